Source: an optimization exercise on an open RTL-to-GDS flow (aim: small area and a short achievable clock period). Production flows keep margins and buffers that such runs may drop.
In this exercise RTL edits were held to simulation tests only and were not proved equivalent to the original.
Runs are listed by start time; runs that overlapped did not see each other's results, and the first one shown may already differ from the original design.
Not every run is shown, and edits may drop behaviour that the tests do not exercise.
The clock cells of runs 8 to 10 and 12 come from the design's own scripts or RTL, not from TritonCTS.
The flow treats the clock pin as an ideal source. Dropping or thinning the clock tree relies on that and would not hold on a real chip.

### design.v
module ahb_sram_slave #(
  parameter int                    ADDR_WIDTH  = 32,
  parameter int                    DATA_WIDTH  = 32,
  parameter int                    DEPTH       = 64,
  parameter logic [ADDR_WIDTH-1:0] BASE        = 32'h4000_0100,
  parameter int                    WAIT_STATES = 1,
  parameter bit                    READ_ONLY   = 1'b0
) (
  input  logic                  HCLK,
  input  logic                  HRESETn,
  input  logic                  HSELx,
  input  logic [ADDR_WIDTH-1:0] HADDR,
  input  logic                  HWRITE,
  input  logic [2:0]            HSIZE,
  input  logic [2:0]            HBURST,
  input  logic [3:0]            HPROT,
  input  logic [1:0]            HTRANS,
  input  logic                  HMASTLOCK,
  input  logic                  HREADY,
  input  logic [DATA_WIDTH-1:0] HWDATA,
  output logic                  HREADYOUT,
  output logic                  HRESP,
  output logic [DATA_WIDTH-1:0] HRDATA
);
  localparam int BYTES     = DATA_WIDTH / 8;
  localparam int LANE_BITS = $clog2(BYTES);
  localparam int IDX_BITS  = $clog2(DEPTH);
  localparam int WIN_BITS  = LANE_BITS + IDX_BITS;
  localparam logic [3:0] WS = 4'(WAIT_STATES);
  typedef enum logic [1:0] {
    S_IDLE = 2'd0,
    S_WAIT = 2'd1,
    S_ERR1 = 2'd2,
    S_ERR2 = 2'd3
  } state_t;
  state_t r_state;
  state_t w_state_next;
  logic                 r_valid;
  logic                 r_wr;
  logic                 r_err;
  logic [IDX_BITS-1:0]  r_idx;
  logic [BYTES-1:0]     r_strb;
  logic [3:0]           r_cnt;
  logic [DATA_WIDTH-1:0] r_mem [DEPTH];
  logic                w_in_window;
  logic                w_size_err;
  logic                w_align_err;
  logic                w_ro_err;
  logic                w_err;
  logic                w_can_accept;
  logic                w_accept;
  logic [IDX_BITS-1:0] w_idx;
  logic [BYTES-1:0]    w_strb;
  logic                w_commit;
  logic                w_rd_en;
  logic                w_unused;
  assign w_in_window = (HADDR[ADDR_WIDTH-1:WIN_BITS] == BASE[ADDR_WIDTH-1:WIN_BITS]);
  assign w_size_err  = (HSIZE > 3'(LANE_BITS));
  assign w_ro_err    = READ_ONLY && HWRITE;
  always_comb begin
    w_align_err = 1'b0;
    for (int b = 0; b < LANE_BITS; b++) begin
      if ((3'(b) < HSIZE) && HADDR[b]) begin
        w_align_err = 1'b1;
      end
    end
  end
  assign w_err = ~w_in_window | w_size_err | w_align_err | w_ro_err;
  assign w_idx = HADDR[LANE_BITS +: IDX_BITS];
  for (genvar gi = 0; gi < BYTES; gi++) begin : g_strb
    assign w_strb[gi] = ((LANE_BITS'(gi) >> HSIZE) == (HADDR[LANE_BITS-1:0] >> HSIZE));
  end
  assign w_can_accept = (r_state == S_IDLE) || (r_state == S_ERR2);
  assign w_accept     = w_can_accept & HSELx & HREADY & HTRANS[1];
  assign w_unused = ^{HBURST, HPROT, HMASTLOCK, HTRANS[0]};
  always_ff @(posedge HCLK or negedge HRESETn) begin
    if (!HRESETn) begin
      r_state <= S_IDLE;
    end else begin
      r_state <= w_state_next;
    end
  end
  always_comb begin
    w_state_next = r_state;
    case (r_state)
      S_IDLE, S_ERR2: begin
        if (w_accept) begin
          if (w_err) begin
            w_state_next = S_ERR1;
          end else if (WS != 4'd0) begin
            w_state_next = S_WAIT;
          end else begin
            w_state_next = S_IDLE;
          end
        end else begin
          w_state_next = S_IDLE;
        end
      end
      S_WAIT: begin
        if (r_cnt == 4'd1) begin
          w_state_next = S_IDLE;
        end
      end
      S_ERR1:  w_state_next = S_ERR2;
      default: w_state_next = S_IDLE;
    endcase
  end
  always_comb begin
    HREADYOUT = 1'b1;
    HRESP     = 1'b0;
    case (r_state)
      S_WAIT: begin
        HREADYOUT = 1'b0;
        HRESP     = 1'b0;
      end
      S_ERR1: begin
        HREADYOUT = 1'b0;
        HRESP     = 1'b1;
      end
      S_ERR2: begin
        HREADYOUT = 1'b1;
        HRESP     = 1'b1;
      end
      default: begin
        HREADYOUT = 1'b1;
        HRESP     = 1'b0;
      end
    endcase
  end
  always_ff @(posedge HCLK or negedge HRESETn) begin
    if (!HRESETn) begin
      r_valid <= 1'b0;
      r_wr    <= 1'b0;
      r_err   <= 1'b0;
      r_idx   <= '0;
      r_strb  <= '0;
      r_cnt   <= 4'd0;
    end else begin
      if (w_accept) begin
        r_valid <= 1'b1;
        r_wr    <= HWRITE;
        r_err   <= w_err;
        r_idx   <= w_idx;
        r_strb  <= w_strb;
        r_cnt   <= WS;
      end else begin
        if (w_can_accept) begin
          r_valid <= 1'b0;
        end
        if (r_state == S_WAIT) begin
          r_cnt <= r_cnt - 4'd1;
        end
      end
    end
  end
  assign w_commit = (r_state == S_IDLE) & r_valid & ~r_err & r_wr;
  always_ff @(posedge HCLK) begin
    if (w_commit) begin
      for (int b = 0; b < BYTES; b++) begin
        if (r_strb[b]) begin
          r_mem[r_idx][b*8 +: 8] <= HWDATA[b*8 +: 8];
        end
      end
    end
  end
  assign w_rd_en = r_valid & ~r_err & ~r_wr;
  assign HRDATA  = w_rd_en ? r_mem[r_idx] : '0;
endmodule
### constraint.sdc
create_clock -name core_clock -period 6.0 [get_ports {HCLK}]
set_input_delay 1.2000 -clock core_clock [delete_from_list [all_inputs] [get_ports {HCLK}]]
set_output_delay 1.2000 -clock core_clock [all_outputs]
set_load 0.01 [all_outputs]
### run.sh
#!/bin/bash
# synth_recipe.tcl (not shown) runs the flow's synth.tcl, then flattens the netlist and writes it again
# the make line also repeats each setting of config.mk as NAME=value (left out here)
make -C /OpenROAD-flow-scripts/flow DESIGN_CONFIG=/design/flow/config.mk WORK_HOME=/design/flow/orfs CLKGATE_MAP_FILE= SYNTH_SCRIPT=/design/flow/synth_recipe.tcl finish
### config.mk
export PLATFORM = sky130hd
export DESIGN_NAME = ahb_sram_slave
export DESIGN_NICKNAME = ahb_sram_slave
export VERILOG_FILES = /design/flow/design.v
export SDC_FILE = /design/flow/constraint.sdc
export NUM_CORES = 4
export LEC_CHECK = 0
export CAP_MARGIN = 20
export CORE_MARGIN = 2
export CORE_UTILIZATION = 40
export SETUP_SLACK_MARGIN = 0.2
export SLEW_MARGIN = 20
==> results of run 1 <==
synth_stat cells, types with 3 or more instances:
cell       count
a2111oi_2     13
a211oi_1      40
a21boi_0      14
a21oi_1       45
a221o_1        4
a221oi_1     240
a222oi_1      15
a22o_1        83
a22oi_1      447
a31oi_1       52
and2_1        18
and3_1         6
and3b_1        5
buf_1         27
buf_2        142
buf_4         22
buf_6         11
clkbuf_1     166
dfrtp_1       19
edfxtp_1    2048
ha_1           6
inv_1          8
mux2_2        92
mux2i_1      102
mux4_2        38
nand2_1      133
nand2b_1       7
nand3_1       58
nand4_1       16
nor2_1       328
nor2b_1       14
nor3_1        39
nor4_1        20
o21a_1         3
o21ai_0       78
o221ai_1      29
o22a_1        40
o22ai_1      175
o32ai_1       14
or2_1         11
or2_2         16
critical path, delay by kind of cell (launching register included):
kind,cells,cell delay [ns]
compound gates,5,1.78
buf+inv,3,1.14
flops,1,0.64
simple gates,1,0.22
stage by stage:
step / util, % / instances / setup WS (ns) / hold slack (ns)
finish: 46.2 / 7710 / 0.154 / 0.493
global route: 46.2 / 7702 / 0.133 / 0.536
CTS: 46.2 / 7697 / 0.104 / 0.497
detailed placement: 42.7 / 7296 / 0.480 / 0.481
global placement: 42.7 / 7296 / 0.480 / 0.478
floorplan: - / 4676 / 2.86 / 0.453
repair_timing:
action / in CTS / in global routing
gates resized for setup: 43 / 10
pin swaps: 8 / 1
endpoints found under the setup margin: 32 / 18
hold buffers: 0 / 0
setup buffers: 24 / 3
cells by family after synthesis:
kind of cell | share of synthesized area [%]
AO/OA/AOI/OAI | 12.4
XOR/XNOR | 0.0330
adder cells (fa/ha/maj) | 0.0942
buffers and inverters | 2.21
flip-flops | 77.8
multiplexers | 3.66
AND/OR/NAND/NOR | 3.84
worst paths after layout:
kind / start / to / slack, ns / depth (start not counted)
worst min-delay path: r_valid / r_valid / 0.49 / 2
min in group asynchronous: HRESETn / r_strb[1] / 0.85 / 1
max in group asynchronous: HRESETn / r_idx[0] / 4.51 / 1
worst min register to register: r_valid / r_valid / 0.49 / 2
worst max-delay path: r_idx[0] / HRDATA[11] / 0.15 / 9
worst max register to register: r_idx[5] / r_mem[9][28] / 1.81 / 6
per-layer routing:
layer  up-vias  track usage [%]
li1      19763                -
met1     24916             33.4
met2      3089             38.6
met3       581             5.67
met4        14             12.6
met5         -                0
placed cells by master (no fill, tap or decap), types with 51 or more instances in the layout:
cell type / n
buf_4: 238
o21ai_0: 75
nand2_1: 121
a22o_1: 83
clkdlybuf4s50_1: 74
o22ai_1: 175
a221oi_1: 240
clkinv_1: 51
clkbuf_16: 205
mux2i_1: 102
edfxtp_1: 2048
nor2_1: 320
nand3_1: 56
mux2_2: 92
a22oi_1: 447
area by class of cell:
| type | count | area (sq um) | area share (%) |
|---|---|---|---|
| tap | 2640 | 3300 | 3.61 |
| multi-input combinational | 2232 | 16300 | 17.9 |
| sequential | 2067 | 62000 | 67.8 |
| timing repair buffer | 375 | 3330 | 3.64 |
| antenna | 10 | 25.0 | 0.0274 |
| clock buffer | 257 | 5350 | 5.85 |
| clock inverter | 120 | 1030 | 1.12 |
| inverter | 9 | 40.0 | 0.0438 |
sequential cells by signal (all words and copies together), names as in the netlist:
name,cells
r_err,1
r_cnt,4
r_mem,2048
r_idx,6
r_wr,1
r_valid,1
r_strb,4
r_state,2
==> flow_metrics.tcl, run 1 <==
set metrics [dict create \
    cts_buffer_depth 3 \
    dp_hpwl_mm 166 \
    coreArea_sq_mm 0.198 \
    synth_top_cell_by_area "edfxtp_1" \
    grt_antenna_before_repair 16 \
    hold_viol_final 0 \
    synth_top_area_share_pct 77.2 \
    finalCriticalPeriod_ns 5.85 \
    slew_headroom_pct 20.9 \
    crit_slowest_cell "a2111oi_4" \
    ios 116 \
    tightest_slew_ns 1.18 \
    ant_nets 0 \
    firstDrtPassIters 6 \
    grt_pass1_vias 46440 \
    numPortBuffers 106 \
    ys_types 64 \
    fill_cells 16772 \
    fin_skew_ns 0.0331 \
    setup_tns_ns 0 \
    dr_total_vias 48363 \
    endpoint_kind "primary output" \
    layout-drive-gt1-share_pct 15.9 \
    cp.arrival_ns 4.65 \
    stdcell_area_sq_mm 0.0914 \
    period_share_pct 97.4 \
    die_x_um 450 \
    placementRows 163 \
    synthesis.area_sq_mm 0.0797 \
    synth_edf_count 2048 \
    crit_required_ns 4.80 \
    synthArstFlopShare_pct 0.919 \
    drtIter0Drc 7239 \
    critPathMaxFanout 12 \
    rsz0062_at_grt "yes" \
    synth_flop_cell "edfxtp_1" \
    syn_area_per_cell_sq_um 17.0 \
    synth_seq_cells 2067 \
    synth_fp_nets 4764 \
    drc_errors 0 \
    routabilityCongestion 0.889 \
    hold_path.class "reg2reg" \
    drv_cap 0 \
    area_growth_pct 14.7 \
    top_layer "met5" \
    critPathKind "reg2out" \
    grt_max_degree 92 \
    wl_met2_mm 119 \
    worstSkewPairLatency_ns 0.87 \
    drv_slew 0 \
    cts_tree "done" \
    synthTopCellsByArea "edfxtp_1 77%, a22oi_1 4.2%, a221oi_1 2.6%" \
    drt-total-wl_mm 261 \
    max_freq_mhz 171 \
    path_cells "buf_12, nand2b_2, buf_4, o22ai_1, a21oi_1, o21ai_0, a2111oi_4, a31oi_2, clkdlybuf4s50_1" \
    wirelength_met1_mm 99.7 \
    cts_num_sinks 2067 \
    grt_usage_pct 25.0 \
    nets 4976 \
    htreeDepth 4 \
    die-area_sq_mm 0.203 \
    syn_inst 4676 \
    clockRootBuffer "clkbuf_16" \
    fp.dieH_um 450 \
    setup.worst_path.start_class "flip-flop" \
    routed_via_density 6.27 \
    cts_buffers 203 \
    outcome "finished clean" \
    grt_pass1_wl_mm 360 \
    start_util_pct 40.3 \
    placedInstanceArea_sq_mm 0.0844 \
    ys_warn_count 1 \
    grt_overflow 0 \
    synth_seq_area_share_pct 77.8 \
    wl_met3_mm 27.4 \
    setup_violations 0 \
    path_clk_slew_ns 0.06 \
    cpPeakStageDelay_ns 0.76 \
    wl_per_cell_um 33.8 \
]
Power of run 1 is not shown: the default activity estimate is doubtful for this run.
==> run 2: changes to the inputs <==
==> design.v (replaced) <==
module ahb_sram_slave #(
  parameter int                    ADDR_WIDTH  = 32,
  parameter int                    DATA_WIDTH  = 32,
  parameter int                    DEPTH       = 64,
  parameter logic [ADDR_WIDTH-1:0] BASE        = 32'h4000_0100,
  parameter int                    WAIT_STATES = 1,
  parameter bit                    READ_ONLY   = 1'b0
) (
  input  logic                  HCLK,
  input  logic                  HRESETn,
  input  logic                  HSELx,
  input  logic [ADDR_WIDTH-1:0] HADDR,
  input  logic                  HWRITE,
  input  logic [2:0]            HSIZE,
  input  logic [2:0]            HBURST,
  input  logic [3:0]            HPROT,
  input  logic [1:0]            HTRANS,
  input  logic                  HMASTLOCK,
  input  logic                  HREADY,
  input  logic [DATA_WIDTH-1:0] HWDATA,
  output logic                  HREADYOUT,
  output logic                  HRESP,
  output logic [DATA_WIDTH-1:0] HRDATA
);
  localparam int BYTES     = DATA_WIDTH / 8;
  localparam int LANE_BITS = $clog2(BYTES);
  localparam int IDX_BITS  = $clog2(DEPTH);
  localparam int WIN_BITS  = LANE_BITS + IDX_BITS;
  logic                  r_busy;     
  logic                  r_resp;     
  logic                  r_wpend;    
  logic [IDX_BITS-1:0]   r_idx;
  logic [BYTES-1:0]      r_strb;
  logic [DATA_WIDTH-1:0] r_rdata;
  logic [DATA_WIDTH-1:0] r_mem [DEPTH];
  logic             w_in_window;
  logic             w_err;
  logic             w_accept;
  logic [BYTES-1:0] w_strb;
  logic             w_unused;
  assign w_in_window = (HADDR[ADDR_WIDTH-1:WIN_BITS] == BASE[ADDR_WIDTH-1:WIN_BITS]);
  assign w_err = ~w_in_window | HSIZE[2] | (HSIZE[1] & HSIZE[0])
               | (HSIZE[0] & HADDR[0]) | (HSIZE[1] & (HADDR[1] | HADDR[0]))
               | (READ_ONLY && HWRITE);
  assign w_strb[0] = HSIZE[1] | (~HADDR[1] & (HSIZE[0] | ~HADDR[0]));
  assign w_strb[1] = HSIZE[1] | (~HADDR[1] & (HSIZE[0] |  HADDR[0]));
  assign w_strb[2] = HSIZE[1] | ( HADDR[1] & (HSIZE[0] | ~HADDR[0]));
  assign w_strb[3] = HSIZE[1] | ( HADDR[1] & (HSIZE[0] |  HADDR[0]));
  assign w_accept = ~r_busy & HSELx & HREADY & HTRANS[1];
  assign w_unused = ^{HBURST, HPROT, HMASTLOCK, HTRANS[0]};
  always_ff @(posedge HCLK or negedge HRESETn) begin
    if (!HRESETn) begin
      r_busy  <= 1'b0;
      r_resp  <= 1'b0;
      r_wpend <= 1'b0;
    end else begin
      r_busy <= w_accept;
      if (r_busy) begin
        r_wpend <= r_wpend;
        r_resp  <= r_resp;
      end else begin
        r_wpend <= w_accept & ~w_err & HWRITE;
        r_resp  <= w_accept & w_err;
      end
    end
  end
  assign HREADYOUT = ~r_busy;
  assign HRESP     = r_resp;
  always_ff @(posedge HCLK) begin
    if (w_accept) begin
      r_idx  <= HADDR[LANE_BITS +: IDX_BITS];
      r_strb <= w_strb;
    end
  end
  logic                  w_commit;
  logic [BYTES-1:0]      w_lane;      
  logic [DEPTH-1:0]      w_sel;       
  logic [DATA_WIDTH-1:0] w_mem [DEPTH];
  assign w_commit = ~r_busy & r_wpend;
  assign w_lane   = {BYTES{w_commit}} & r_strb;
  for (genvar w = 0; w < DEPTH; w++) begin : g_word
    assign w_sel[w] = (r_idx == IDX_BITS'(w));
    for (genvar b = 0; b < BYTES; b++) begin : g_lane
      logic w_we;
      logic w_hold;
      assign w_we   = w_sel[w] & w_lane[b];
      assign w_hold = ~w_we;
      for (genvar i = 0; i < 8; i++) begin : g_bit
        ahb_sram_bit u_bit (
          .clk (HCLK),
          .we  (w_we),
          .hold(w_hold),
          .d   (HWDATA[b*8+i]),
          .q   (w_mem[w][b*8+i])
        );
      end
    end
  end
  localparam int NGRP = (DEPTH + 2) / 3;    
  logic [DATA_WIDTH-1:0] w_rd;
  for (genvar i = 0; i < DATA_WIDTH; i++) begin : g_rbit
    logic [NGRP-1:0] w_part_n;
    for (genvar g = 0; g < NGRP; g++) begin : g_grp
      if (3*g + 2 < DEPTH) begin : g_three
        ahb_sram_ao3n u_ao (
          .s0(w_sel[3*g]), .d0(w_mem[3*g][i]),
          .s1(w_sel[3*g+1]), .d1(w_mem[3*g+1][i]),
          .s2(w_sel[3*g+2]), .d2(w_mem[3*g+2][i]),
          .y_n(w_part_n[g])
        );
      end else begin : g_one
        assign w_part_n[g] = ~(w_sel[3*g] & w_mem[3*g][i]);
      end
    end
    assign w_rd[i] = ~&w_part_n;
  end
  always_ff @(posedge HCLK) begin
    r_rdata <= w_rd;
  end
  assign HRDATA = r_rdata;
endmodule
module ahb_sram_bit (
  input  logic clk,
  input  logic we,
  input  logic hold,
  input  logic d,
  output logic q
);
  always_ff @(posedge clk) begin
    q <= (q & hold) | (d & we);
  end
endmodule
module ahb_sram_ao3n (
  input  logic s0, d0,
  input  logic s1, d1,
  input  logic s2, d2,
  output logic y_n
);
  assign y_n = ~((s0 & d0) | (s1 & d1) | (s2 & d2));
endmodule
--- a/config.mk
+++ b/config.mk
@@ -12 +12,2 @@
 export SLEW_MARGIN = 20
+export SYNTH_HIERARCHICAL = 1
==> run 2 against run 1 <==
Compared with the run above:
- still clean on timing, DRC and antenna
- clock-buffer cell count increased by 54
- flip-flop and latch count increased by 26
- maximum frequency increased by 30%
- design area decreased by 8.8%
- clock skew increased by 0.0088 ns
- die area decreased by 10%
==> flow_metrics.tcl, run 2 <==
set metrics [dict create \
    cpPeakStageDelay_ns 0.98 \
    cts_tree "done" \
    layout-drive-gt1-share_pct 7.87 \
    synthArstFlopShare_pct 0.143 \
    crit_family "simple AND/OR/NAND/NOR gates" \
    drv_cap 0 \
    grt_usage_pct 27.9 \
    start_util_pct 40.1 \
    ys_types 28 \
    ios 116 \
    drt-total-wl_mm 265 \
    drv_slew 0 \
    hold_viol_final 0 \
    synth_fp_nets 5980 \
    ant_nets 0 \
    synth_commonest_cells "2080 x dfxtp_1, 2048 x a22o_1, 672 x a222oi_1" \
    crit_required_ns 6.68 \
    outcome "finished clean" \
    clockRootBuffer "clkbuf_16" \
    die_x_um 426 \
    synth_flop_cell "dfxtp_1" \
    htreeDepth 4 \
    syn_inst 5898 \
    area_growth_pct 16.8 \
    coreArea_sq_mm 0.178 \
    reg_top3 "g_word.g_lane.g_bit.u_bit.q x2048, r_rdata x32, r_idx x6" \
    dr_total_vias 59615 \
    slew_headroom_pct 21.9 \
    critPathKind "reg2reg" \
    drtIter0Drc 9294 \
    synth_most_common_cell "dfxtp_1" \
    finalCriticalPeriod_ns 4.48 \
    synth_top_area_share_pct 58.4 \
    dp_hpwl_mm 174 \
    cts.repair.resized 0 \
    grt_pass1_vias 56084 \
    grt_antenna_before_repair 6 \
    post_cts_buffers 0 \
    critPathMaxFanout 36 \
    stdcell_area_sq_mm 0.0833 \
    largest_reg_flops 2048 \
    hold_path.class "reg2reg" \
    cts_buffers 207 \
    finalNonFillerCells 8809 \
    grt_max_degree 65 \
    setup_violations 0 \
    post-route-util_pct 46.9 \
    worstSkewPairLatency_ns 0.87 \
    max_freq_mhz 223 \
    grt_overflow 0 \
    endpoint_kind "flip-flop" \
    period_share_pct 74.7 \
    syn_area_per_cell_sq_um 12.1 \
    crit_slowest_cell "nor4_1" \
    routabilityCongestion 0.911 \
    routed_via_density 6.77 \
    final_cell_mix "2080 x dfxtp_1, 2048 x a22o_1, 672 x a222oi_1" \
    synth_top_cell_by_area "dfxtp_1" \
    synth_seq_area_share_pct 58.9 \
    grt_pass1_wl_mm 384 \
    synth_seq_cells 2093 \
    fin_skew_ns 0.0419 \
    tightest_slew_ns 1.16 \
    nets 6356 \
    hold_buffers 0 \
    path_clk_slew_ns 0.06 \
    placedInstanceArea_sq_mm 0.0760 \
    rsz0062_at_grt "no" \
    synthTopCellsByArea "dfxtp_1 58%, a22o_1 25%, a222oi_1 9.4%" \
    path_cells "nand2b_1, nor3_1, nand2_1, inv_2, a222oi_1, nand4_1, nor4_1, nand3_1" \
    wl_per_cell_um 30.0 \
    die-area_sq_mm 0.182 \
    cp_num_buf_inv 1 \
    layout_commonest_cell "dfxtp_1" \
    top_register "g_word.g_lane.g_bit.u_bit.q" \
    synthesis.area_sq_mm 0.0714 \
    cts_num_sinks 2093 \
    synth_edf_count 10 \
    placementRows 155 \
    drc_errors 0 \
    cts_buffer_depth 3 \
    fp.dieH_um 426 \
    firstDrtPassIters 12 \
    cp.arrival_ns 5.16 \
    ys_warn_count 9 \
    dp.cells 8420 \
    numPortBuffers 106 \
    setup_tns_ns 0 \
    setup.worst_path.start_class "flip-flop" \
]
-- run 2: cell types whose count changed after synthesis, sizes merged, moves of 175 or more --
cell	before	now
o22ai	175	0
a221oi	240	0
a22o	83	2048
nand2	133	376
a222oi	15	672
dfxtp	0	2080
edfxtp	2048	10
a22oi	447	0
-- run 2: per-layer routing --
metal	vias to the layer above	routed length, um	track usage, %
met5	-	13	0
met1	29624	114000	39.5
met2	3517	112000	40.6
met4	2	12100	12.5
li1	25935	-	-
met3	537	26800	5.96
-- run 2: final timing paths --
| kind | start | to | slack, ns | depth (start not counted) |
|---|---|---|---|---|
| max | r_idx[1] | r_rdata[17] | 1.52 | 8 |
| min | g_word[63].g_lane[0].g_bit[4].u_bit.q | r_rdata[4] | 0.47 | 2 |
| max reg2reg | r_idx[1] | r_rdata[17] | 1.52 | 8 |
| min reg2reg | g_word[63].g_lane[0].g_bit[4].u_bit.q | r_rdata[4] | 0.47 | 2 |
| max in group asynchronous | HRESETn | r_wpend | 5.31 | 1 |
| min in group asynchronous | HRESETn | r_resp | 0.53 | 1 |
-- run 2: cell type report --
type | instances | area (sq um)
clock inverters | 68 | 1130
multi-input cells | 3644 | 28700
repair buffers | 231 | 1910
fillers | 16048 | 94500
inverters | 97 | 364
diodes | 10 | 25.0
flip-flops and latches | 2093 | 42000
clock buffers | 311 | 6180
well taps | 2355 | 2950
-- run 2: cell families (layout without fill, tap and decap cells) --
group	count (synthesis)	after routing	synth area share [%]
AOI/OAI and AO/OA	2728	2728	34.7
DFF	2093	2093	58.9
and+or+nand+nor	916	916	5.60
buffers and inverters	161	707	0.870
other	0	10	0
-- run 2: worst register-to-register path, stage by stage (launching register included) --
cell and delay (ns):
edfxtp_1 0.51, nand2b_1 0.22, nor3_1 0.12, nand2_1 0.69, inv_2 0.66, a222oi_1 0.77
nand4_1 0.23, nor4_1 0.98, nand3_1 0.15
-- run 2: metrics by stage --
| step | hold WS (ns) | worst slack, ns |
|---|---|---|
| floorplan | 0.440 | 3.68 |
| global placement | 0.454 | 1.63 |
| detailed placement | 0.459 | 1.89 |
| CTS | 0.472 | 1.90 |
| global route | 0.491 | 1.59 |
| finish | 0.473 | 1.52 |
-- run 2: modules after synthesis (local to each module, per instance) --
module          cell area (sq um)  copies in the design
ahb_sram_slave               5700                     1
ahb_sram_bit                 28.8                  2048
ahb_sram_ao3n                10.0                   672
Power of run 2 is not shown: the default activity estimate is doubtful for this run.
==> run 3: changes to the inputs <==
--- a/config.mk
+++ b/config.mk
@@ -9,4 +9,6 @@
 export CORE_MARGIN = 2
-export CORE_UTILIZATION = 40
-export SETUP_SLACK_MARGIN = 0.2
+export CORE_UTILIZATION = 65
+export CTS_BUF_LIST = sky130_fd_sc_hd__clkbuf_8 sky130_fd_sc_hd__clkbuf_16
+export CTS_CLUSTER_SIZE = 24
+export SETUP_SLACK_MARGIN = 3.0
 export SLEW_MARGIN = 20
==> run 3 against run 2 <==
Compared with the run above:
- utilization up 30 points
- area after synthesis stayed put
- clock-buffer cell count fell by 73
- critical path depth rose by 2
- hold slack lost 0.0051 ns
- synthesized cell count is the same
- highest routed layer unchanged
- clock skew is 0.015 ns lower
- maximum frequency up 27%
- critical path type unchanged
- critical endpoint is now r_rdata[20]
- still clean on timing, DRC and antenna
- final cell count is 9.2% lower
- design area up 0.91%
- first-iteration DRC count is 33% higher
- register-to-register slack improved by 0.94 ns
==> flow_metrics.tcl, run 3 <==
set metrics [dict create \
    fin_skew_ns 0.0272 \
    finalCriticalPeriod_ns 3.54 \
    path_clk_slew_ns 0.06 \
    largest_reg_flops 2048 \
    final_cell_mix "2072 x dfxtp_1, 2048 x a22o_1, 672 x a222oi_1" \
    routabilityCongestion 0.936 \
    synthArstFlopShare_pct 0.143 \
    wl_per_cell_um 32.6 \
    ys_types 28 \
    outcome "finished clean" \
    drt-total-wl_mm 260 \
    numPortBuffers 106 \
    start_util_pct 65.6 \
    slew_headroom_pct 17.2 \
    hold_buffers 0 \
    ys_warn_count 9 \
    hold_viol_final 0 \
    coreArea_sq_mm 0.109 \
    synth_most_common_cell "dfxtp_1" \
    grt_antenna_before_repair 7 \
    hold_path.class "reg2reg" \
    period_share_pct 59.0 \
    layout-drive-gt1-share_pct 12.6 \
    synth_seq_area_share_pct 58.9 \
    setup_tns_ns 0 \
    critPathMaxFanout 6 \
    synthTopCellsByArea "dfxtp_1 58%, a22o_1 25%, a222oi_1 9.4%" \
    drc_errors 0 \
    reg_top3 "g_word.g_lane.g_bit.u_bit.q x2048, r_rdata x32, r_idx x6" \
    synthesis.area_sq_mm 0.0714 \
    setup.worst_path.start_class "flip-flop" \
    drtIter0Drc 12353 \
    placementRows 121 \
    max_freq_mhz 282 \
    htreeDepth 4 \
    dr_total_vias 62909 \
    worstRegToRegCells 10 \
    cts_tree "done" \
    drv_cap 0 \
    synth_flop_cell "dfxtp_1" \
    synth_edf_count 10 \
    syn_inst 5898 \
    grt_pass1_vias 59303 \
    routed_via_density 7.87 \
    die_x_um 335 \
    layout_commonest_cell "dfxtp_1" \
    clockRootBuffer "clkbuf_16" \
    whs_path_depth 2 \
    synth_commonest_cells "2080 x dfxtp_1, 2048 x a22o_1, 672 x a222oi_1" \
    cts_num_sinks 2093 \
    top_register "g_word.g_lane.g_bit.u_bit.q" \
    critPathKind "reg2reg" \
    cts_buffer_depth 3 \
    grt_max_degree 65 \
    worstSkewPairLatency_ns 0.81 \
    grt_pass1_wl_mm 381 \
    area_growth_pct 17.8 \
    whs_ns 0.468 \
    synth_seq_cells 2093 \
    synth_fp_nets 5980 \
    syn_area_per_cell_sq_um 12.1 \
    ant_nets 0 \
    tightest_slew_ns 1.24 \
    dp_hpwl_mm 157 \
    ios 116 \
    stdcell_area_sq_mm 0.0841 \
    synth_top_area_share_pct 58.4 \
    endpoint_kind "flip-flop" \
    firstDrtPassIters 13 \
    cts_buffers 194 \
    synth_top_cell_by_area "dfxtp_1" \
    nets 6515 \
    grt_overflow 0 \
    cp.arrival_ns 4.19 \
    setup_violations 0 \
    fp.dieH_um 335 \
    rsz0062_at_grt "yes" \
    die-area_sq_mm 0.112 \
    placedInstanceArea_sq_mm 0.0747 \
    drv_slew 0 \
    crit_required_ns 6.65 \
    grt_usage_pct 44.5 \
]
run 3: cell counts after synthesis:
No cell type changed its count.
run 3: final cells by class:
cell class	count	area (sq um)
diodes	4	10.0
clock buffers	238	5540
clock inverters	105	724
fillers	6919	24800
inverters	97	571
multi-input cells	3644	29800
flip-flops and latches	2093	42000
well taps	1414	1770
repair buffers	392	3590
repair inverters	11	82.6
run 3: per-stage QoR:
stage               utilization [%]  std cells  setup slack (ns)
floorplan                         -       5898              3.68
global placement               68.6       7467              1.63
detailed placement             68.6       7469              1.55
CTS                            76.8       7969              2.83
global route                   77.2       7994              2.54
finish                         77.2       7998              2.46
run 3: worst paths after layout:
check	to	start	slack, ns
max in group asynchronous	r_busy	HRESETn	5.27
worst min-delay path	r_rdata[9]	g_word[63].g_lane[1].g_bit[1].u_bit.q	0.47
worst max-delay path	r_rdata[20]	r_idx[0]	2.46
worst max register to register	r_rdata[20]	r_idx[0]	2.46
min in group asynchronous	r_resp	HRESETn	0.59
worst min register to register	r_rdata[9]	g_word[63].g_lane[1].g_bit[1].u_bit.q	0.47
run 3: what timing repair did:
action | in CTS | in global routing
setup endpoints to repair | 1504 | 715
pin swaps | 90 | 74
setup buffers | 144 | 25
gates cloned | 13 | 0
resized for setup | 298 | 69
run 3: cells by family (layout without fill, tap and decap cells):
logic type / after synthesis / after routing / synth area share (%)
AOI/OAI and AO/OA: 2728 / 2728 / 34.7
buffers and inverters: 161 / 843 / 0.870
DFF: 2093 / 2093 / 58.9
other: 0 / 4 / 0
and+or+nand+nor: 916 / 916 / 5.60
run 3: layer usage:
| layer | up-vias | routed length (um) | track usage, % |
|---|---|---|---|
| li1 | 26256 | - | - |
| met1 | 30768 | 98200 | 60.9 |
| met2 | 5003 | 108000 | 62.2 |
| met3 | 868 | 39600 | 14.7 |
| met4 | 14 | 14500 | 24.0 |
| met5 | - | 143 | 0 |
run 3: Yosys stat by module (local to each module, per instance):
module          cell area (sq um)  cells inside  times used
ahb_sram_bit                 28.8             2        2048
ahb_sram_ao3n                10.0             1         672
ahb_sram_slave               5700          1130           1
run 3: worst max-delay path, stage by stage, from the launching register on:
cell,delay [ns]
edfxtp_1,0.54
buf_4,0.21
nand2_2,0.12
nor2_2,0.16
nand2_4,0.20
clkinvlp_4,0.18
buf_4,0.19
a222oi_1,0.53
nand4_1,0.66
nor4_2,0.50
nand3_1,0.12
Power of run 3 is not shown: the default activity estimate is doubtful for this run.
==> run 4: changes to the inputs <==
--- a/design.v
+++ b/design.v
@@ -34,2 +34,4 @@
   logic [DATA_WIDTH-1:0] r_rdata;
+  logic [DEPTH-1:0]      r_rsel;     
+  logic [BYTES-1:0]      r_lane;     
   logic [DATA_WIDTH-1:0] r_mem [DEPTH];
@@ -55,3 +57,5 @@
       r_wpend <= 1'b0;
+      r_lane  <= '0;
     end else begin
+      r_lane <= {BYTES{r_busy & r_wpend}} & r_strb;
       r_busy <= w_accept;
@@ -69,2 +73,7 @@
   always_ff @(posedge HCLK) begin
+    for (int w = 0; w < DEPTH; w++) begin
+      r_rsel[w] <= (HADDR[LANE_BITS +: IDX_BITS] == IDX_BITS'(w));
+    end
+  end
+  always_ff @(posedge HCLK) begin
     if (w_accept) begin
@@ -74,8 +83,4 @@
   end
-  logic                  w_commit;
-  logic [BYTES-1:0]      w_lane;      
   logic [DEPTH-1:0]      w_sel;       
   logic [DATA_WIDTH-1:0] w_mem [DEPTH];
-  assign w_commit = ~r_busy & r_wpend;
-  assign w_lane   = {BYTES{w_commit}} & r_strb;
   for (genvar w = 0; w < DEPTH; w++) begin : g_word
@@ -85,3 +90,3 @@
       logic w_hold;
-      assign w_we   = w_sel[w] & w_lane[b];
+      assign w_we   = w_sel[w] & r_lane[b];
       assign w_hold = ~w_we;
@@ -105,5 +110,5 @@
         ahb_sram_ao3n u_ao (
-          .s0(w_sel[3*g]), .d0(w_mem[3*g][i]),
-          .s1(w_sel[3*g+1]), .d1(w_mem[3*g+1][i]),
-          .s2(w_sel[3*g+2]), .d2(w_mem[3*g+2][i]),
+          .s0(r_rsel[3*g]), .d0(w_mem[3*g][i]),
+          .s1(r_rsel[3*g+1]), .d1(w_mem[3*g+1][i]),
+          .s2(r_rsel[3*g+2]), .d2(w_mem[3*g+2][i]),
           .y_n(w_part_n[g])
@@ -111,3 +116,3 @@
       end else begin : g_one
-        assign w_part_n[g] = ~(w_sel[3*g] & w_mem[3*g][i]);
+        assign w_part_n[g] = ~(r_rsel[3*g] & w_mem[3*g][i]);
       end
--- a/config.mk
+++ b/config.mk
@@ -9,6 +9,4 @@
 export CORE_MARGIN = 2
-export CORE_UTILIZATION = 65
-export CTS_BUF_LIST = sky130_fd_sc_hd__clkbuf_8 sky130_fd_sc_hd__clkbuf_16
-export CTS_CLUSTER_SIZE = 24
-export SETUP_SLACK_MARGIN = 3.0
+export CORE_UTILIZATION = 60
+export SETUP_SLACK_MARGIN = 3.2
 export SLEW_MARGIN = 20
==> run 4 against run 3 <==
Compared with the run above:
- still clean on timing, DRC and antenna
- area after synthesis up 2.9%
- global-route usage down 6.1 points
- die area up 11%
- flip-flop and latch count up 68
- critical path depth down 5
- clock-buffer cell count up 84
- hold slack better by 0.0057 ns
- design area about the same
- routed wire length down 3.4%
- critical path type unchanged
==> flow_metrics.tcl, run 4 <==
set metrics [dict create \
    worstSkewPairLatency_ns 0.84 \
    cts_tree "done" \
    ys_types 31 \
    crit_family "simple AND/OR/NAND/NOR gates" \
    htreeDepth 4 \
    ios 116 \
    hold_viol_final 0 \
    ant_nets 0 \
    critPathMaxFanout 8 \
    drv_cap 0 \
    fill_cells 9030 \
    drt-total-wl_mm 252 \
    dr_total_vias 60007 \
    fin_skew_ns 0.0261 \
    synth_seq_cells 2161 \
    critPathKind "reg2reg" \
    cp.arrival_ns 3.90 \
    hold_path.class "reg2reg" \
    drv_slew 0 \
    max_freq_mhz 314 \
    synth_edf_count 10 \
    setup_tns_ns 0 \
    largest_reg_flops 2048 \
    rsz0062_at_grt "yes" \
    start_util_pct 60.4 \
    nets 6381 \
    setup_violations 0 \
    cpPeakStageDelay_ns 1.09 \
    synth_top_area_share_pct 58.4 \
    grt_antenna_before_repair 5 \
    cts_buffers 205 \
    ys_warn_count 9 \
    synthesis.area_sq_mm 0.0735 \
    drc_errors 0 \
    grt_usage_pct 38.5 \
    period_share_pct 53.1 \
    cts_buffer_depth 3 \
    routed_via_density 7.42 \
    firstDrtPassIters 12 \
    synthTopCellsByArea "dfxtp_1 58%, a22o_1 24%, a222oi_1 9.2%" \
    outcome "finished clean" \
    synth_flop_cell "dfxtp_1" \
    hold_buffers 0 \
    path_cells "and2b_1, nand3_1, nor2_1, nand2_1, a22o_1" \
    path_clk_slew_ns 0.06 \
    whs_ns 0.474 \
    dp_hpwl_mm 158 \
    placementRows 128 \
    synth_commonest_cells "2144 x dfxtp_1, 2048 x a22o_1, 672 x a222oi_1" \
    layout_commonest_cell "dfxtp_1" \
    clockRootBuffer "clkbuf_16" \
    coreArea_sq_mm 0.122 \
    wl_per_cell_um 31.1 \
    synth_seq_area_share_pct 59.1 \
    synth_most_common_cell "dfxtp_1" \
    slew_headroom_pct 13.3 \
    top_usage_layer "met2" \
    layout-drive-gt1-share_pct 8.57 \
    die_x_um 354 \
    syn_area_per_cell_sq_um 12.3 \
    drtIter0Drc 9689 \
    area_growth_pct 14.4 \
    synth_top_cell_by_area "dfxtp_1" \
    routabilityCongestion 0.936 \
    crit_slowest_cell "nor2_1" \
    numPortBuffers 106 \
    grt_max_degree 91 \
    gr-usage-met2_pct 57.8 \
    crit_required_ns 6.71 \
    grt_util_met3_pct 9.42 \
    die-area_sq_mm 0.125 \
    grt_pass1_wl_mm 367 \
    finalCriticalPeriod_ns 3.19 \
    grt_overflow 0 \
    final_cell_mix "2141 x dfxtp_1, 2048 x a22o_1, 672 x a222oi_1" \
    synth_fp_nets 6041 \
    endpoint_kind "flip-flop" \
    top_register "g_word.g_lane.g_bit.u_bit.q" \
    use_met1_pct 51.4 \
    cts_num_sinks 2161 \
    synthArstFlopShare_pct 0.324 \
    reg_top3 "g_word.g_lane.g_bit.u_bit.q x2048, r_rsel x64, r_rdata x32" \
    syn_inst 5959 \
    grt_pass1_vias 56336 \
    setup.worst_path.start_class "flip-flop" \
    fp.dieH_um 354 \
    cp_num_buf_inv 0 \
    tightest_slew_ns 1.30 \
]
run 4: final cells by class:
cell class                 count  area (sq um)  share of cell area, %
antenna                        2          5.00                0.00595
clock buffer                 322          6260                   7.45
clock inverter                47           569                  0.677
inverter                      18          67.6                 0.0804
multi-input combinational   3711         30100                   35.8
sequential                  2161         43400                   51.7
tap                         1625          2030                   2.42
timing repair buffer         202          1590                   1.90
run 4: final timing paths:
| kind | endpoint | slack [ns] | cells after the start | start |
|---|---|---|---|---|
| max | g_word[27].g_lane[0].g_bit[5].u_bit.q | 2.81 | 5 | r_idx[2] |
| min | r_rdata[29] | 0.47 | 2 | g_word[63].g_lane[3].g_bit[5].u_bit.q |
| max reg2reg | g_word[27].g_lane[0].g_bit[5].u_bit.q | 2.81 | 5 | r_idx[2] |
| min reg2reg | r_rdata[29] | 0.47 | 2 | g_word[63].g_lane[3].g_bit[5].u_bit.q |
| max in group asynchronous | r_lane[1] | 5.08 | 1 | HRESETn |
| min in group asynchronous | r_busy | 0.65 | 1 | HRESETn |
run 4: logic make-up (layout without fill, tap and decap cells):
kind of cell | after synthesis | after routing | synth area share (%)
AOI/OAI and AO/OA | 2760 | 2760 | 34.0
DFF | 2161 | 2161 | 59.1
and+or+nand+nor | 951 | 951 | 6.48
other | 0 | 2 | 0
buffers and inverters | 87 | 589 | 0.463
run 4: worst register-to-register path, delay by kind of cell (launching register included):
kind	cells	cell delay, ns
simple gates	4	2.29
flops	1	0.47
compound gates	1	0.32
run 4: timing repair:
action | CTS | global route
setup buffers | 1 | 0
setup endpoints to repair | 781 | 1399
pin swaps | 0 | 1
resized for setup | 78 | 43
run 4: metal layers:
layer  share of wire [%]  up-vias
met5               0.015        -
met4                 5.8        6
met3                  11      677
met2                  44     3783
met1                  39    29373
li1                    -    26168
run 4: per-stage QoR:
stage | setup slack [ns] | util (%) | area [sq um] | cells
after CTS | 3.06 | 68.9 | 83800 | 8086
final | 2.81 | 69.0 | 84000 | 8088
after floorplan | 3.97 | - | 73500 | 5959
after global routing | 2.85 | 69.0 | 84000 | 8087
after global placement | 2.92 | 63.2 | 76900 | 7716
after detailed placement | 2.95 | 63.2 | 76900 | 7716
run 4: modules after synthesis, one instance, submodules excluded:
module | area (sq um) | flip-flops and latches
ahb_sram_bit | 28.8 | 1
ahb_sram_ao3n | 10.0 | 0
ahb_sram_slave | 7800 | 113
Power of run 4 is not shown: the default activity estimate is doubtful for this run.
==> run 5: changes to the inputs <==
--- a/design.v
+++ b/design.v
@@ -30,9 +30,8 @@
   logic                  r_resp;     
-  logic                  r_wpend;    
-  logic [IDX_BITS-1:0]   r_idx;
-  logic [BYTES-1:0]      r_strb;
+  logic                  r_wr;       
+  logic [BYTES-1:0]      r_strb;     
+  logic [DEPTH-1:0]      r_rsel;     
+  logic [DEPTH-1:0]      r_wsel;     
+  logic [BYTES-1:0]      r_lane;     
   logic [DATA_WIDTH-1:0] r_rdata;
-  logic [DEPTH-1:0]      r_rsel;     
-  logic [BYTES-1:0]      r_lane;     
-  logic [DATA_WIDTH-1:0] r_mem [DEPTH];
   logic             w_in_window;
@@ -54,16 +53,11 @@
     if (!HRESETn) begin
-      r_busy  <= 1'b0;
-      r_resp  <= 1'b0;
-      r_wpend <= 1'b0;
-      r_lane  <= '0;
+      r_busy <= 1'b0;
+      r_resp <= 1'b0;
+      r_lane <= '0;
     end else begin
-      r_lane <= {BYTES{r_busy & r_wpend}} & r_strb;
       r_busy <= w_accept;
-      if (r_busy) begin
-        r_wpend <= r_wpend;
-        r_resp  <= r_resp;
-      end else begin
-        r_wpend <= w_accept & ~w_err & HWRITE;
-        r_resp  <= w_accept & w_err;
+      if (!r_busy) begin
+        r_resp <= w_accept & w_err;
       end
+      r_lane <= {BYTES{r_busy & r_wr}} & r_strb;
     end
@@ -73,2 +67,4 @@
   always_ff @(posedge HCLK) begin
+    r_wr   <= w_accept & ~w_err & HWRITE;
+    r_strb <= w_strb;
     for (int w = 0; w < DEPTH; w++) begin
@@ -76,13 +72,6 @@
     end
+    r_wsel <= r_rsel;
   end
-  always_ff @(posedge HCLK) begin
-    if (w_accept) begin
-      r_idx  <= HADDR[LANE_BITS +: IDX_BITS];
-      r_strb <= w_strb;
-    end
-  end
-  logic [DEPTH-1:0]      w_sel;       
   logic [DATA_WIDTH-1:0] w_mem [DEPTH];
   for (genvar w = 0; w < DEPTH; w++) begin : g_word
-    assign w_sel[w] = (r_idx == IDX_BITS'(w));
     for (genvar b = 0; b < BYTES; b++) begin : g_lane
@@ -90,3 +79,3 @@
       logic w_hold;
-      assign w_we   = w_sel[w] & r_lane[b];
+      assign w_we   = r_wsel[w] & r_lane[b];
       assign w_hold = ~w_we;
@@ -110,3 +99,3 @@
         ahb_sram_ao3n u_ao (
-          .s0(r_rsel[3*g]), .d0(w_mem[3*g][i]),
+          .s0(r_rsel[3*g]),   .d0(w_mem[3*g][i]),
           .s1(r_rsel[3*g+1]), .d1(w_mem[3*g+1][i]),
--- a/config.mk
+++ b/config.mk
@@ -10,3 +10,5 @@
 export CORE_UTILIZATION = 60
-export SETUP_SLACK_MARGIN = 3.2
+export CTS_CLUSTER_DIAMETER = 100
+export CTS_CLUSTER_SIZE = 25
+export SETUP_SLACK_MARGIN = 3.3
 export SLEW_MARGIN = 20
==> run 5 against run 4 <==
Compared with the run above:
- clock-buffer cell count fell by 218
- via count fell by 4.0%
- non-clock buffer count rose by 5
- clock skew hardly changed
- first-iteration DRC count fell by 5.1%
- critical path depth unchanged
- setup slack better by 0.43 ns
- area after synthesis about the same
- flip-flop and latch count increased by 58
- largest cell class unchanged
- highest routed layer unchanged
==> flow_metrics.tcl, run 5 <==
set metrics [dict create \
    outcome "finished clean" \
    rsz0062_at_grt "no" \
    synthXorXnorAreaFrac_pct 0 \
    drc_errors 0 \
    max_freq_mhz 363 \
    fp.dieH_um 354 \
    multi_input_area_sq_mm 0.0279 \
    synth_top_cell_by_area "dfxtp_1" \
    synthTopCellsByArea "dfxtp_1 60%, a22o_1 24%, a222oi_1 9.2%" \
    synth_seq_cells 2219 \
    cts_tree "done" \
    routabilityCongestion 0.878 \
    largest_reg_flops 2048 \
    whs_path_depth 1 \
    cts_num_sinks 2219 \
    dr_total_vias 57606 \
    layout-drive-gt1-share_pct 4.60 \
    wl_per_cell_um 30.0 \
    synth_comb_area_leader "compound AO/OA/AOI/OAI gates" \
    ios 116 \
    ys_types 27 \
    drtIter0Drc 9195 \
    synthArstFlopShare_pct 0.270 \
    synth_seq_area_share_pct 60.5 \
    grt_overflow 0 \
    layout_commonest_cell "dfxtp_1" \
    r2r_end "r_rdata[19]" \
    fin_skew_ns 0.0262 \
    reg_top3 "g_word.g_lane.g_bit.u_bit.q x2048, r_rsel x64, r_wsel x64" \
    ys_warn_count 9 \
    coreArea_sq_mm 0.122 \
    grt_pass1_vias 54415 \
    cpPeakStageDelay_ns 0.91 \
    tightest_slew_ns 1.15 \
    ff2ff_setup_slack_ns 3.25 \
    clockRootBuffer "clkbuf_16" \
    die_x_um 354 \
    rr_startpoint "r_rsel[18]" \
    critPathKind "reg2reg" \
    period_share_pct 45.9 \
    grt_antenna_before_repair 8 \
    synth-simple-area-share_pct 3.91 \
    firstDrtPassIters 10 \
    worstRegToRegCells 5 \
    start_util_pct 60.4 \
    placementRows 128 \
    synth_fp_nets 5978 \
    dp_hpwl_mm 154 \
    synthesis.area_sq_mm 0.0734 \
    setup_tns_ns 0 \
    htreeDepth 3 \
    area_growth_pct 8.49 \
    drv_cap 0 \
    cp.arrival_ns 3.32 \
    syn_inst 5896 \
    synth-compound-area-share_pct 34.0 \
    hold_buffers 0 \
    ant_nets 0 \
    hold_path.class "reg2reg" \
    synth_top_area_share_pct 60.3 \
    finalCriticalPeriod_ns 2.75 \
    worstHoldStart "r_strb[0]" \
    crit_required_ns 6.56 \
    drv_slew 0 \
    top_register "g_word.g_lane.g_bit.u_bit.q" \
    syn_area_per_cell_sq_um 12.5 \
    worstSkewPairLatency_ns 0.74 \
    die-area_sq_mm 0.125 \
    numPortBuffers 106 \
    setup_violations 0 \
    hold_end "r_lane[0]" \
    muxShareOfSynthArea_pct 0 \
    grt_pass1_wl_mm 348 \
    synth_commonest_cells "2213 x dfxtp_1, 2048 x a22o_1, 672 x a222oi_1" \
    grt_max_degree 65 \
    grt_usage_pct 35.7 \
    seqCellArea_sq_mm 0.0445 \
    routed_via_density 7.39 \
    placedInstanceArea_sq_mm 0.0769 \
    critPathMaxFanout 33 \
    hold_viol_final 0 \
    crit_slowest_cell "nor4_1" \
    slew_headroom_pct 23.1 \
    path_clk_slew_ns 0.10 \
    nets 6247 \
    yosys.area_share.adder_pct 0 \
    path_cells "buf_4, a222oi_1, nand4_1, nor4_1, nand2_1" \
    stdcell_area_sq_mm 0.0797 \
    drt-total-wl_mm 234 \
    final_cell_mix "2194 x dfxtp_1, 2048 x a22o_1, 672 x a222oi_1" \
    synth_flop_cell "dfxtp_1" \
    cts_buffers 98 \
    cts_buffer_depth 3 \
    setup.worst_path.start_class "flip-flop" \
    fill_cells 9470 \
    endpoint_kind "flip-flop" \
    synth_most_common_cell "dfxtp_1" \
    synth_edf_count 0 \
]
## run 5: worst max-delay path, delay by kind of cell, from the launching register on
| kind | cells | cell delay (ns) |
|---|---|---|
| AND/OR/NAND/NOR | 3 | 1.41 |
| AO/OA/AOI/OAI | 1 | 0.56 |
| flip-flops | 1 | 0.31 |
| buffers and inverters | 1 | 0.28 |
## run 5: final cells by class
cell class                      count  share of cell area (%)
Sequential cell                  2219                    55.9
Multi-Input combinational cell   3381                    35.1
Clock buffer                      104                    3.24
Tap cell                         1625                    2.55
Timing Repair Buffer              207                    2.04
Inverter                          258                    1.22
Clock inverter                      2                  0.0220
Antenna cell                        4                  0.0126
## run 5: layer usage
metal	global-route usage, %	share of wire, %
met1	48.8	41
met2	56.7	46
met3	6.10	8.8
met4	13.7	4.3
met5	0	0.048
## run 5: kinds of logic (layout without fill, tap and decap cells)
logic type	after synthesis	after routing
other	0	4
flip-flops	2219	2219
AND/OR/NAND/NOR	622	622
AO/OA/AOI/OAI	2759	2759
buffers and inverters	296	571
## run 5: timing repair
item | 4_1_cts | 5_1_grt
gates resized for setup | 67 | 15
endpoints found under the setup margin | 39 | 15
setup buffers | 1 | 0
## run 5: worst max path at each step
stage,startpoint,end,slack [ns],cells past startpoint
floorplan,HADDR[9],r_resp,4.01,4
global placement,r_rsel[21],r_rdata[15],3.21,5
detailed placement,r_rsel[21],r_rdata[8],3.19,5
CTS,r_rdata[29],HRDATA[29],3.06,1
global route,r_rsel[18],r_rdata[19],3.30,5
finish,r_rsel[18],r_rdata[19],3.25,5
## run 5: modules after synthesis (local to each module, per instance)
| module | flops+latches | area (sq um) |
|---|---|---|
| ahb_sram_ao3n | 0 | 10.0 |
| ahb_sram_bit | 1 | 28.8 |
| ahb_sram_slave | 171 | 7770 |
## run 5: through the flow
| stage | instances | util (%) | hold WS, ns | worst slack, ns |
|---|---|---|---|---|
| floorplan | 5896 | - | 0.385 | 4.01 |
| global placement | 7689 | 63.3 | 0.442 | 3.21 |
| detailed placement | 7689 | 63.3 | 0.443 | 3.19 |
| CTS | 7796 | 65.5 | 0.456 | 3.06 |
| global route | 7796 | 65.5 | 0.470 | 3.30 |
| finish | 7800 | 65.5 | 0.456 | 3.25 |
Power of run 5 is not shown: the default activity estimate is doubtful for this run.
==> run 6: changes to the inputs <==
--- a/design.v
+++ b/design.v
@@ -32,4 +32,3 @@
   logic [BYTES-1:0]      r_strb;     
-  logic [DEPTH-1:0]      r_rsel;     
-  logic [DEPTH-1:0]      r_wsel;     
+  logic [DEPTH-1:0]      r_sel;      
   logic [BYTES-1:0]      r_lane;     
@@ -68,7 +67,8 @@
     r_wr   <= w_accept & ~w_err & HWRITE;
-    r_strb <= w_strb;
-    for (int w = 0; w < DEPTH; w++) begin
-      r_rsel[w] <= (HADDR[LANE_BITS +: IDX_BITS] == IDX_BITS'(w));
+    if (!r_busy) begin
+      r_strb <= w_strb;
+      for (int w = 0; w < DEPTH; w++) begin
+        r_sel[w] <= (HADDR[LANE_BITS +: IDX_BITS] == IDX_BITS'(w));
+      end
     end
-    r_wsel <= r_rsel;
   end
@@ -79,3 +79,3 @@
       logic w_hold;
-      assign w_we   = r_wsel[w] & r_lane[b];
+      assign w_we   = r_sel[w] & r_lane[b];
       assign w_hold = ~w_we;
@@ -99,5 +99,5 @@
         ahb_sram_ao3n u_ao (
-          .s0(r_rsel[3*g]),   .d0(w_mem[3*g][i]),
-          .s1(r_rsel[3*g+1]), .d1(w_mem[3*g+1][i]),
-          .s2(r_rsel[3*g+2]), .d2(w_mem[3*g+2][i]),
+          .s0(r_sel[3*g]),   .d0(w_mem[3*g][i]),
+          .s1(r_sel[3*g+1]), .d1(w_mem[3*g+1][i]),
+          .s2(r_sel[3*g+2]), .d2(w_mem[3*g+2][i]),
           .y_n(w_part_n[g])
@@ -105,3 +105,3 @@
       end else begin : g_one
-        assign w_part_n[g] = ~(r_rsel[3*g] & w_mem[3*g][i]);
+        assign w_part_n[g] = ~(r_sel[3*g] & w_mem[3*g][i]);
       end
--- a/config.mk
+++ b/config.mk
@@ -9,6 +9,6 @@
 export CORE_MARGIN = 2
-export CORE_UTILIZATION = 60
+export CORE_UTILIZATION = 70
 export CTS_CLUSTER_DIAMETER = 100
 export CTS_CLUSTER_SIZE = 25
-export SETUP_SLACK_MARGIN = 3.3
+export SETUP_SLACK_MARGIN = 3.5
 export SLEW_MARGIN = 20
==> run 6 against run 5 <==
Compared with the run above:
- flip-flop and latch count shrank 64
- final cell count shrank 3.2%
- non-clock buffer count grew 57
- sequential share of layout area shrank 0.35 points
- die area shrank 15%
- critical endpoint is now r_rdata[29]
- largest cell class unchanged
==> flow_metrics.tcl, run 6 <==
set metrics [dict create \
    grt_pass1_vias 53726 \
    synthesis.area_sq_mm 0.0728 \
    coreArea_sq_mm 0.103 \
    syn_area_per_cell_sq_um 12.5 \
    drt-total-wl_mm 216 \
    setup.worst_path.start_class "flip-flop" \
    layout_commonest_cell "dfxtp_1" \
    reg_top3 "g_word.g_lane.g_bit.u_bit.q x2048, r_sel x64, r_rdata x32" \
    final_cell_mix "2054 x dfxtp_1, 2048 x a22o_1, 672 x a222oi_1" \
    crit_required_ns 6.58 \
    top_usage_layer "met2" \
    drv_slew 0 \
    top_register "g_word.g_lane.g_bit.u_bit.q" \
    worstSkewPairLatency_ns 0.73 \
    whs_ns 0.473 \
    cp.arrival_ns 3.14 \
    clockRootBuffer "clkbuf_16" \
    ant_nets 0 \
    start_util_pct 70.5 \
    routed_via_density 7.69 \
    use_met1_pct 55.1 \
    path_cells "buf_4, a222oi_1, nand4_1, nor4_2, nand2_1" \
    grt_max_degree 70 \
    synthTopCellsByArea "dfxtp_1 57%, a22o_1 25%, a222oi_1 9.2%" \
    hold_path.class "reg2reg" \
    nets 6238 \
    synthArstFlopShare_pct 0.278 \
    max_freq_mhz 391 \
    endpoint_kind "flip-flop" \
    cts_num_sinks 2155 \
    grt_pass1_wl_mm 325 \
    drc_errors 0 \
    critPathMaxFanout 36 \
    setup_violations 0 \
    hold_viol_final 0 \
    grt_antenna_before_repair 3 \
    ys_warn_count 9 \
    cts_buffer_depth 3 \
    ys_types 28 \
    cpPeakStageDelay_ns 0.67 \
    tightest_slew_ns 1.06 \
    synth_edf_count 68 \
    htreeDepth 3 \
    numPortBuffers 106 \
    routabilityCongestion 0.879 \
    finalCriticalPeriod_ns 2.56 \
    post-route-util_pct 76.5 \
    layout-drive-gt1-share_pct 5.99 \
    fin_skew_ns 0.0234 \
    firstDrtPassIters 11 \
    placementRows 118 \
    synth_top_area_share_pct 57.2 \
    dr_total_vias 58045 \
    grt_util_met3_pct 8.05 \
    synth_seq_cells 2155 \
    dp_hpwl_mm 134 \
    synth_seq_area_share_pct 60.2 \
    die-area_sq_mm 0.107 \
    synth_most_common_cell "dfxtp_1" \
    synth_top_cell_by_area "dfxtp_1" \
    wl_per_cell_um 28.6 \
    drtIter0Drc 10538 \
    fill_cells 6810 \
    ios 116 \
    largest_reg_flops 2048 \
    die_x_um 327 \
    period_share_pct 42.6 \
    rsz0062_at_grt "yes" \
    gr-usage-met2_pct 57.0 \
    synth_commonest_cells "2081 x dfxtp_1, 2048 x a22o_1, 672 x a222oi_1" \
    fp.dieH_um 327 \
    diodes 0 \
    cts_tree "done" \
    syn_inst 5833 \
    placedInstanceArea_sq_mm 0.0760 \
    area_growth_pct 8.58 \
    drv_cap 0 \
    setup_tns_ns 0 \
    path_clk_slew_ns 0.10 \
    synth_flop_cell "dfxtp_1" \
    slew_headroom_pct 29.5 \
    cts_buffers 96 \
    outcome "finished clean" \
    stdcell_area_sq_mm 0.0791 \
    synth_fp_nets 5915 \
    grt_overflow 0 \
    crit_slowest_cell "a222oi_1" \
    critPathKind "reg2reg" \
    grt_usage_pct 38.6 \
]
## run 6: changes by cell type after synthesis
cell      delta
buf_2        +4
clkbuf_1     -3
dfxtp_1    -132
edfxtp_1    +68
## run 6: final timing paths
kind | startpoint | end | cells past startpoint | slack, ns
worst max-delay path | r_sel[3] | r_rdata[29] | 5 | 3.44
worst min-delay path | r_strb[0] | r_lane[0] | 1 | 0.47
worst max register to register | r_sel[3] | r_rdata[29] | 5 | 3.44
worst min register to register | r_strb[0] | r_lane[0] | 1 | 0.47
max in group asynchronous | HRESETn | r_lane[1] | 1 | 5.04
min in group asynchronous | HRESETn | r_resp | 1 | 0.71
## run 6: critical path, delay by kind of cell, from the launching register on
kind / cells / cell delay [ns]
AOI/OAI and AO/OA: 1 / 0.67
DFF: 1 / 0.38
and+or+nand+nor: 3 / 1.03
buffers and inverters: 1 / 0.32
## run 6: metal layers
layer,up-vias,share of wire [%]
met5,-,0.021
met4,6,4.6
met3,498,12
met2,3767,43
met1,28371,41
li1,25403,-
## run 6: logic make-up after synthesis
| logic type | Yosys count | synth area share (%) |
|---|---|---|
| and+or+nand+nor | 622 | 3.94 |
| AOI/OAI and AO/OA | 2759 | 34.3 |
| buffers and inverters | 297 | 1.59 |
| DFF | 2155 | 60.2 |
## run 6: cell type report
type / count / area (sq um) / area share, %
sequential: 2155 / 43900 / 55.5
multi-input combinational: 3381 / 27900 / 35.2
inverter: 258 / 972 / 1.23
clock buffer: 112 / 2570 / 3.25
tap: 1380 / 1730 / 2.18
clock inverter: 3 / 37.5 / 0.0475
timing repair buffer: 264 / 2020 / 2.56
## run 6: per-module statistics from Yosys, one instance, submodules excluded
module | area [sq um] | cells | copies in the design
ahb_sram_slave | 7170 | 1065 | 1
ahb_sram_bit | 28.8 | 2 | 2048
ahb_sram_ao3n | 10.0 | 1 | 672
## run 6: repair_timing
action	CTS	global route
gates resized for setup	161	8
pin swaps	0	2
cloned	0	0
setup buffers	43	14
endpoints found under the setup margin	64	24
hold buffers	0	0
## run 6: through the flow
stage          instances  setup slack, ns
6_report            7553             3.44
5_1_grt             7553             3.40
4_1_cts             7539             3.40
3_5_place_dp        7381             3.20
3_3_place_gp        7381             3.20
2_1_floorplan       5833             3.53
Power of run 6 is not shown: the default activity estimate is doubtful for this run.
==> run 7: changes to the inputs <==
--- a/design.v
+++ b/design.v
@@ -29,2 +29,3 @@
   logic                  r_busy;     
+  logic                  r_ready;    
   logic                  r_resp;     
@@ -52,7 +53,9 @@
     if (!HRESETn) begin
-      r_busy <= 1'b0;
-      r_resp <= 1'b0;
+      r_busy  <= 1'b0;
+      r_ready <= 1'b1;
+      r_resp  <= 1'b0;
       r_lane <= '0;
     end else begin
-      r_busy <= w_accept;
+      r_busy  <= w_accept;
+      r_ready <= ~w_accept;
       if (!r_busy) begin
@@ -63,3 +66,3 @@
   end
-  assign HREADYOUT = ~r_busy;
+  assign HREADYOUT = r_ready;
   assign HRESP     = r_resp;
--- a/config.mk
+++ b/config.mk
@@ -12,3 +12,3 @@
 export CTS_CLUSTER_SIZE = 25
-export SETUP_SLACK_MARGIN = 3.5
+export SETUP_SLACK_MARGIN = 3.6
 export SLEW_MARGIN = 20
==> run 7 against run 6 <==
Compared with the run above:
- still clean on timing, DRC and antenna
- area after synthesis barely moved
- via count rose by 0.32%
- global-route usage rose by 0.19 points
- maximum frequency rose by 0.61%
- utilization rose by 0.12 points
- clock skew barely moved
- routed wire length rose by 0.99%
- critical path depth fell by 4
- register-to-register slack improved by 0.11 ns
- highest routed layer unchanged
==> flow_metrics.tcl, run 7 <==
set metrics [dict create \
    tightest_slew_ns 1.04 \
    hold_viol_final 0 \
    numPortBuffers 106 \
    critPathLaunch "r_ready" \
    worstHoldStart "r_strb[1]" \
    synth_top_cell_by_area "dfxtp_1" \
    cts_buffer_depth 3 \
    rr_startpoint "r_sel[8]" \
    dr_total_vias 58229 \
    crit_slowest_cell "dfstp_2" \
    period_share_pct 42.4 \
    synth-simple-area-share_pct 3.94 \
    finalCriticalPeriod_ns 2.54 \
    setup.worst_path.start_class "flip-flop" \
    dp_hpwl_mm 136 \
    clockRootBuffer "clkbuf_16" \
    drv_cap 0 \
    final_cell_mix "2055 x dfxtp_1, 2048 x a22o_1, 672 x a222oi_1" \
    routabilityCongestion 0.882 \
    area_growth_pct 8.69 \
    critPathKind "reg2out" \
    routed_via_density 7.72 \
    layout-drive-gt1-share_pct 6.10 \
    syn_inst 5834 \
    max_freq_mhz 394 \
    crit_family "flip-flops" \
    coreArea_sq_mm 0.103 \
    drt-total-wl_mm 218 \
    synthesis.area_sq_mm 0.0729 \
    worstSkewPairLatency_ns 0.72 \
    cpPeakStageDelay_ns 0.54 \
    endpoint_kind "primary output" \
    grt_pass1_vias 53403 \
    firstDrtPassIters 9 \
    synth_comb_area_leader "compound AO/OA/AOI/OAI gates" \
    grt_antenna_before_repair 6 \
    fp.dieH_um 327 \
    synth_flop_cell "dfxtp_1" \
    hold_end "r_lane[1]" \
    grt_pass1_wl_mm 326 \
    whs_path_depth 1 \
    rsz0062_at_grt "yes" \
    synthArstFlopShare_pct 0.325 \
    grt_usage_pct 38.8 \
    die-area_sq_mm 0.107 \
    layout_commonest_cell "dfxtp_1" \
    synth_edf_count 68 \
    grt_overflow 0 \
    yosys.area_share.adder_pct 0 \
    r2r_end "r_rdata[6]" \
    setup_violations 0 \
    cts_num_sinks 2156 \
    path_cells "buf_6" \
    synthTopCellsByArea "dfxtp_1 57%, a22o_1 25%, a222oi_1 9.2%" \
    reg_top3 "g_word.g_lane.g_bit.u_bit.q x2048, r_sel x64, r_rdata x32" \
    hold_path.class "reg2reg" \
    synthXorXnorAreaFrac_pct 0 \
    synth_seq_area_share_pct 60.2 \
    ant_nets 0 \
    grt_max_degree 65 \
    worstRegToRegCells 5 \
    drc_errors 0 \
    crit_required_ns 4.80 \
    ios 116 \
    hold_buffers 0 \
    outcome "finished clean" \
    nets 6237 \
    cts_tree "done" \
    fin_skew_ns 0.0237 \
    ys_warn_count 9 \
    synth_most_common_cell "dfxtp_1" \
    ff2ff_setup_slack_ns 3.55 \
    muxShareOfSynthArea_pct 0 \
    cts_buffers 96 \
    drtIter0Drc 10068 \
    setup_tns_ns 0 \
    synth-compound-area-share_pct 34.2 \
    syn_area_per_cell_sq_um 12.5 \
    wl_per_cell_um 28.9 \
    ys_types 30 \
    start_util_pct 70.5 \
    die_x_um 327 \
    top_register "g_word.g_lane.g_bit.u_bit.q" \
    placementRows 118 \
    synth_fp_nets 5916 \
    htreeDepth 3 \
    cp.arrival_ns 1.34 \
    critPathMaxFanout 1 \
    largest_reg_flops 2048 \
    cp_num_buf_inv 1 \
    synth_commonest_cells "2081 x dfxtp_1, 2048 x a22o_1, 672 x a222oi_1" \
    fill_cells 6827 \
    synth_top_area_share_pct 57.2 \
    slew_headroom_pct 30.7 \
    drv_slew 0 \
    synth_seq_cells 2156 \
    path_clk_slew_ns 0.10 \
]
-- run 7: cell types whose count changed in the layout (fill, tap and decap cells not counted), moves of 3 or more --
cell / before / now
a211oi_1: 31 / 26
a211oi_2: 1 / 6
buf_2: 63 / 39
buf_6: 1 / 27
clkbuf_1: 11 / 8
clkbuf_16: 101 / 97
nor4_1: 29 / 20
nor4_2: 7 / 12
nor4_4: 0 / 3
-- run 7: timing repair --
item,CTS,global route
setup endpoints to repair,74,47
pin swaps,2,11
resized for setup,195,17
setup buffers,49,6
endpoints found under the hold margin,0,0
-- run 7: cell type report --
cell class	count	area [sq um]	area share [%]
Tap cell	1380	1730	2.18
Timing Repair Buffer	262	2150	2.71
Multi-Input combinational cell	3380	28000	35.3
Sequential cell	2156	43900	55.4
Clock buffer	105	2460	3.10
Inverter	259	972	1.23
Clock inverter	1	20.0	0.0253
Antenna cell	1	2.50	0.00316
-- run 7: stage by stage --
step / utilization (%) / worst slack [ns] / hold slack [ns] / area, sq um / std cells
floorplan: - / 3.63 / 0.442 / 72900 / 5834
global placement: 73.6 / 3.16 / 0.456 / 76100 / 7382
detailed placement: 73.6 / 3.18 / 0.461 / 76100 / 7382
CTS: 76.5 / 3.43 / 0.483 / 79100 / 7537
global route: 76.6 / 3.41 / 0.502 / 79200 / 7543
finish: 76.6 / 3.46 / 0.481 / 79200 / 7544
-- run 7: cell families (layout without fill, tap and decap cells) --
kind of cell	count (synthesis)	count (layout)
other	0	1
buffers and inverters	298	627
AO/OA/AOI/OAI	2759	2759
AND/OR/NAND/NOR	621	621
flip-flops	2156	2156
-- run 7: how the worst max path moves through the flow --
| stage | to | slack [ns] | cells past startpoint |
|---|---|---|---|
| 4_1_cts | HREADYOUT | 3.43 | 1 |
| 6_report | HREADYOUT | 3.46 | 1 |
| 5_1_grt | HREADYOUT | 3.41 | 1 |
| 2_1_floorplan | r_wr | 3.63 | 4 |
| 3_3_place_gp | r_rdata[2] | 3.16 | 5 |
| 3_5_place_dp | r_rdata[2] | 3.18 | 5 |
-- run 7: layer usage --
layer  vias to the layer above  track usage (%)  wire length (um)
li1                      25407                -                 -
met1                     28571             56.1             87500
met2                      3775             57.9             94300
met3                       466             7.29             26700
met4                        10             14.9              9440
met5                         -                0                57
-- run 7: Yosys stat by module (local to each module, per instance) --
module / times used / flops+latches
ahb_sram_bit: 2048 / 1
ahb_sram_slave: 1 / 108
ahb_sram_ao3n: 672 / 0
Power of run 7 is not shown: the default activity estimate is doubtful for this run.
==> run 8: changes to the inputs <==
==> flow/run.sh (new file) <==
#!/bin/bash
# The standard layout, with the clock tree built by flow/mycts_hook.tcl
# (run by ORFS's cts step as its PRE_CTS_TCL hook) instead of TritonCTS.
set -euo pipefail
here=$(pwd)
bash standard.sh PRE_CTS_TCL="$here/flow/mycts_hook.tcl" finish > "$here/standard_flow.log" 2>&1
==> flow/mycts_hook.tcl (new file) <==
# PRE_CTS_TCL hook: replaces TritonCTS's tree with a two-level tree.
#   clock port -> NROOT root buffers (one per quadrant of the leaves)
#              -> leaf buffers, one per cluster of about LEAF flip-flops
#              -> flip-flop clock pins
# The rest of ORFS's cts.tcl (legalisation, timing repair) runs unchanged.

# Capacity-limited k-means on points {x y}; returns {assignment centroids}.
proc my_kmeans {pts k iters} {
  set n [llength $pts]
  # seed: points spread along a serpentine order of rows
  set keyed {}
  for {set p 0} {$p < $n} {incr p} {
    lassign [lindex $pts $p] x y
    set row [expr {int($y / 40000)}]
    set key [expr {$row * 100000000.0 + (($row % 2) ? -$x : $x)}]
    lappend keyed [list $key $p]
  }
  set keyed [lsort -real -index 0 $keyed]
  set cent {}
  for {set i 0} {$i < $k} {incr i} {
    set p [lindex $keyed [expr {int(($i + 0.5) * $n / $k)}] 1]
    lappend cent [lindex $pts $p]
  }
  set cap [expr {int(ceil(double($n) / $k * 1.15))}]
  set asg [lrepeat $n 0]
  for {set it 0} {$it < $iters} {incr it} {
    set cnt [lrepeat $k 0]
    set cand {}
    for {set p 0} {$p < $n} {incr p} {
      lassign [lindex $pts $p] px py
      set best {}
      for {set c 0} {$c < $k} {incr c} {
        lassign [lindex $cent $c] cx cy
        lappend best [list [expr {abs($px - $cx) + abs($py - $cy)}] $c]
      }
      set best [lrange [lsort -real -index 0 $best] 0 7]
      lappend cand [list [lindex $best 0 0] $p [lmap b $best {lindex $b 1}]]
    }
    foreach e [lsort -real -index 0 $cand] {
      lassign $e d p cl
      set pick [lindex $cl 0]
      foreach c $cl {
        if {[lindex $cnt $c] < $cap} { set pick $c; break }
      }
      lset asg $p $pick
      lset cnt $pick [expr {[lindex $cnt $pick] + 1}]
    }
    set sx [lrepeat $k 0.0]
    set sy [lrepeat $k 0.0]
    for {set p 0} {$p < $n} {incr p} {
      set c [lindex $asg $p]
      lassign [lindex $pts $p] px py
      lset sx $c [expr {[lindex $sx $c] + $px}]
      lset sy $c [expr {[lindex $sy $c] + $py}]
    }
    for {set c 0} {$c < $k} {incr c} {
      set m [lindex $cnt $c]
      if {$m > 0} {
        lset cent $c [list [expr {[lindex $sx $c] / $m}] [expr {[lindex $sy $c] / $m}]]
      }
    }
  }
  return [list $asg $cent]
}

proc my_pin {inst out} {
  foreach t [$inst getITerms] {
    if {$out && [$t isOutputSignal]} { return $t }
    if {!$out && [$t isInputSignal]} { return $t }
  }
  error "no pin on [$inst getName]"
}

proc my_clock_tree {clkport leafsize nroot leafcell rootcell} {
  set block [ord::get_db_block]
  set db [ord::get_db]
  set net [$block findNet $clkport]
  set sinks {}
  set pts {}
  foreach it [$net getITerms] {
    set inst [$it getInst]
    set m [$inst getMaster]
    lassign [$inst getLocation] x y
    lappend sinks $it
    lappend pts [list [expr {$x + [$m getWidth] / 2}] [expr {$y + [$m getHeight] / 2}]]
  }
  set n [llength $sinks]
  set k [expr {int(ceil(double($n) / $leafsize))}]
  puts "bench cts: $n sinks, $k leaf buffers, $nroot root buffers"
  lassign [my_kmeans $pts $k 12] asg cent
  set lm [$db findMaster $leafcell]
  set rm [$db findMaster $rootcell]
  set leafnets {}
  set leafinsts {}
  for {set c 0} {$c < $k} {incr c} {
    set bi [odb::dbInst_create $block $lm "clkbuf_leaf_${c}_$clkport"]
    set ln [odb::dbNet_create $block "clknet_leaf_${c}_$clkport"]
    $ln setSigType CLOCK
    lassign [lindex $cent $c] cx cy
    $bi setLocation [expr {int($cx)}] [expr {int($cy)}]
    $bi setPlacementStatus PLACED
    [my_pin $bi 1] connect $ln
    lappend leafnets $ln
    lappend leafinsts $bi
  }
  for {set p 0} {$p < $n} {incr p} {
    set it [lindex $sinks $p]
    $it disconnect
    $it connect [lindex $leafnets [lindex $asg $p]]
  }
  lassign [my_kmeans $cent $nroot 12] rasg rcent
  set rnets {}
  for {set r 0} {$r < $nroot} {incr r} {
    set ri [odb::dbInst_create $block $rm "clkbuf_root_${r}_$clkport"]
    set rn [odb::dbNet_create $block "clknet_root_${r}_$clkport"]
    $rn setSigType CLOCK
    lassign [lindex $rcent $r] cx cy
    $ri setLocation [expr {int($cx)}] [expr {int($cy)}]
    $ri setPlacementStatus PLACED
    [my_pin $ri 1] connect $rn
    [my_pin $ri 0] connect $net
    lappend rnets $rn
  }
  for {set c 0} {$c < $k} {incr c} {
    [my_pin [lindex $leafinsts $c] 0] connect [lindex $rnets [lindex $rasg $c]]
  }
  $net setSigType CLOCK
  set_propagated_clock [all_clocks]
}

rename clock_tree_synthesis my_tritoncts
proc clock_tree_synthesis {args} {
  my_clock_tree HCLK 22 4 sky130_fd_sc_hd__clkbuf_16 sky130_fd_sc_hd__clkbuf_16
}
==> standard.sh (new file) <==
#!/bin/bash
# synth_recipe.tcl (not shown) runs the flow's synth.tcl, then flattens the netlist and writes it again
# the make line also repeats each setting of config.mk as NAME=value (left out here)
make -C /OpenROAD-flow-scripts/flow DESIGN_CONFIG=/design/flow/config.mk WORK_HOME=/design/flow/orfs CLKGATE_MAP_FILE= SYNTH_SCRIPT=/design/flow/synth_recipe.tcl "${@:-finish}"
--- a/config.mk
+++ b/config.mk
@@ -10,6 +10,5 @@
 export CORE_UTILIZATION = 70
-export CTS_CLUSTER_DIAMETER = 100
-export CTS_CLUSTER_SIZE = 25
-export SETUP_SLACK_MARGIN = 3.6
+export SETUP_SLACK_MARGIN = 3.8
 export SLEW_MARGIN = 20
 export SYNTH_HIERARCHICAL = 1
+export TNS_END_PERCENT = 10
removed: run.sh
==> run 8 against run 7 <==
Compared with the run above:
- register-to-register slack gained 0.08 ns
- setup slack gained 0.055 ns
- utilization grew 0.82 points
- synthesized cell count is the same
- critical path depth is the same
- hold slack gained 0.0038 ns
- maximum frequency grew 2.2%
==> flow_metrics.tcl, run 8 <==
set metrics [dict create \
    outcome "finished clean" \
    syn_area_per_cell_sq_um 12.5 \
    drt-total-wl_mm 222 \
    diodes 0 \
    max_freq_mhz 402 \
    nets 6277 \
    finalNonFillerCells 7573 \
    synth_fp_nets 5916 \
    hold_path.class "reg2reg" \
    drc_errors 0 \
    synth_seq_cells 2156 \
    placementRows 118 \
    reg_top3 "g_word.g_lane.g_bit.u_bit.q x2048, r_sel x64, r_rdata x32" \
    fin_skew_ns 0.113 \
    worstRegToRegCells 5 \
    synth_seq_area_share_pct 60.2 \
    synth_most_common_cell "dfxtp_1" \
    grt_max_degree 70 \
    ant_nets 0 \
    firstDrtPassIters 10 \
    start_util_pct 70.5 \
    layout_commonest_cell "dfxtp_1" \
    crit_slowest_cell "dfstp_2" \
    synth_top_cell_by_area "dfxtp_1" \
    ff2ff_setup_slack_ns 3.63 \
    dp.cells 7383 \
    period_share_pct 41.4 \
    whs_path_depth 2 \
    routabilityCongestion 0.900 \
    synth_flop_cell "dfxtp_1" \
    layout-drive-gt1-share_pct 7.04 \
    drv_cap 0 \
    synthesis.area_sq_mm 0.0729 \
    dp_hpwl_mm 135 \
    setup.worst_path.start_class "flip-flop" \
    wl_per_cell_um 29.4 \
    hold_viol_final 0 \
    synth_commonest_cells "2081 x dfxtp_1, 2048 x a22o_1, 672 x a222oi_1" \
    synthTopCellsByArea "dfxtp_1 57%, a22o_1 25%, a222oi_1 9.2%" \
    fp.dieH_um 327 \
    final_cell_mix "2053 x dfxtp_1, 2048 x a22o_1, 672 x a222oi_1" \
    setup_violations 0 \
    numPortBuffers 106 \
    synth_top_area_share_pct 57.2 \
    drtIter0Drc 10139 \
    grt_usage_pct 38.7 \
    syn_inst 5834 \
    r2r_end "r_rdata[7]" \
    setup_tns_ns 0 \
    synthArstFlopShare_pct 0.325 \
    cp_num_buf_inv 1 \
    rr_startpoint "r_sel[8]" \
    largest_reg_flops 2048 \
    grt_antenna_before_repair 8 \
    coreArea_sq_mm 0.103 \
    ys_warn_count 9 \
    worstSkewPairLatency_ns 0.65 \
    tightest_slew_ns 1.02 \
    die_x_um 327 \
    ios 116 \
    placedInstanceArea_sq_mm 0.0761 \
    worstHoldStart "g_word[63].g_lane[0].g_bit[6].u_bit.q" \
    die-area_sq_mm 0.107 \
    rsz0062_at_grt "yes" \
    crit_family "flip-flops" \
    path_cells "buf_6" \
    slew_headroom_pct 31.8 \
    drv_slew 0 \
    routed_via_density 7.72 \
    cpPeakStageDelay_ns 0.54 \
    synth_edf_count 68 \
    top_register "g_word.g_lane.g_bit.u_bit.q" \
    finalCriticalPeriod_ns 2.49 \
    grt_pass1_wl_mm 329 \
    grt_overflow 0 \
    grt_pass1_vias 53963 \
    crit_required_ns 4.80 \
    ys_types 30 \
    endpoint_kind "primary output" \
    cp.arrival_ns 1.29 \
    area_growth_pct 9.85 \
    dr_total_vias 58501 \
    critPathMaxFanout 1 \
    stdcell_area_sq_mm 0.0800 \
    critPathKind "reg2out" \
    hold_end "r_rdata[6]" \
    path_clk_slew_ns 0.09 \
]
==> run 8: Yosys stat by module (local to each module, per instance) <==
| module | copies in the design | cells | flip-flops and latches | cell area, sq um |
|---|---|---|---|---|
| ahb_sram_bit | 2048 | 2 | 1 | 28.8 |
| ahb_sram_ao3n | 672 | 1 | 0 | 10.0 |
| ahb_sram_slave | 1 | 1066 | 108 | 7210 |
==> run 8: per-layer routing <==
metal	vias to the layer above	GRT usage, %	wire, um
li1	25435	-	-
met1	28706	56.0	87100
met2	3865	57.6	95700
met3	483	7.69	30100
met4	12	14.6	9480
met5	-	0	89
==> run 8: cell families after synthesis <==
kind of cell | Yosys count | share of synthesized area (%)
simple gates | 621 | 3.94
compound gates | 2759 | 34.2
flops | 2156 | 60.2
buf+inv | 298 | 1.61
==> run 8: layout make-up <==
class	instances	area [sq um]
flip-flops and latches	2156	43900
multi-input cells	3380	28100
fillers	6757	23300
repair buffers	296	2740
plain buffers	102	2550
well taps	1380	1730
inverters	259	976
==> run 8: how the worst max path moves through the flow <==
stage / cells past startpoint / to / startpoint
2_1_floorplan: 4 / r_wr / r_busy
3_3_place_gp: 5 / r_rdata[8] / r_sel[3]
3_5_place_dp: 5 / r_rdata[9] / r_sel[3]
4_1_cts: 1 / HREADYOUT / r_ready
5_1_grt: 1 / HREADYOUT / r_ready
6_report: 1 / HREADYOUT / r_ready
==> run 8: metrics by stage <==
| stage | hold slack [ns] | utilization, % | setup WS (ns) |
|---|---|---|---|
| 6_report | 0.484 | 77.5 | 3.51 |
| 2_1_floorplan | 0.442 | - | 3.98 |
| 4_1_cts | 0.487 | 76.8 | 3.51 |
| 5_1_grt | 0.499 | 77.5 | 3.51 |
| 3_5_place_dp | 0.467 | 73.6 | 3.13 |
| 3_3_place_gp | 0.457 | 73.6 | 3.16 |
==> run 8: repair_timing <==
item,CTS,global route
setup buffers,57,24
setup endpoints to repair,419,1251
resized for setup,197,98
cloned,0,7
pin swaps,28,65
hold buffers,0,0
Power of run 8 is not shown: the default activity estimate is doubtful for this run.
==> run 9: changes to the inputs <==
--- a/design.v
+++ b/design.v
@@ -98,3 +98,5 @@
   for (genvar i = 0; i < DATA_WIDTH; i++) begin : g_rbit
-    logic [NGRP-1:0] w_part_n;
+    logic [23:0] w_part_n;     
+    logic [7:0]  w_l2;
+    logic [3:0]  w_l3_n;
     for (genvar g = 0; g < NGRP; g++) begin : g_grp
@@ -111,3 +113,11 @@
     end
-    assign w_rd[i] = ~&w_part_n;
+    assign w_part_n[23:NGRP] = '1;
+    for (genvar j = 0; j < 7; j++) begin : g_l2
+      ahb_sram_nand3 u_n3 (.a(w_part_n[3*j]), .b(w_part_n[3*j+1]), .c(w_part_n[3*j+2]), .y(w_l2[j]));
+    end
+    assign w_l2[7] = ~w_part_n[21];
+    for (genvar j = 0; j < 4; j++) begin : g_l3
+      ahb_sram_nor2 u_o2 (.a(w_l2[2*j]), .b(w_l2[2*j+1]), .y(w_l3_n[j]));
+    end
+    assign w_rd[i] = ~&w_l3_n;
   end
@@ -137 +147,13 @@
 endmodule
+module ahb_sram_nand3 (
+  input  logic a, b, c,
+  output logic y
+);
+  assign y = ~(a & b & c);
+endmodule
+module ahb_sram_nor2 (
+  input  logic a, b,
+  output logic y
+);
+  assign y = ~(a | b);
+endmodule
==> run 9 against run 8 <==
Compared with the run above:
- die area up 0.48%
- register-to-register slack worse by 0.04 ns
- hold slack worse by 0.0010 ns
- final cell count up 1.7%
- critical path type unchanged
==> flow_metrics.tcl, run 9 <==
set metrics [dict create \
    fp.dieH_um 327 \
    synth_seq_area_share_pct 59.9 \
    finalCriticalPeriod_ns 2.42 \
    syn_area_per_cell_sq_um 12.3 \
    critPathKind "reg2out" \
    firstDrtPassIters 10 \
    grt_max_degree 69 \
    routed_via_density 7.66 \
    grt_pass1_wl_mm 337 \
    die_x_um 327 \
    synth_edf_count 68 \
    rsz0062_at_grt "yes" \
    crit_required_ns 4.80 \
    layout_commonest_cell "dfxtp_1" \
    cpPeakStageDelay_ns 0.53 \
    whs_ns 0.483 \
    top_register "g_word.g_lane.g_bit.u_bit.q" \
    synthTopCellsByArea "dfxtp_1 57%, a22o_1 24%, a222oi_1 9.2%" \
    max_freq_mhz 413 \
    dr_total_vias 58992 \
    place_ws_ns 2.99 \
    drv_cap 0 \
    period_share_pct 40.3 \
    drtIter0Drc 9931 \
    path_clk_slew_ns 0.08 \
    setup_tns_ns 0 \
    synth_seq_cells 2156 \
    grt_antenna_before_repair 11 \
    synthesis.area_sq_mm 0.0732 \
    largest_reg_flops 2048 \
    hold_viol_final 0 \
    ios 116 \
    synth_top_cell_by_area "dfxtp_1" \
    synth_most_common_cell "dfxtp_1" \
    critPathMaxFanout 1 \
    outcome "finished clean" \
    die-area_sq_mm 0.107 \
    worstSkewPairLatency_ns 0.61 \
    drc_errors 0 \
    ant_nets 0 \
    syn_inst 5961 \
    synth_top_area_share_pct 56.9 \
    synthArstFlopShare_pct 0.325 \
    drt-total-wl_mm 226 \
    start_util_pct 70.6 \
    drv_slew 0 \
    coreArea_sq_mm 0.104 \
    synth_fp_nets 6043 \
    slew_headroom_pct 26.7 \
    crit_slowest_cell "dfstp_2" \
    ys_warn_count 9 \
    cp_num_buf_inv 1 \
    layout-drive-gt1-share_pct 6.24 \
    final_cell_mix "2062 x dfxtp_1, 2048 x a22o_1, 672 x a222oi_1" \
    path_cells "buf_6" \
    setup_slack_ns 3.58 \
    grt_usage_pct 39.9 \
    endpoint_kind "primary output" \
    nets 6401 \
    placementRows 118 \
    area_growth_pct 9.18 \
    crit_family "flip-flops" \
    cp.arrival_ns 1.22 \
    grt_overflow 0 \
    hold_path.class "reg2reg" \
    fin_skew_ns 0.0369 \
    tightest_slew_ns 1.10 \
    synth_flop_cell "dfxtp_1" \
    reg_top3 "g_word.g_lane.g_bit.u_bit.q x2048, r_sel x64, r_rdata x32" \
    numPortBuffers 106 \
    setup.worst_path.start_class "flip-flop" \
    grt_pass1_vias 55348 \
    synth_commonest_cells "2081 x dfxtp_1, 2048 x a22o_1, 672 x a222oi_1" \
    routabilityCongestion 0.892 \
    wl_per_cell_um 29.3 \
    ys_types 30 \
    setup_violations 0 \
    dp_hpwl_mm 140 \
]
run 9: cell types whose count changed in the layout (fill, tap and decap cells not counted), sizes merged:
cell / change
clkbuf: -7
nor4: -32
and2: +32
a211oi: -32
nand3: +192
bufbuf: +2
diode: +3
nand4: -96
nor2: +128
buf: +1
nand2: -64
run 9: path summary, 6_finish.rpt:
kind | slack, ns | cells after the start | startpoint | to
min in group asynchronous | 0.85 | 1 | HRESETn | r_lane[0]
max | 3.58 | 1 | r_ready | HREADYOUT
min reg2reg | 0.48 | 1 | g_word[63].g_lane[2].g_bit[3].u_bit.q | g_word[63].g_lane[2].g_bit[3].u_bit.q
max in group asynchronous | 4.84 | 1 | HRESETn | r_ready
min | 0.48 | 1 | g_word[63].g_lane[2].g_bit[3].u_bit.q | g_word[63].g_lane[2].g_bit[3].u_bit.q
max reg2reg | 3.59 | 6 | r_sel[56] | r_rdata[28]
run 9: per-module statistics from Yosys, one instance, submodules excluded:
| module | area (sq um) | flip-flops and latches |
|---|---|---|
| ahb_sram_ao3n | 10.0 | 0 |
| ahb_sram_nor2 | 3.75 | 0 |
| ahb_sram_slave | 5960 | 108 |
| ahb_sram_bit | 28.8 | 1 |
| ahb_sram_nand3 | 5.00 | 0 |
run 9: timing repair:
action	CTS	global route
cloned	2	0
hold buffers	0	0
endpoints found under the hold margin	0	0
pin swaps	16	1
setup buffers	81	1
resized for setup	206	3
setup endpoints to repair	859	804
run 9: area by class of cell:
class	count	area, sq um
antenna	3	7.51
buffer	102	2550
fill	6808	23700
inverter	259	976
multi-input combinational	3508	28200
sequential	2156	43900
tap	1380	1730
timing repair buffer	292	2560
run 9: worst reg2reg max path: cells and delay by family (launching register included):
kind,cells,cell delay (ns)
AO/OA/AOI/OAI,1,0.41
AND/OR/NAND/NOR,3,0.85
buffers and inverters,2,0.43
flip-flops,1,0.39
run 9: per-stage QoR:
stage	std cells	utilization, %	cell area (sq um)
after floorplan	5961	-	73200
after global placement	7510	73.7	76400
after detailed placement	7511	73.8	76400
after CTS	7696	77.1	79900
after global routing	7699	77.1	79900
final	7700	77.1	79900
run 9: cells by family after synthesis:
family                 Yosys count  share of synthesized area (%)
AO/OA/AOI/OAI                 2727                           33.8
buffers and inverters          297                           1.59
flip-flops                    2156                           59.9
AND/OR/NAND/NOR                781                           4.74
run 9: metal layers:
| metal | routed length, um | track usage (%) |
|---|---|---|
| met1 | 87600 | 54.6 |
| met2 | 98500 | 61.5 |
| met3 | 26700 | 7.58 |
| met4 | 12800 | 19.1 |
| met5 | 68 | 0 |
Power of run 9 is not shown: the default activity estimate is doubtful for this run.
==> run 10: changes to the inputs <==
--- a/design.v
+++ b/design.v
@@ -36,2 +36,3 @@
   logic [DATA_WIDTH-1:0] r_rdata;
+  logic                  r_phase;    
   logic             w_in_window;
@@ -77,3 +78,8 @@
   end
-  logic [DATA_WIDTH-1:0] w_mem [DEPTH];
+  logic [DATA_WIDTH-1:0] w_mem [DEPTH];      
+  logic [DATA_WIDTH-1:0] w_wdata_n;          
+  always_ff @(posedge HCLK) begin
+    r_phase <= ~r_phase;
+  end
+  assign w_wdata_n = HWDATA ^ {DATA_WIDTH{r_phase}};
   for (genvar w = 0; w < DEPTH; w++) begin : g_word
@@ -89,3 +95,3 @@
           .hold(w_hold),
-          .d   (HWDATA[b*8+i]),
+          .d   (w_wdata_n[b*8+i]),
           .q   (w_mem[w][b*8+i])
@@ -124,3 +130,3 @@
   always_ff @(posedge HCLK) begin
-    r_rdata <= w_rd;
+    r_rdata <= w_rd ^ {DATA_WIDTH{r_phase}};
   end
@@ -136,3 +142,3 @@
   always_ff @(posedge clk) begin
-    q <= (q & hold) | (d & we);
+    q <= ~((q | we) & (d | hold));
   end
==> run 10 against run 9 <==
Compared with the run above:
- still clean
- design area decreased by 3.3%
- critical path depth increased by 6
- maximum frequency decreased by 7.9%
- via count increased by 3.4%
- routed wire length increased by 2.8%
- register-to-register slack got worse by 0.22 ns
- hold slack got worse by 0.041 ns
- final cell count increased by 0.53%
- die area decreased by 6.1%
- flip-flop and latch count increased by 1
==> flow_metrics.tcl, run 10 <==
set metrics [dict create \
    outcome "finished clean" \
    dr_total_vias 61024 \
    slew_headroom_pct 26.9 \
    drv_slew 0 \
    setup.worst_path.start_class "flip-flop" \
    hold_viol_final 0 \
    largest_reg_flops 2048 \
    drt-total-wl_mm 232 \
    synth_most_common_cell "dfxtp_1" \
    routabilityCongestion 0.912 \
    critPathKind "reg2reg" \
    crit_required_ns 6.46 \
    fin_skew_ns 0.0519 \
    synth_flop_cell "dfxtp_1" \
    finalCriticalPeriod_ns 2.63 \
    path_clk_slew_ns 0.09 \
    top_register "g_word.g_lane.g_bit.u_bit.q" \
    period_share_pct 43.8 \
    fp.dieH_um 317 \
    final_cell_mix "2079 x dfxtp_1, 2048 x o22ai_1, 672 x a222oi_1" \
    synth_seq_area_share_pct 63.9 \
    syn_area_per_cell_sq_um 11.4 \
    synthesis.area_sq_mm 0.0687 \
    ff2ff_setup_slack_ns 3.37 \
    routed_via_density 7.88 \
    drv_cap 0 \
    synth_edf_count 68 \
    grt_antenna_before_repair 8 \
    critPathMaxFanout 18 \
    hold_path.class "reg2reg" \
    dp_hpwl_mm 144 \
    grt_usage_pct 43.9 \
    tightest_slew_ns 1.10 \
    ys_warn_count 9 \
    die_x_um 317 \
    endpoint_kind "flip-flop" \
    rsz0062_at_grt "yes" \
    synth_fp_nets 6116 \
    synthTopCellsByArea "dfxtp_1 61%, o22ai_1 19%, a222oi_1 9.8%" \
    ys_types 34 \
    hold_buffers 0 \
    synth_top_area_share_pct 60.6 \
    numPortBuffers 106 \
    worstSkewPairLatency_ns 0.62 \
    reg_top3 "g_word.g_lane.g_bit.u_bit.q x2048, r_sel x64, r_rdata x32" \
    drc_errors 0 \
    grt_overflow 0 \
    synthArstFlopShare_pct 0.325 \
    layout-drive-gt1-share_pct 7.02 \
    synth_seq_cells 2157 \
    wl_per_cell_um 30.0 \
    placementRows 114 \
    cp.arrival_ns 3.08 \
    syn_inst 6034 \
    grt_pass1_wl_mm 342 \
    grt_pass1_vias 57000 \
    setup_tns_ns 0 \
    layout_commonest_cell "dfxtp_1" \
    drtIter0Drc 11376 \
    area_growth_pct 12.5 \
    start_util_pct 70.9 \
    ios 116 \
    coreArea_sq_mm 0.0970 \
    firstDrtPassIters 12 \
    ant_nets 0 \
    die-area_sq_mm 0.101 \
    synth_top_cell_by_area "dfxtp_1" \
    setup_violations 0 \
    nets 6548 \
    max_freq_mhz 381 \
    grt_max_degree 65 \
    synth_commonest_cells "2082 x dfxtp_1, 2048 x o22ai_1, 672 x a222oi_1" \
]
## run 10: cell type report
cell class	count	area, sq um
sequential	2157	43900
multi-input combinational	3588	24800
fill	6157	19600
timing repair buffer	356	3430
buffer	103	2580
tap	1276	1600
inverter	260	982
antenna	1	2.50
## run 10: metal layers
| metal | global-route usage, % | vias up | part of all wire (%) |
|---|---|---|---|
| met2 | 65.1 | 4441 | 43 |
| met1 | 58.2 | 29474 | 36 |
| met5 | 0 | - | 0.011 |
| met4 | 26.1 | 4 | 7.4 |
| li1 | - | 26229 | - |
| met3 | 11.2 | 876 | 14 |
## run 10: cells by family (layout without fill, tap and decap cells)
kind of cell	Yosys count	count (layout)	synth area share, %
AOI/OAI and AO/OA	2727	2727	28.5
DFF	2157	2157	63.9
and+or+nand+nor	781	781	5.05
buffers and inverters	305	719	1.77
xor gates and xnor gates	64	80	0.816
other	0	1	0
## run 10: path summary, 6_finish.rpt
kind                                                             from                                     to  cells after the start
min in group asynchronous                                     HRESETn                                 r_resp                      1
worst min register to register  g_word[63].g_lane[2].g_bit[7].u_bit.q  g_word[63].g_lane[2].g_bit[7].u_bit.q                      1
worst max-delay path                                         r_sel[6]                            r_rdata[17]                      7
max in group asynchronous                                     HRESETn                                r_ready                      1
worst min-delay path            g_word[63].g_lane[2].g_bit[7].u_bit.q  g_word[63].g_lane[2].g_bit[7].u_bit.q                      1
worst max register to register                               r_sel[6]                            r_rdata[17]                      7
## run 10: Yosys stat by module (local to each module, per instance)
module / flip-flops and latches / cell area, sq um / cells inside / times used
ahb_sram_bit: 1 / 26.3 / 2 / 2048
ahb_sram_slave: 109 / 6590 / 914 / 1
ahb_sram_nor2: 0 / 3.75 / 1 / 128
ahb_sram_ao3n: 0 / 10.0 / 1 / 672
ahb_sram_nand3: 0 / 5.00 / 1 / 224
## run 10: repair_timing
action / 4_1_cts / 5_1_grt
resized for setup: 120 / 79
cloned: 16 / 1
setup endpoints to repair: 2099 / 1788
setup buffers: 120 / 18
pin swaps: 47 / 72
## run 10: per-stage QoR
step | worst slack, ns | cell area (sq um) | hold WS (ns) | instances | util (%)
after floorplan | 3.68 | 69300 | 0.413 | 6034 | -
after global placement | 2.29 | 72600 | 0.422 | 7479 | 74.8
after detailed placement | 2.23 | 72700 | 0.429 | 7482 | 74.9
after CTS | 3.51 | 76900 | 0.440 | 7721 | 79.3
after global routing | 3.40 | 77300 | 0.457 | 7740 | 79.7
final | 3.37 | 77300 | 0.443 | 7741 | 79.7
## run 10: worst max-delay path: stages, from the launching register on
cell      delay (ns)
edfxtp_1        0.44
buf_6           0.19
buf_4           0.23
a222oi_1        0.56
nand3_1         0.27
nor2_1          0.22
nand4_1         0.32
xnor2_1         0.23
Power of run 10 is not shown: the default activity estimate is doubtful for this run.
==> run 11: changes to the inputs <==
==> run.sh (new file) <==
#!/bin/bash
# synth_recipe.tcl (not shown) runs the flow's synth.tcl, then flattens the netlist and writes it again
# the make line also repeats each setting of config.mk as NAME=value (left out here)
make -C /OpenROAD-flow-scripts/flow DESIGN_CONFIG=/design/flow/config.mk WORK_HOME=/design/flow/orfs CLKGATE_MAP_FILE= SYNTH_SCRIPT=/design/flow/synth_recipe.tcl finish
--- a/config.mk
+++ b/config.mk
@@ -10,3 +10,5 @@
 export CORE_UTILIZATION = 70
-export SETUP_SLACK_MARGIN = 3.8
+export CTS_CLUSTER_DIAMETER = 100
+export CTS_CLUSTER_SIZE = 25
+export SETUP_SLACK_MARGIN = 3.7
 export SLEW_MARGIN = 20
removed: flow/run.sh
removed: flow/mycts_hook.tcl
removed: standard.sh
==> run 11 against run 10 <==
Compared with the run above:
- setup slack worse by 0.15 ns
- critical endpoint is now g_word[14].g_lane[2].g_bit[2].u_bit.q
- hold slack barely moved
- utilization decreased by 0.067 points
- first-iteration DRC count is 7.7% higher
- area after synthesis is the same
- synthesized cell count is the same
- critical path depth decreased by 4
- die area stayed put
- register-to-register slack got worse by 0.08 ns
- still clean on timing, DRC and antenna
==> flow_metrics.tcl, run 11 <==
set metrics [dict create \
    cpPeakStageDelay_ns 1.08 \
    setup.worst_path.start_class "input pin" \
    routed_via_density 7.86 \
    grt_pass1_vias 56939 \
    htreeDepth 3 \
    multi_input_area_sq_mm 0.0248 \
    synthArstFlopShare_pct 0.325 \
    reg_top3 "g_word.g_lane.g_bit.u_bit.q x2048, r_sel x64, r_rdata x32" \
    hold_buffers 0 \
    ys_types 34 \
    fp.dieH_um 317 \
    layout_commonest_cell "dfxtp_1" \
    path_clk_slew_ns 0.10 \
    cts_buffer_depth 3 \
    numPortBuffers 106 \
    setup_tns_ns 0 \
    max_freq_mhz 360 \
    crit_required_ns 6.55 \
    fin_skew_ns 0.0282 \
    drv_slew 0 \
    ff2ff_setup_slack_ns 3.29 \
    critPathKind "in2reg" \
    synth_top_cell_by_area "dfxtp_1" \
    area_growth_pct 12.4 \
    synthTopCellsByArea "dfxtp_1 61%, o22ai_1 19%, a222oi_1 9.8%" \
    worstHoldStart "g_word[63].g_lane[2].g_bit[7].u_bit.q" \
    synth_seq_cells 2157 \
    cp.arrival_ns 3.33 \
    top_register "g_word.g_lane.g_bit.u_bit.q" \
    ant_nets 0 \
    finalCriticalPeriod_ns 2.78 \
    critPathMaxFanout 14 \
    drc_errors 0 \
    synthesis.area_sq_mm 0.0687 \
    period_share_pct 46.3 \
    drt-total-wl_mm 233 \
    die_x_um 317 \
    synth_fp_nets 6116 \
    coreArea_sq_mm 0.0970 \
    cts_tree "done" \
    hold_path.class "reg2reg" \
    synth_flop_cell "dfxtp_1" \
    synth_seq_area_share_pct 63.9 \
    final_cell_mix "2067 x dfxtp_1, 2048 x o22ai_1, 672 x a222oi_1" \
    grt_max_degree 65 \
    grt_overflow 0 \
    drtIter0Drc 12252 \
    whs_path_depth 1 \
    nets 6543 \
    grt_usage_pct 44.3 \
    largest_reg_flops 2048 \
    hold_viol_final 0 \
    r2r_end "g_word[59].g_lane[2].g_bit[0].u_bit.q" \
    endpoint_kind "flip-flop" \
    synth_commonest_cells "2082 x dfxtp_1, 2048 x o22ai_1, 672 x a222oi_1" \
    tightest_slew_ns 1.26 \
    rr_startpoint "r_lane[2]" \
    layout-drive-gt1-share_pct 7.88 \
    clockRootBuffer "clkbuf_16" \
    synth_edf_count 68 \
    fill_cells 6113 \
    synth_most_common_cell "dfxtp_1" \
    rsz0062_at_grt "yes" \
    seqCellArea_sq_mm 0.0439 \
    ys_warn_count 9 \
    wl_per_cell_um 30.1 \
    post-route-util_pct 79.7 \
    cts_num_sinks 2157 \
    firstDrtPassIters 11 \
    worstRegToRegCells 4 \
    start_util_pct 70.9 \
    syn_area_per_cell_sq_um 11.4 \
    grt_antenna_before_repair 5 \
    synth_top_area_share_pct 60.6 \
    outcome "finished clean" \
    grt_pass1_wl_mm 342 \
    dr_total_vias 60962 \
    drv_cap 0 \
    crit_slowest_cell "xor2_2" \
    die-area_sq_mm 0.101 \
    setup_violations 0 \
    dp_hpwl_mm 144 \
    routabilityCongestion 0.912 \
    cts_buffers 96 \
    placementRows 114 \
    syn_inst 6034 \
    path_cells "clkdlybuf4s50_1, xor2_2, o22ai_1" \
    ios 116 \
    worstSkewPairLatency_ns 0.73 \
    hold_end "g_word[63].g_lane[2].g_bit[7].u_bit.q" \
    slew_headroom_pct 16.2 \
]
## run 11: metal layers
metal  track usage [%]  part of all wire (%)
met5                 0                 0.017
met4              27.3                   6.9
met3              11.6                    14
met2              65.1                    43
met1              58.6                    36
## run 11: worst max-delay path by stage
stage | start | end | cells past startpoint | slack (ns)
2_1_floorplan | HWDATA[0] | g_word[0].g_lane[0].g_bit[0].u_bit.q | 2 | 3.68
3_3_place_gp | HWDATA[19] | g_word[39].g_lane[2].g_bit[3].u_bit.q | 4 | 2.29
3_5_place_dp | HWDATA[19] | g_word[18].g_lane[2].g_bit[3].u_bit.q | 4 | 2.23
4_1_cts | HWDATA[13] | g_word[38].g_lane[1].g_bit[5].u_bit.q | 4 | 3.15
5_1_grt | r_lane[2] | g_word[59].g_lane[2].g_bit[5].u_bit.q | 4 | 3.29
6_report | HWDATA[18] | g_word[14].g_lane[2].g_bit[2].u_bit.q | 3 | 3.22
## run 11: kinds of logic (layout without fill, tap and decap cells)
family	after synthesis	count (layout)	synth area share, %
flip-flops	2157	2157	63.9
XOR/XNOR	64	79	0.816
buffers and inverters	305	732	1.77
AND/OR/NAND/NOR	781	781	5.05
other	0	1	0
AO/OA/AOI/OAI	2727	2727	28.5
## run 11: critical path, delay by kind of cell
family | cells | cell delay (ns)
buffers and inverters | 1 | 0.86
AO/OA/AOI/OAI | 1 | 0.19
XOR/XNOR | 1 | 1.08
## run 11: layout make-up
class	instances	share of cell area (%)
diodes	1	0.00324
clock buffers	109	3.25
clock inverters	4	0.0599
inverters	260	1.27
multi-input cells	3587	32.1
flip-flops and latches	2157	56.8
well taps	1276	2.07
repair buffers	359	4.42
## run 11: timing repair
action,CTS,global route
pin swaps,21,112
setup buffers,108,30
setup endpoints to repair,1686,1558
gates cloned,15,4
gates resized for setup,27,220
hold endpoints to repair,0,0
## run 11: per-module statistics from Yosys, one instance, submodules excluded
module	times used	flip-flops and latches	cell area (sq um)
ahb_sram_ao3n	672	0	10.0
ahb_sram_bit	2048	1	26.3
ahb_sram_nand3	224	0	5.00
ahb_sram_nor2	128	0	3.75
ahb_sram_slave	1	109	6590
## run 11: stage by stage
stage	instances	hold WS (ns)	area (sq um)	setup slack [ns]
2_1_floorplan	6034	0.413	69300	3.68
3_3_place_gp	7479	0.422	72600	2.29
3_5_place_dp	7482	0.429	72700	2.23
4_1_cts	7718	0.443	76500	3.15
5_1_grt	7752	0.459	77300	3.29
6_report	7753	0.442	77300	3.22
Power of run 11 is not shown: the default activity estimate is doubtful for this run.
==> run 12: changes to the inputs <==
==> flow/run.sh (new file) <==
#!/bin/bash
# The standard layout, with the clock tree built by flow/mycts_hook.tcl
# (run by ORFS's cts step as its PRE_CTS_TCL hook) instead of TritonCTS.
set -euo pipefail
here=$(pwd)
bash standard.sh PRE_CTS_TCL="$here/flow/mycts_hook.tcl" finish > "$here/standard_flow.log" 2>&1
==> flow/mycts_hook.tcl: back to that of run 8 <==
==> standard.sh (new file) <==
#!/bin/bash
# synth_recipe.tcl (not shown) runs the flow's synth.tcl, then flattens the netlist and writes it again
# the make line also repeats each setting of config.mk as NAME=value (left out here)
make -C /OpenROAD-flow-scripts/flow DESIGN_CONFIG=/design/flow/config.mk WORK_HOME=/design/flow/orfs CLKGATE_MAP_FILE= SYNTH_SCRIPT=/design/flow/synth_recipe.tcl "${@:-finish}"
--- a/config.mk
+++ b/config.mk
@@ -9,6 +9,4 @@
 export CORE_MARGIN = 2
-export CORE_UTILIZATION = 70
-export CTS_CLUSTER_DIAMETER = 100
-export CTS_CLUSTER_SIZE = 25
-export SETUP_SLACK_MARGIN = 3.7
+export CORE_UTILIZATION = 76
+export SETUP_SLACK_MARGIN = 3.8
 export SLEW_MARGIN = 20
removed: run.sh
==> run 12 against run 11 <==
Compared with the run above:
- design area shrank 1.1%
- die area shrank 7.8%
- utilization grew 5.4 points
- first-iteration DRC count grew 1.4%
- area after synthesis is the same
- critical path type is now reg2reg
- sequential share of layout area grew 0.60 points
- final cell count shrank 2.5%
- maximum frequency grew 6.8%
- clock skew grew 0.096 ns
- routed wire length shrank 6.5%
==> flow_metrics.tcl, run 12 <==
set metrics [dict create \
    hold_path.class "reg2reg" \
    syn_area_per_cell_sq_um 11.4 \
    synthTopCellsByArea "dfxtp_1 61%, o22ai_1 19%, a222oi_1 9.8%" \
    nets 6461 \
    synth_commonest_cells "2082 x dfxtp_1, 2048 x o22ai_1, 672 x a222oi_1" \
    placementRows 110 \
    fin_skew_ns 0.124 \
    critPathLaunch "r_sel[39]" \
    hold_viol_final 0 \
    area_growth_pct 11.2 \
    layout-drive-gt1-share_pct 6.35 \
    final_cell_mix "2077 x dfxtp_1, 2048 x o22ai_1, 672 x a222oi_1" \
    ys_warn_count 9 \
    slew_headroom_pct 30.3 \
    drt-total-wl_mm 218 \
    ys_types 34 \
    period_share_pct 43.4 \
    grt_max_degree 66 \
    outcome "finished clean" \
    synth_seq_area_share_pct 63.9 \
    fp.dieH_um 305 \
    top_register "g_word.g_lane.g_bit.u_bit.q" \
    wl_per_cell_um 28.8 \
    fill_cells 4832 \
    largest_reg_flops 2048 \
    worstSkewPairLatency_ns 0.66 \
    critPathMaxFanout 18 \
    path_clk_slew_ns 0.09 \
    drv_slew 0 \
    synthArstFlopShare_pct 0.325 \
    setup_tns_ns 0 \
    numPortBuffers 106 \
    grt_antenna_before_repair 12 \
    reg_top3 "g_word.g_lane.g_bit.u_bit.q x2048, r_sel x64, r_rdata x32" \
    routed_via_density 8.03 \
    synthesis.area_sq_mm 0.0687 \
    die_x_um 305 \
    syn_inst 6034 \
    finalNonFillerCells 7557 \
    synth_top_cell_by_area "dfxtp_1" \
    whs_ns 0.442 \
    setup.worst_path.start_class "flip-flop" \
    synth_most_common_cell "dfxtp_1" \
    cp.arrival_ns 3.10 \
    ant_nets 0 \
    rr_startpoint "r_sel[39]" \
    synth_seq_cells 2157 \
    layout_commonest_cell "dfxtp_1" \
    drtIter0Drc 12421 \
    tightest_slew_ns 1.05 \
    endpoint_kind "flip-flop" \
    synth_edf_count 68 \
    die-area_sq_mm 0.0929 \
    grt_pass1_vias 57568 \
    drc_errors 0 \
    synth_fp_nets 6116 \
    firstDrtPassIters 9 \
    max_freq_mhz 384 \
    dr_total_vias 60664 \
    critPathKind "reg2reg" \
    worstHoldStart "g_word[63].g_lane[1].g_bit[6].u_bit.q" \
    grt_usage_pct 43.9 \
    finalCriticalPeriod_ns 2.60 \
    grt_overflow 0 \
    coreArea_sq_mm 0.0899 \
    grt_pass1_wl_mm 327 \
    dp.cells 7377 \
    synth_top_area_share_pct 60.6 \
    crit_required_ns 6.50 \
    setup_violations 0 \
    drv_cap 0 \
    dp_hpwl_mm 135 \
    rsz0062_at_grt "yes" \
    ios 116 \
    start_util_pct 76.5 \
    routabilityCongestion 0.903 \
    synth_flop_cell "dfxtp_1" \
]
run 12: cell count changes in the layout (fill, tap and decap cells not counted), moves of 11 or more:
cell	before	now
buf_4	195	100
nor2_1	163	139
nor2_4	9	32
xnor2_1	15	30
xor2_2	14	1
dfxtp_2	13	2
run 12: per-layer routing:
layer / up-vias / share of wire (%) / track usage (%)
met5: - / 0.012 / 0
met4: 4 / 6.1 / 23.1
met3: 877 / 14 / 9.62
met2: 4937 / 44 / 68.0
met1: 28821 / 35 / 58.2
li1: 26025 / - / -
run 12: layout make-up:
cell class | count | area (sq um) | area share [%]
Inverter | 260 | 980 | 1.28
Buffer | 103 | 2580 | 3.37
Tap cell | 1176 | 1470 | 1.92
Antenna cell | 4 | 10.0 | 0.0131
Timing Repair Buffer | 284 | 2930 | 3.83
Sequential cell | 2157 | 43900 | 57.4
Multi-Input combinational cell | 3573 | 24600 | 32.1
run 12: final timing paths:
check,to,slack [ns],cells past startpoint
max reg2reg,r_rdata[9],3.40,6
min reg2reg,g_word[63].g_lane[1].g_bit[6].u_bit.q,0.44,1
max,r_rdata[9],3.40,6
min,g_word[63].g_lane[1].g_bit[6].u_bit.q,0.44,1
min in group asynchronous,r_resp,0.87,1
max in group asynchronous,r_ready,4.84,1
run 12: kinds of logic after synthesis:
| kind of cell | after synthesis | share of synthesized area (%) |
|---|---|---|
| buf+inv | 305 | 1.77 |
| simple gates | 781 | 5.05 |
| flops | 2157 | 63.9 |
| xor+xnor | 64 | 0.816 |
| compound gates | 2727 | 28.5 |
run 12: what timing repair did:
action                                   CTS  global route
endpoints found under the setup margin  2034          1448
cloned                                     1             4
resized for setup                        137           154
setup buffers                             58            10
hold buffers                               0             0
pin swaps                                 18           100
run 12: critical path: stages, from the launching register on:
cell      delay, ns
edfxtp_1       0.46
buf_12         0.20
a222oi_1       0.56
nand3_1        0.33
nor2_4         0.36
nand4_1        0.34
xnor2_1        0.24
run 12: metrics by stage:
stage	setup slack [ns]	util, %	instance area [sq um]
final	3.40	85.1	76400
after global routing	3.47	85.1	76400
after CTS	3.56	84.3	75800
after detailed placement	2.69	80.6	72400
after global placement	2.76	80.6	72400
after floorplan	3.68	-	69300
run 12: Yosys stat by module, one instance, submodules excluded:
| module | flops+latches | cells inside |
|---|---|---|
| ahb_sram_slave | 109 | 914 |
| ahb_sram_bit | 1 | 2 |
| ahb_sram_ao3n | 0 | 1 |
| ahb_sram_nand3 | 0 | 1 |
| ahb_sram_nor2 | 0 | 1 |
Power of run 12 is not shown: the default activity estimate is doubtful for this run.

-- what the ideal ports hide --
In the flow no input, the clock included, has a driving cell. The finished layouts below were timed again as built, in two steps. Step 1: set_driving_cell puts a clkbuf_16 on HCLK and a buf_2 on each other input, an assumption about the parent block. Step 2 adds t to the input delays and takes it off the output delays; t is the mean of the earliest and latest rising clock arrival at the registers after step 1. Input paths then give back, and output paths get back, about the clock's delay inside the block. Three values: no drivers, after step 1, after step 2; two values: the first two.
| run | t, ns | setup WS [ns] | worst setup path after step 2 |
|---|---|---|---|
| run 1 | 0.937 | 0.154 / 0.066 / 1.003 | register to output |
| run 2 | 0.930 | 1.519 / 1.519 / 1.519 | register to register |
| run 3 | 0.875 | 2.459 / 2.459 / 2.459 | register to register |
| run 4 | 0.909 | 2.811 / 2.811 / 2.811 | register to register |
| run 5 | 0.802 | 3.246 / 3.246 / 3.125 | input to register |
| run 6 | 0.803 | 3.443 / 3.364 / 3.127 | input to register |
| run 7 | 0.784 | 3.459 / 3.379 / 3.192 | input to register |
| run 8 | 0.770 | 3.514 / 3.341 / 3.158 | input to register |
| run 9 | 0.756 | 3.581 / 3.415 / 3.134 | input to register |
| run 10 | 0.763 | 3.373 / 3.353 / 2.855 | input to register |
| run 11 | 0.799 | 3.222 / 3.200 / 2.401 | input to register |
| run 12 | 0.764 | 3.398 / 3.398 / 2.867 | input to register |
After both steps setup and hold are still met in every run listed. The setup slack of run 11, which loses most, moves by -0.022 ns with the drivers and by -0.821 ns with both steps.
